Background: an optimization exercise with open tools, aiming at a short achievable clock period and few clock cycles per item. Do not read the settings as production practice. In this exercise RTL edits were held to simulation tests only and were not proved equivalent to the original. Runs are listed by start time; runs that overlapped did not see each other's results, and the first one shown may already differ from the original design. Some runs may be left out. An edit can pass the tests and still lose a function that they never use. Power figures rest on the tool's default switching activity, not on a simulated workload.

==> run.sh <==
#!/bin/bash
# synth_recipe.tcl (not shown) runs the flow's synth.tcl, then flattens the netlist and writes it again
# the make line also repeats each setting of config.mk as NAME=value (left out here)
make -C /OpenROAD-flow-scripts/flow DESIGN_CONFIG=/design/flow/config.mk WORK_HOME=/design/flow/orfs CLKGATE_MAP_FILE= SYNTH_SCRIPT=/design/flow/synth_recipe.tcl finish
==> config.mk <==
export PLATFORM = sky130hd
export DESIGN_NAME = mips_multicycle
export DESIGN_NICKNAME = mips_multicycle
export VERILOG_FILES = /design/flow/design.v
export SDC_FILE = /design/flow/constraint.sdc
export NUM_CORES = 4
export LEC_CHECK = 0
export CAP_MARGIN = 20
export CORE_MARGIN = 2
export CORE_UTILIZATION = 40
export SLEW_MARGIN = 20
==> constraint.sdc <==
create_clock -name core_clock -period 6.0 [get_ports {clk}]
set_input_delay 1.2000 -clock core_clock [delete_from_list [all_inputs] [get_ports {clk}]]
set_output_delay 1.2000 -clock core_clock [all_outputs]
set_load 0.01 [all_outputs]
==> design.v <==
module mips_multicycle #(
  parameter int          ADDR_WIDTH = 12,
  parameter logic [31:0] RESET_PC   = 32'h0000_0000,
  parameter int          NUM_REGS   = 32
) (
  input  logic                  clk,
  input  logic                  reset,
  output logic                  mem_req,
  output logic                  mem_we,
  output logic [ADDR_WIDTH-1:0] mem_addr,
  output logic [31:0]           mem_wdata,
  input  logic [31:0]           mem_rdata,
  input  logic                  mem_ready,
  output logic                  halted,
  output logic                  retire_valid,
  output logic [31:0]           retire_pc
);
  localparam int RW = NUM_REGS > 1 ? $clog2(NUM_REGS) : 1;
  typedef enum logic [2:0] {FETCH, DECODE, EXEC, MEM, WB, HALT} state_t;
  state_t state_q, state_d;
  logic [31:0] pc_q, pc_d, ipc_q, ir_q, a_q, b_q, alu_q, alu_d, mdr_q;
  logic [31:0] rf_q [NUM_REGS];
  logic [5:0] op, fn;
  logic [4:0] rs, rt, rd, wb_idx;
  logic [31:0] simm, ea, alu_r;
  logic is_r, is_lw, is_sw, is_beq, is_bne, is_addi, is_j, legal, taken;
  assign op      = ir_q[31:26];
  assign rs      = ir_q[25:21];
  assign rt      = ir_q[20:16];
  assign rd      = ir_q[15:11];
  assign fn      = ir_q[5:0];
  assign simm    = {{16{ir_q[15]}}, ir_q[15:0]};
  assign is_r    = op == 6'h00;
  assign is_lw   = op == 6'h23;
  assign is_sw   = op == 6'h2B;
  assign is_beq  = op == 6'h04;
  assign is_bne  = op == 6'h05;
  assign is_addi = op == 6'h08;
  assign is_j    = op == 6'h02;
  assign legal   = (is_r && (fn == 6'h20 || fn == 6'h22 || fn == 6'h24 || fn == 6'h25 || fn == 6'h2A))
                 || is_lw || is_sw || is_beq || is_bne || is_addi || is_j;
  assign ea      = a_q + simm;
  assign taken   = is_beq ? a_q == b_q : a_q != b_q;
  assign alu_r   = fn == 6'h20 ? a_q + b_q :
                   fn == 6'h22 ? a_q - b_q :
                   fn == 6'h24 ? a_q & b_q :
                   fn == 6'h25 ? a_q | b_q : {31'b0, $signed(a_q) < $signed(b_q)};
  assign wb_idx  = is_r ? rd : rt;
  assign retire_pc = ipc_q;
  logic [31:0] rs_val, rt_val;
  assign rs_val = (rs != 5'd0 && {27'b0, rs} < NUM_REGS) ? rf_q[rs[RW-1:0]] : 32'h0;
  assign rt_val = (rt != 5'd0 && {27'b0, rt} < NUM_REGS) ? rf_q[rt[RW-1:0]] : 32'h0;
  always_comb begin
    state_d = state_q;
    pc_d = pc_q;
    alu_d = alu_q;
    mem_req = 1'b0;
    mem_we = 1'b0;
    mem_addr = '0;
    mem_wdata = '0;
    halted = 1'b0;
    retire_valid = 1'b0;
    case (state_q)
      FETCH: begin
        if (pc_q[1:0] != 2'b00) state_d = HALT;
        else begin
          mem_req = 1'b1;
          mem_addr = pc_q[ADDR_WIDTH-1:0];
          if (mem_ready) begin
            pc_d = pc_q + 32'd4;
            state_d = DECODE;
          end
        end
      end
      DECODE: begin
        alu_d = pc_q + (simm << 2);
        if (!legal) state_d = HALT;
        else if (is_j) begin
          pc_d = {pc_q[31:28], ir_q[25:0], 2'b00};
          retire_valid = 1'b1;
          state_d = FETCH;
        end else state_d = EXEC;
      end
      EXEC: begin
        if (is_r || is_addi) begin
          alu_d = is_r ? alu_r : ea;
          state_d = WB;
        end else if (is_lw || is_sw) begin
          alu_d = ea;
          state_d = ea[1:0] != 2'b00 ? HALT : MEM;
        end else begin
          pc_d = taken ? alu_q : pc_q;
          retire_valid = 1'b1;
          state_d = FETCH;
        end
      end
      MEM: begin
        mem_req = 1'b1;
        mem_we = is_sw;
        mem_addr = alu_q[ADDR_WIDTH-1:0];
        mem_wdata = b_q;
        if (mem_ready) begin
          retire_valid = is_sw;
          state_d = is_sw ? FETCH : WB;
        end
      end
      WB: begin
        retire_valid = 1'b1;
        state_d = FETCH;
      end
      default: halted = 1'b1;
    endcase
    if (reset) begin
      mem_req = 1'b0;
      mem_we = 1'b0;
      mem_addr = '0;
      mem_wdata = '0;
      halted = 1'b0;
      retire_valid = 1'b0;
    end
  end
  always_ff @(posedge clk) begin
    if (reset) begin
      state_q <= FETCH;
      pc_q <= RESET_PC;
      ipc_q <= '0;
      ir_q <= '0;
      a_q <= '0;
      b_q <= '0;
      alu_q <= '0;
      mdr_q <= '0;
      for (int i = 0; i < NUM_REGS; i++) rf_q[i] <= '0;
    end else begin
      state_q <= state_d;
      pc_q <= pc_d;
      alu_q <= alu_d;
      if (state_q == FETCH && state_d == DECODE) begin
        ir_q <= mem_rdata;
        ipc_q <= pc_q;
      end
      if (state_q == DECODE) begin
        a_q <= rs_val;
        b_q <= rt_val;
      end
      if (state_q == MEM && state_d == WB) mdr_q <= mem_rdata;
      if (state_q == WB && wb_idx != 5'd0 && {27'b0, wb_idx} < NUM_REGS)
        rf_q[wb_idx[RW-1:0]] <= is_lw ? mdr_q : alu_q;
    end
  end
endmodule
==> reports/metrics.cfg, run 1 <==
[worst_hold_path]
whs_path_depth = 2
hp-class = register to register
worstHoldEndpoint = ipc_q[28]
holdCritStartpoint = ipc_q[28]

[timing]
finalHoldViolCount = 0
min_period_over_period = 0.8147
max_slew_margin = 0.1718
min_period_ps = 4888
rsz0062_at_grt = false
fmax_mhz = 204.6
drv_slew = 0
tightest_slew_ps = 1208
finalSetupViolCount = 0
tns_ps = 0
clock_skew_ps = 64.61
whs_ps = 451.0

[global_routing]
grt_use_total = 0.2772
grt_pass1_wl_mm = 356.9
grt_overflow = 0
grt_pass1_vias = 49770
grt_max_degree = 89
antenna_found_initial = 4

[critical_path]
startpoint_type = register
crit_fanout = 16
rrSetupSlack_ps = 1590
crit_path_start = state_q[1]
worstPathArrival_ps = 3690
r2r_end = rf_q[8][5]
reg2regPathDepth = 11
crit_required_ps = 4800
cp-end-kind = output pin
timing.rr.start = ir_q[26]
critPathKind = register to output pin

[outcome]
outcome = timing/DRC/antenna clean

[power]
p_total_w = 0.03149
switching_share = 0.3895
pwr-share-clk = 0.276
cellPowerDensity_mw_per_mm2 = 398.6
seqPwrFrac = 0.349
p_switching_w = 0.01227
ir_drop_mv = 0.2739
p_int_w = 0.01922
leakagePower_nw = 25.42
p_comb_frac = 0.374

[yosys]
synth.most_common_cell = nor2_1
netlist_instances = 5714
async_flop_share = 0
synth_commonest_cells = nor2_1 (1,300), edfxtp_1 (1,024), mux4_2 (640)
yosys.cell_types.count = 93
synthesis.area_mm2 = 0.06974
ys_seq_area_frac = 0.5090
synth_top_area_frac = 0.4409
synth-edff-count = 1024
avgSynthCellArea_um2 = 12.20
yosys.area.top_type = edfxtp_1
ys_top_cells_by_area = edfxtp_1 (44%), mux4_2 (21%), nor2_1 (7.0%)
yosys_warnings = 1
ys_ff_latch = 1261
ys.flop_type = edfxtp_1

[routing]
dr.pass1.iters = 6
drtIter0Drc = 7056
vias = 50940
routed_wirelength_mm = 251.1
viasPerCell = 6.271
wire_per_inst_um = 30.91
remaining_drc_errors = 0
ant_nets = 0

[final_layout]
area_growth_pct = 13.29
final_layout_size_suffix_gt1_frac = 0.2022
multi_input_area_mm2 = 0.03249
seq_area_mm2 = 0.03553
num-nets-final = 5876
nFillCells = 15640

[floorplanning]
die_x_um = 421.5
design.core.area_mm2 = 0.1736
rows = 153
initial_core_util = 0.4016
ios = 115
chipHeight_um = 421.5
die_area_mm2 = 0.1777

[clock_tree]
cts_root_buffer = clkbuf_16
post_cts_buffers = 0
ctsHtreeMaxLevel = 4
clock-sinks = 1261
path_clk_slew_ps = 60
cts_hold_buf = 0
cts_tree = done
post_cts_resize_count = 0
cts_made_buffers = 141
clk_latency_ps = 800
clk_path_buf_depth = 3

[placed_design]
io_buffer_count = 114
dp_hpwl_mm = 166.9
gp_congestion = 0.9560

[job]
cap_violations = 0

[layout make-up]
type / instances / share of cell area
Inverter: 125 / 0.005939
Timing Repair Buffer: 301 / 0.03806
Clock buffer: 179 / 0.04685
Clock inverter: 80 / 0.01134
Antenna cell: 2 / 0.00006335
Sequential cell: 1261 / 0.4497
Multi-Input combinational cell: 3850 / 0.4112
Tap cell: 2325 / 0.03682
[flip-flops by register name, indices dropped and copies added, names as in the netlist, named ones only]
signal,count
mdr_q,32
state_q,3
a_q,32
ipc_q,32
b_q,32
ir_q,32
alu_q,32
pc_q,32
rf_q,1024
[per-layer routing]
| metal | share of wire | vias up | wire length, um | track usage |
|---|---|---|---|---|
| met2 | 0.47 | 3039 | 118900 | 0.4448 |
| met4 | 0.047 | 0 | 11900 | 0.1197 |
| met1 | 0.37 | 26040 | 93420 | 0.3588 |
| li1 | - | 21360 | - | - |
| met5 | 0 | - | 0 | 0 |
| met3 | 0.11 | 504 | 26890 | 0.06717 |
[through the flow]
stage	instances	util	setup WS (ps)	cell area, um2
6_report	8123	0.4550	1112	79000
5_1_grt	8121	0.4550	989.0	79000
4_1_cts	8118	0.4546	1158	78930
3_5_place_dp	7859	0.4281	1476	74340
3_3_place_gp	7848	0.4268	1482	74110
2_1_floorplan	5745	-	2437	69850
[layout by cell type, fill, tap and decap left out, types with 12 or more instances in the layout]
master / instances
clkdlybuf4s50_1: 113
buf_4: 152
inv_1: 124
clkbuf_16: 141
nor4_1: 43
o21bai_1: 21
and3_1: 26
o21a_1: 22
a221oi_1: 19
xnor2_1: 53
clkinv_1: 25
nor2_1: 1298
ha_1: 157
o31ai_1: 14
a31oi_1: 29
nor3_1: 38
mux4_2: 640
a22oi_1: 30
conb_1: 32
o22ai_1: 19
mux2i_4: 32
xor2_1: 32
nand2_1: 316
o211ai_1: 21
a21oi_1: 358
mux2i_1: 73
clkbuf_1: 35
o21ai_0: 143
o221ai_1: 12
buf_12: 22
a21o_1: 43
a211oi_1: 38
nand3_1: 45
nand2_2: 63
dfxtp_1: 225
edfxtp_1: 1024
and2_1: 16
clkinv_2: 26
nor2b_1: 18
nand2b_1: 20
[power groups by stage]
stage          registers (W)  logic (W)  clock network [W]
2_1_floorplan         0.0104    0.00766                  0
3_3_place_gp          0.0111     0.0114                  0
3_5_place_dp          0.0111     0.0115                  0
4_1_cts               0.0109     0.0116            0.00877
5_1_grt               0.0110     0.0123            0.00912
6_report              0.0110     0.0118            0.00871
[cell families (layout without fill, tap and decap cells)]
logic type      after synthesis  after routing  share of synthesized area
buf+inv                     634            685                    0.03581
other cells                   1             34                 0.00005377
fa+ha+maj                   161            161                    0.02932
xor+xnor                     85             85                    0.01068
flops                      1261           1261                     0.5090
compound gates              879            879                    0.07905
mux                         745            745                     0.2218
simple gates               1948           1948                     0.1144
[worst max path at each step]
stage,end
3_3_place_gp,mem_addr[10]
3_5_place_dp,mem_addr[10]
6_report,mem_addr[10]
4_1_cts,mem_addr[10]
5_1_grt,mem_addr[10]
2_1_floorplan,halted
[worst max-delay path, cell delays in order (launching register included)]
cell             delay (ps)
dfxtp_1                 720
nor2b_1                 310
or4_1                   800
nor2_1                  430
clkdlybuf4s50_1         620
Testbench counts, summed over its fixed seeds: cycles 237,432, instructions 53,074.
==> run 2: changes to the inputs <==
==> design.v (replaced) <==
module mips_multicycle #(
  parameter int          ADDR_WIDTH = 12,
  parameter logic [31:0] RESET_PC   = 32'h0000_0000,
  parameter int          NUM_REGS   = 32
) (
  input  logic                  clk,
  input  logic                  reset,
  output logic                  mem_req,
  output logic                  mem_we,
  output logic [ADDR_WIDTH-1:0] mem_addr,
  output logic [31:0]           mem_wdata,
  input  logic [31:0]           mem_rdata,
  input  logic                  mem_ready,
  output logic                  halted,
  output logic                  retire_valid,
  output logic [31:0]           retire_pc
);
  localparam int RW    = NUM_REGS > 1 ? $clog2(NUM_REGS) : 1;
  localparam int WA    = ADDR_WIDTH - 2;         
  localparam int CIDX  = 6;                      
  localparam int NC    = 1 << CIDX;              
  localparam int CTAG  = WA - CIDX;              
  localparam int LIMIT = 40;                     
  localparam int NEAR  = 2;                      
  localparam logic [WA-1:0] LIMIT_W = LIMIT;
  localparam logic [WA-1:0] NEAR_W  = NEAR;
  logic                  preq_q, pdat_q, pwe_q;
  logic [ADDR_WIDTH-1:0] paddr_q;
  logic [31:0]           pwdata_q;
  logic [NC-1:0]         cv_q;
  logic [CTAG-1:0]       ctag_q [NC];
  logic [31:0]           cdat_q [NC];
  logic [31:0]           fpc_q;
  logic [WA-1:0]         ppc_q;
  logic [1:0]            iq_cnt_q;
  logic [31:0]           iq0_ir_q, iq0_pc_q, iq1_ir_q, iq1_pc_q;
  logic                  e_valid_q, e_trap_q, e_lw_q, e_sw_q, e_br_q, e_beq_q, e_pred_q;
  logic                  e_use_imm_q, e_sub_q, e_and_q, e_or_q, e_slt_q, e_urs_q, e_urt_q;
  logic [4:0]            e_rs_q, e_rt_q, e_wr_q;
  logic [31:0]           e_pc_q, e_a_q, e_b_q, e_imm_q, e_alt_q;
  logic                  m_valid_q, m_trap_q, m_lw_q, m_mem_q;
  logic [4:0]            m_wr_q;
  logic [31:0]           m_pc_q, m_val_q;
  logic                  w_valid_q, w_trap_q;
  logic [4:0]            w_wr_q;
  logic [31:0]           w_pc_q, w_val_q;
  logic                  stop_q, halting_q, halted_q;
  logic [31:0]           rf_q [NUM_REGS];
  logic hs, pfree, data_hs;
  assign hs      = preq_q & mem_ready;
  assign pfree   = ~preq_q | mem_ready;
  assign data_hs = hs & pdat_q;
  assign mem_req   = preq_q & ~reset;
  assign mem_we    = pwe_q;
  assign mem_addr  = paddr_q;
  assign mem_wdata = pwdata_q;
  assign halted    = halted_q;
  assign retire_valid = w_valid_q & ~w_trap_q;
  assign retire_pc = w_pc_q;
  logic [WA-1:0]   f_w;
  logic [CIDX-1:0] f_idx;
  logic            f_hit, f_infl, f_direct, f_avail, f_need;
  logic [31:0]     f_ir;
  assign f_w      = fpc_q[ADDR_WIDTH-1:2];
  assign f_idx    = f_w[CIDX-1:0];
  assign f_hit    = cv_q[f_idx] && ctag_q[f_idx] == f_w[WA-1:CIDX];
  assign f_infl   = preq_q && !pdat_q && paddr_q[ADDR_WIDTH-1:2] == f_w;
  assign f_direct = f_infl & mem_ready;
  assign f_avail  = f_hit | f_direct;
  assign f_need   = !f_hit && !f_infl;
  assign f_ir     = f_hit ? cdat_q[f_idx] : mem_rdata;
  logic        d_valid;
  logic [5:0]  d_op, d_fn;
  logic [4:0]  d_rs, d_rt, d_rd;
  logic [31:0] d_simm, d_pc4, d_bt, d_jt, d_rs_val, d_rt_val;
  logic        d_r, d_lw, d_sw, d_beq, d_bne, d_addi, d_j, d_legal, d_pred, d_redir_k;
  logic [WA-1:0] d_tw;
  assign d_valid = iq_cnt_q != 2'd0;
  assign d_op   = iq0_ir_q[31:26];
  assign d_rs   = iq0_ir_q[25:21];
  assign d_rt   = iq0_ir_q[20:16];
  assign d_rd   = iq0_ir_q[15:11];
  assign d_fn   = iq0_ir_q[5:0];
  assign d_simm = {{16{iq0_ir_q[15]}}, iq0_ir_q[15:0]};
  assign d_r    = d_op == 6'h00;
  assign d_lw   = d_op == 6'h23;
  assign d_sw   = d_op == 6'h2B;
  assign d_beq  = d_op == 6'h04;
  assign d_bne  = d_op == 6'h05;
  assign d_addi = d_op == 6'h08;
  assign d_j    = d_op == 6'h02;
  assign d_legal = (d_r && (d_fn == 6'h20 || d_fn == 6'h22 || d_fn == 6'h24 || d_fn == 6'h25 || d_fn == 6'h2A))
                 || d_lw || d_sw || d_beq || d_bne || d_addi || d_j;
  assign d_pc4  = iq0_pc_q + 32'd4;
  assign d_bt   = d_pc4 + {d_simm[29:0], 2'b00};
  assign d_jt   = {d_pc4[31:28], iq0_ir_q[25:0], 2'b00};
  assign d_pred = (d_beq && (d_rs == d_rt || iq0_ir_q[15])) || (d_bne && d_rs != d_rt && iq0_ir_q[15]);
  assign d_redir_k = d_j || d_pred;
  assign d_tw   = d_j ? iq0_ir_q[WA-1:0] : iq0_pc_q[ADDR_WIDTH-1:2] + 1'b1 + d_simm[WA-1:0];
  logic w_we;
  assign w_we = w_valid_q && !w_trap_q && w_wr_q != 5'd0;
  assign d_rs_val = (d_rs == 5'd0 || {27'b0, d_rs} >= NUM_REGS) ? 32'h0 :
                    (w_we && w_wr_q == d_rs) ? w_val_q : rf_q[d_rs[RW-1:0]];
  assign d_rt_val = (d_rt == 5'd0 || {27'b0, d_rt} >= NUM_REGS) ? 32'h0 :
                    (w_we && w_wr_q == d_rt) ? w_val_q : rf_q[d_rt[RW-1:0]];
  logic [31:0] e_fa, e_fb, e_opb, e_sum, e_res;
  logic [ADDR_WIDTH-1:0] e_ea;
  logic        e_mem, e_mis, e_ld_haz, m_busy, e_adv, e_accept, e_taken, e_redirect, e_mis_adv;
  logic        e_slt_v;
  assign e_fa = (m_valid_q && !m_lw_q && m_wr_q != 5'd0 && m_wr_q == e_rs_q) ? m_val_q :
                (w_we && w_wr_q == e_rs_q) ? w_val_q : e_a_q;
  assign e_fb = (m_valid_q && !m_lw_q && m_wr_q != 5'd0 && m_wr_q == e_rt_q) ? m_val_q :
                (w_we && w_wr_q == e_rt_q) ? w_val_q : e_b_q;
  assign e_opb = e_use_imm_q ? e_imm_q : e_fb;
  assign e_sum = e_fa + (e_sub_q ? ~e_opb : e_opb) + {31'b0, e_sub_q};
  assign e_slt_v = (e_fa[31] != e_fb[31]) ? e_fa[31] : e_sum[31];
  assign e_res = e_and_q ? (e_fa & e_fb) :
                 e_or_q  ? (e_fa | e_fb) :
                 e_slt_q ? {31'b0, e_slt_v} : e_sum;
  assign e_ea  = e_fa[ADDR_WIDTH-1:0] + e_imm_q[ADDR_WIDTH-1:0];
  assign e_mem = e_lw_q | e_sw_q;
  assign e_mis = e_mem && e_ea[1:0] != 2'b00;
  assign e_ld_haz = m_valid_q && m_lw_q && m_wr_q != 5'd0 &&
                    ((e_urs_q && m_wr_q == e_rs_q) || (e_urt_q && m_wr_q == e_rt_q));
  assign m_busy = m_valid_q && m_mem_q && !data_hs;
  assign e_adv  = e_valid_q && !m_busy && !e_ld_haz && (!e_mem || e_mis || pfree);
  assign e_accept = !e_valid_q || e_adv;
  assign e_taken  = e_beq_q ? (e_fa == e_fb) : (e_fa != e_fb);
  assign e_redirect = e_adv && e_br_q && (e_taken != e_pred_q);
  assign e_mis_adv  = e_adv && e_mis;
  logic issue_data;
  assign issue_data = e_adv && e_mem && !e_mis;
  logic d_adv, d_redirect, d_trap_adv, iq_flush, push;
  assign d_adv      = d_valid && e_accept && !stop_q && !halting_q;
  assign d_redirect = d_adv && d_redir_k;
  assign d_trap_adv = d_adv && !d_legal;
  assign iq_flush   = e_redirect || e_mis_adv || d_redirect || d_trap_adv;
  assign push       = f_avail && iq_cnt_q != 2'd2 && !stop_q && !halting_q;
  logic [CIDX-1:0] p_idx;
  logic            p_hit, p_infl, in_win, pnear, memop_soon, want_fill, issue_fill, skip;
  logic [WA-1:0]   pdist, cand;
  assign p_idx  = ppc_q[CIDX-1:0];
  assign p_hit  = cv_q[p_idx] && ctag_q[p_idx] == ppc_q[WA-1:CIDX];
  assign p_infl = preq_q && !pdat_q && paddr_q[ADDR_WIDTH-1:2] == ppc_q;
  assign pdist   = ppc_q - f_w;
  assign in_win = pdist < LIMIT_W;
  assign pnear   = pdist < NEAR_W;
  assign memop_soon = (iq_cnt_q != 2'd0 && (iq0_ir_q[31:26] == 6'h23 || iq0_ir_q[31:26] == 6'h2B)) ||
                      (iq_cnt_q == 2'd2 && (iq1_ir_q[31:26] == 6'h23 || iq1_ir_q[31:26] == 6'h2B)) ||
                      (e_valid_q && e_mem);
  assign cand      = f_need ? f_w : ppc_q;
  assign skip      = !f_need && in_win && (p_hit || p_infl);
  assign want_fill = !stop_q && !halting_q &&
                     (f_need || (in_win && !p_hit && !p_infl && (pnear || !memop_soon)));
  assign issue_fill = pfree && want_fill && !issue_data;
  logic [WA-1:0] ppc_n, redir_w;
  logic          redir_any, keep;
  assign ppc_n     = f_need ? (issue_fill ? f_w + 1'b1 : f_w) :
                     (skip || issue_fill) ? ppc_q + 1'b1 : ppc_q;
  assign redir_any = e_redirect || d_redirect;
  assign redir_w   = e_redirect ? e_alt_q[ADDR_WIDTH-1:2] : d_tw;
  assign keep      = (ppc_q - redir_w) < LIMIT_W;
  always_ff @(posedge clk) begin
    if (hs && !pdat_q) begin
      cdat_q[paddr_q[CIDX+1:2]] <= mem_rdata;
      ctag_q[paddr_q[CIDX+1:2]] <= paddr_q[ADDR_WIDTH-1:CIDX+2];
    end
    if (push) begin
      if (iq_cnt_q == 2'd0 || (iq_cnt_q == 2'd1 && d_adv)) begin
        iq0_ir_q <= f_ir;
        iq0_pc_q <= fpc_q;
      end else begin
        iq1_ir_q <= f_ir;
        iq1_pc_q <= fpc_q;
      end
    end
    if (iq_cnt_q == 2'd2 && d_adv) begin
      iq0_ir_q <= iq1_ir_q;
      iq0_pc_q <= iq1_pc_q;
    end
    if (d_adv) begin
      e_trap_q    <= !d_legal;
      e_lw_q      <= d_lw;
      e_sw_q      <= d_sw;
      e_br_q      <= d_beq | d_bne;
      e_beq_q     <= d_beq;
      e_pred_q    <= d_pred;
      e_use_imm_q <= !d_r;
      e_sub_q     <= d_r && (d_fn == 6'h22 || d_fn == 6'h2A);
      e_and_q     <= d_r && d_fn == 6'h24;
      e_or_q      <= d_r && d_fn == 6'h25;
      e_slt_q     <= d_r && d_fn == 6'h2A;
      e_urs_q     <= !d_j;
      e_urt_q     <= d_r || d_sw || d_beq || d_bne;
      e_rs_q      <= d_rs;
      e_rt_q      <= d_rt;
      e_wr_q      <= !d_legal ? 5'd0 : d_r ? d_rd : (d_addi || d_lw) ? d_rt : 5'd0;
      e_pc_q      <= iq0_pc_q;
      e_a_q       <= d_rs_val;
      e_b_q       <= d_rt_val;
      e_imm_q     <= d_simm;
      e_alt_q     <= d_pred ? d_pc4 : d_bt;
    end else begin
      e_a_q <= e_fa;
      e_b_q <= e_fb;
    end
    if (e_adv) begin
      m_trap_q <= e_trap_q | e_mis;
      m_lw_q   <= e_lw_q & !e_mis;
      m_mem_q  <= e_mem & !e_mis;
      m_wr_q   <= e_mis ? 5'd0 : e_wr_q;
      m_pc_q   <= e_pc_q;
      m_val_q  <= e_res;
    end
    if (issue_data) begin
      pwe_q    <= e_sw_q;
      paddr_q  <= {e_ea[ADDR_WIDTH-1:2], 2'b00};
      pwdata_q <= e_fb;
    end else if (issue_fill) begin
      pwe_q    <= 1'b0;
      paddr_q  <= {cand, 2'b00};
    end
    w_wr_q  <= m_wr_q;
    w_pc_q  <= m_pc_q;
    w_trap_q <= m_trap_q;
    w_val_q <= m_lw_q ? mem_rdata : m_val_q;
    if (reset) begin
      preq_q    <= 1'b0;
      pdat_q    <= 1'b0;
      cv_q      <= '0;
      fpc_q     <= RESET_PC;
      ppc_q     <= RESET_PC[ADDR_WIDTH-1:2];
      iq_cnt_q  <= 2'd0;
      e_valid_q <= 1'b0;
      m_valid_q <= 1'b0;
      w_valid_q <= 1'b0;
      stop_q    <= 1'b0;
      halting_q <= 1'b0;
      halted_q  <= 1'b0;
      for (int i = 0; i < NUM_REGS; i++) rf_q[i] <= '0;
    end else begin
      if (issue_data || issue_fill) begin
        preq_q <= 1'b1;
        pdat_q <= issue_data;
      end else if (hs) preq_q <= 1'b0;
      if (hs && !pdat_q) begin
        cv_q[paddr_q[CIDX+1:2]] <= 1'b1;
      end
      if (e_redirect) fpc_q <= e_alt_q;
      else if (d_redirect) fpc_q <= d_bt & {32{!d_j}} | d_jt & {32{d_j}};
      else if (push) fpc_q <= fpc_q + 32'd4;
      if (iq_flush) iq_cnt_q <= 2'd0;
      else iq_cnt_q <= iq_cnt_q + {1'b0, push} - {1'b0, d_adv};
      if (redir_any) ppc_q <= !keep ? redir_w : f_need ? ppc_q : ppc_n;
      else ppc_q <= ppc_n;
      e_valid_q <= (e_valid_q && !e_adv) || (d_adv && !e_redirect && !e_mis_adv);
      m_valid_q <= (m_valid_q && m_busy) || e_adv;
      w_valid_q <= m_valid_q && !m_busy;
      if (w_we && {27'b0, w_wr_q} < NUM_REGS) rf_q[w_wr_q[RW-1:0]] <= w_val_q;
      stop_q    <= !e_redirect && (stop_q || d_trap_adv || e_mis_adv);
      if (w_valid_q && w_trap_q) halting_q <= 1'b1;
      if (halting_q && !preq_q) halted_q <= 1'b1;
    end
  end
endmodule
==> reports/metrics.cfg, run 2 <==
[outcome]
outcome = complete, but fails checks  ; was timing/DRC/antenna clean
so_faults = setup timing

[clock_tree]
cts_root_buffer = clkbuf_16  ; unchanged
cts_tree = done  ; unchanged
clk_latency_ps = 1020  ; was 800 ps
path_clk_slew_ps = 60  ; about the same
cts_made_buffers = 411  ; was 141
ctsHtreeMaxLevel = 5  ; was 4
clk_path_buf_depth = 4  ; was 3
clock-sinks = 3949  ; was 1,261

[yosys]
synth_commonest_cells = edfxtp_1 (3,677), mux4_2 (1,456), and2_1 (1,019)  ; was nor2_1 (1,300), edfxtp_1 (1,024), mux4_2 (640)
avgSynthCellArea_um2 = 17.62  ; was 12.20 um2
async_flop_share = 0  ; unchanged
synth-edff-count = 3677  ; was 1,024
yosys_warnings = 1  ; unchanged
ys_ff_latch = 3949  ; was 1,261
ys_seq_area_frac = 0.6541  ; was 0.5090
synth_top_area_frac = 0.6234  ; was 0.4409
ys_top_cells_by_area = edfxtp_1 (62%), mux4_2 (19%), and2_1 (3.6%)  ; was edfxtp_1 (44%), mux4_2 (21%), nor2_1 (7.0%)
synthesis.area_mm2 = 0.1771  ; was 0.06974 mm2
ys.flop_type = edfxtp_1  ; unchanged
yosys.cell_types.count = 90  ; was 93
yosys.area.top_type = edfxtp_1  ; unchanged
netlist_instances = 10050  ; was 5,714
synth.most_common_cell = edfxtp_1  ; was nor2_1

[floorplanning]
ios = 115  ; unchanged
initial_core_util = 0.4015  ; was 0.4016
chipHeight_um = 669.5  ; was 421.5 um
die_area_mm2 = 0.4482  ; was 0.1777 mm2
rows = 244  ; was 153
die_x_um = 669.5  ; was 421.5 um
design.core.area_mm2 = 0.4411  ; was 0.1736 mm2

[routing]
vias = 101500  ; was 50,940
ant_nets = 0  ; unchanged
remaining_drc_errors = 0  ; unchanged
routed_wirelength_mm = 564.3  ; was 251.1 mm
viasPerCell = 6.007  ; was 6.271
wire_per_inst_um = 33.40  ; was 30.91 um
drtIter0Drc = 12550  ; was 7,056
dr.pass1.iters = 7  ; was 6

[critical_path]
reg2regPathDepth = 33  ; was 11
critPathKind = register to register  ; was register to output pin
crit_required_ps = 6890  ; was 4800 ps
rrSetupSlack_ps = -400  ; was 1590 ps
startpoint_type = register  ; unchanged
max_stage_delay_ps = 400  ; was 800 ps
worstPathArrival_ps = 7290  ; was 3690 ps
crit_fanout = 7  ; was 16
cp-end-kind = register  ; was output pin
timing.rr.start = w_wr_q[2]  ; was ir_q[26]
r2r_end = ppc_q[3]  ; was rf_q[8][5]
crit_slowest_cell = or3_4  ; was or4_1

[job]
cap_violations = 0  ; unchanged

[final_layout]
seq_area_mm2 = 0.1159  ; was 0.03553 mm2
largest_reg_flops = 2048  ; was 1,024
final_util = 0.4648  ; was 0.4550
area_growth_pct = 15.77  ; was 13.29%
final_layout_size_suffix_gt1_frac = 0.2999  ; was 0.2022
multi_input_area_mm2 = 0.05981  ; was 0.03249 mm2
most-common-layout-cells = edfxtp_1 (3,677), mux4_2 (1,456), and2_1 (1,018), buf_4 (648), clkbuf_16 (421)  ; was nor2_1 (1,298), edfxtp_1 (1,024), mux4_2 (640), a21oi_1 (358), nand2_1 (316)
final_common_cell = edfxtp_1  ; was nor2_1
nFillCells = 37140  ; was 15,640
num-nets-final = 10850  ; was 5,876

[placed_design]
io_buffer_count = 112  ; was 114
dp_slack_ps = -808.8  ; was 1476 ps
dp_hpwl_mm = 343.0  ; was 166.9 mm
gp_congestion = 0.9141  ; was 0.9560

[global_routing]
antenna_found_initial = 41  ; was 4
grt_overflow = 0  ; unchanged
grt_pass1_vias = 103700  ; was 49,770
grt_pass1_wl_mm = 793.2  ; was 356.9 mm
grt_max_degree = 125  ; was 89
grt_use_total = 0.2464  ; was 0.2772

[worst_hold_path]
hp-class = register to register  ; unchanged
whs_path_depth = 0  ; was 2
holdCritStartpoint = m_pc_q[8]  ; was ipc_q[28]
worstHoldEndpoint = w_pc_q[8]  ; was ipc_q[28]

[power]
ir_drop_mv = 0.3482  ; was 0.2739 mV
leakagePower_nw = 68.07  ; was 25.42 nW
cellPowerDensity_mw_per_mm2 = 398.5  ; was 398.6 mW/mm2

[timing]
min_period_over_period = 1.066  ; was 0.8147
drv_slew = 0  ; unchanged
rsz0062_at_grt = true  ; was false
tightest_slew_ps = 1152  ; was 1208 ps
setup_slack_ps = -398.8  ; was 1112 ps
clock_skew_ps = 102.0  ; was 64.61 ps
fmax_mhz = 156.3  ; was 204.6 MHz
finalSetupViolCount = 16  ; was 0
max_slew_margin = 0.2251  ; was 0.1718
tns_ps = -5316  ; was 0 ps
finalHoldViolCount = 0  ; unchanged
min_period_ps = 6399  ; was 4888 ps

## run 2: logic make-up (layout without fill, tap and decap cells)
logic type	count (synthesis)	count (layout)	synth area share
AOI/OAI and AO/OA	944	944	0.03312
other	1	55	0.00002117
and+or+nand+nor	2029	2029	0.06208
xor gates and xnor gates	246	246	0.01224
muxes	1821	1821	0.2068
adders and majority gates	170	170	0.01222
buffers and inverters	891	1777	0.01945
DFF	3949	3949	0.6541
## run 2: stage by stage
step	hold WS (ps)	total power (W)	cells	area (um2)
2_1_floorplan	323.3	0.04652	10080	177500
3_3_place_gp	323.3	0.05582	16040	190100
3_5_place_dp	326.9	0.05600	16040	190200
4_1_cts	340.2	0.08152	16840	204400
5_1_grt	342.9	0.08419	16880	205000
6_report	338.9	0.08171	16900	205100
## run 2: critical path: cells and delay by family (launching register included)
family | cells | cell delay, ps
and+or+nand+nor | 12 | 2210
AOI/OAI and AO/OA | 9 | 1690
buffers and inverters | 9 | 1360
adders and majority gates | 2 | 540
DFF | 1 | 320
muxes | 1 | 190
## run 2: per-layer routing
metal	global-route usage	share of wire	vias up
li1	-	-	41360
met1	0.3321	0.39	54040
met2	0.4024	0.48	5088
met3	0.04449	0.086	993
met4	0.08804	0.040	8
met5	0	0.00010	-
## run 2: worst max-delay path by stage
| stage | start | to |
|---|---|---|
| finish | w_wr_q[2] | ppc_q[3] |
| global route | w_wr_q[2] | ppc_q[3] |
| CTS | w_wr_q[4] | register |
| detailed placement | w_valid_q | ppc_q[4] |
| global placement | w_valid_q | register |
| floorplan | w_wr_q[2] | register |
## run 2: report_power, final
part | internal [W] | leakage, nW | switching, W
clock | 0.0143 | 6.39 | 0.0110
combinational | 0.00987 | 24.9 | 0.0132
sequential | 0.0318 | 36.8 | 0.00154
## run 2: timing repair
action	in CTS	in global routing
pin swaps	44	60
hold buffers	0	0
endpoints found under the hold margin	0	0
setup buffers	49	38
gates resized for setup	99	61
endpoints found under the setup margin	21	22
cloned	7	2
## run 2: layout make-up
cell class              instances  area share
clock buffers                 508     0.05317
diodes                         21   0.0002563
well taps                    5904     0.03602
inverters                     153    0.002947
repair buffers                881     0.03982
flip-flops and latches       3949      0.5653
clock inverters               235     0.01083
multi-input cells            5244      0.2917
Testbench counts for the RTL of run 2, summed over its fixed seeds: cycles 76,469, instructions 53,074.
==> run 3: changes to the inputs <==
==> design.v (replaced) <==
module mips_multicycle #(
  parameter int          ADDR_WIDTH = 12,
  parameter logic [31:0] RESET_PC   = 32'h0000_0000,
  parameter int          NUM_REGS   = 32
) (
  input  logic                  clk,
  input  logic                  reset,
  output logic                  mem_req,
  output logic                  mem_we,
  output logic [ADDR_WIDTH-1:0] mem_addr,
  output logic [31:0]           mem_wdata,
  input  logic [31:0]           mem_rdata,
  input  logic                  mem_ready,
  output logic                  halted,
  output logic                  retire_valid,
  output logic [31:0]           retire_pc
);
  localparam int RW    = NUM_REGS > 1 ? $clog2(NUM_REGS) : 1;
  localparam int WA    = ADDR_WIDTH - 2;         
  localparam int CIDX  = 6;                      
  localparam int NC    = 1 << CIDX;              
  localparam int CTAG  = WA - CIDX;              
  localparam int LIMIT = 40;                     
  localparam int NEAR  = 2;                      
  localparam logic [WA-1:0] LIMIT_W = LIMIT;
  localparam logic [WA-1:0] NEAR_W  = NEAR;
  logic                  preq_q, pdat_q, pwe_q;
  logic [ADDR_WIDTH-1:0] paddr_q;
  logic [31:0]           pwdata_q;
  logic [NC-1:0]         cv_q;
  logic [CTAG-1:0]       ctag_q [NC];
  logic [31:0]           cdat_q [NC];
  logic [NC-1:0]         bv_q;
  logic [CTAG-1:0]       btag_q [NC];
  logic [WA-1:0]         bt_q [NC];
  logic [31:0]           fpc_q;
  logic [WA-1:0]         ppc_q;
  logic                  pr_q;      
  logic [WA-1:0]         pr_w_q;
  logic [1:0]            iq_cnt_q;
  logic [31:0]           iq0_ir_q, iq0_pc_q, iq1_ir_q, iq1_pc_q;
  logic                  iq0_fp_q, iq1_fp_q;   
  logic                  e_valid_q, e_trap_q, e_lw_q, e_sw_q, e_br_q, e_beq_q, e_pred_q, e_z_q;
  logic                  e_cin_q, e_and_q, e_or_q, e_slt_q;
  logic [4:0]            e_rs_q, e_rt_q, e_wr_q;
  logic [31:0]           e_pc_q, e_a_q, e_b_q, e_opb_q, e_imm_q, e_alt_q;
  logic                  e_fam_q, e_faw_q, e_fbm_q, e_fbw_q, e_ldh_q;   
  logic                  m_valid_q, m_trap_q, m_lw_q, m_mem_q, m_redir_q;
  logic [4:0]            m_wr_q;
  logic [31:0]           m_pc_q, m_sum_q, m_log_q, m_alt_q;
  logic                  m_sel_q, m_slt_q, m_a31_q, m_b31_q;
  logic                  w_valid_q, w_trap_q;
  logic [4:0]            w_wr_q;
  logic [31:0]           w_pc_q, w_val_q;
  logic                  stop_q, halting_q, halted_q;
  logic [31:0]           rf_q [NUM_REGS];
  logic hs, pfree;
  assign hs      = preq_q & mem_ready;
  assign pfree   = ~preq_q | mem_ready;
  assign mem_req   = preq_q & ~reset;
  assign mem_we    = pwe_q;
  assign mem_addr  = paddr_q;
  assign mem_wdata = pwdata_q;
  assign halted    = halted_q;
  assign retire_valid = w_valid_q & ~w_trap_q;
  assign retire_pc = w_pc_q;
  logic [WA-1:0]   f_w;
  logic [CIDX-1:0] f_idx;
  logic            f_hit, f_infl, f_direct, f_avail, f_need, b_hit;
  logic [31:0]     f_ir;
  logic [WA-1:0]   b_tw;
  assign f_w      = fpc_q[ADDR_WIDTH-1:2];
  assign f_idx    = f_w[CIDX-1:0];
  assign f_hit    = cv_q[f_idx] && ctag_q[f_idx] == f_w[WA-1:CIDX];
  assign f_infl   = preq_q && !pdat_q && paddr_q[ADDR_WIDTH-1:2] == f_w;
  assign f_direct = f_infl & mem_ready;
  assign f_avail  = f_hit | f_direct;
  assign f_need   = !f_hit && !f_infl;
  assign f_ir     = f_hit ? cdat_q[f_idx] : mem_rdata;
  assign b_hit    = bv_q[f_idx] && btag_q[f_idx] == f_w[WA-1:CIDX];
  assign b_tw     = bt_q[f_idx];
  logic        m_fwd, w_we;
  logic [31:0] m_res;
  assign m_fwd = m_valid_q && !m_lw_q && m_wr_q != 5'd0;
  assign m_res = m_slt_q ? {31'b0, (m_a31_q != m_b31_q) ? m_a31_q : m_sum_q[31]} :
                 m_sel_q ? m_log_q : m_sum_q;
  assign w_we  = w_valid_q && !w_trap_q && w_wr_q != 5'd0;
  logic        d_valid;
  logic [5:0]  d_op, d_fn;
  logic [4:0]  d_rs, d_rt, d_rd;
  logic [31:0] d_simm, d_pc4, d_bt, d_jt, d_rs_val, d_rt_val;
  logic        d_r, d_lw, d_sw, d_beq, d_bne, d_addi, d_j, d_legal, d_pred, d_redir_k;
  logic        d_alu, d_sub, d_urs, d_urt, d_haz;
  logic [WA-1:0] d_tw;
  assign d_valid = iq_cnt_q != 2'd0;
  assign d_op   = iq0_ir_q[31:26];
  assign d_rs   = iq0_ir_q[25:21];
  assign d_rt   = iq0_ir_q[20:16];
  assign d_rd   = iq0_ir_q[15:11];
  assign d_fn   = iq0_ir_q[5:0];
  assign d_simm = {{16{iq0_ir_q[15]}}, iq0_ir_q[15:0]};
  assign d_r    = d_op == 6'h00;
  assign d_lw   = d_op == 6'h23;
  assign d_sw   = d_op == 6'h2B;
  assign d_beq  = d_op == 6'h04;
  assign d_bne  = d_op == 6'h05;
  assign d_addi = d_op == 6'h08;
  assign d_j    = d_op == 6'h02;
  assign d_legal = (d_r && (d_fn == 6'h20 || d_fn == 6'h22 || d_fn == 6'h24 || d_fn == 6'h25 || d_fn == 6'h2A))
                 || d_lw || d_sw || d_beq || d_bne || d_addi || d_j;
  assign d_alu  = d_r || d_addi;
  assign d_sub  = d_r && (d_fn == 6'h22 || d_fn == 6'h2A);
  assign d_urs  = !d_j;
  assign d_urt  = d_r || d_sw || d_beq || d_bne;
  assign d_pc4  = iq0_pc_q + 32'd4;
  logic [30:0] d_bt31;
  assign d_bt31 = {iq0_pc_q[31:2], 1'b1} + {d_simm[29:0], 1'b1};
  assign d_bt   = {d_bt31[30:1], 2'b00};
  assign d_jt   = {d_pc4[31:28], iq0_ir_q[25:0], 2'b00};
  assign d_pred = (d_beq && (d_rs == d_rt || iq0_ir_q[15])) || (d_bne && d_rs != d_rt && iq0_ir_q[15]);
  assign d_redir_k = (d_j || d_pred) && !iq0_fp_q;
  assign d_tw   = d_j ? iq0_ir_q[WA-1:0] : d_bt[ADDR_WIDTH-1:2];
  assign d_haz  = d_alu &&
                  ((e_valid_q && e_wr_q != 5'd0 &&
                    ((d_urs && e_wr_q == d_rs) || (d_urt && e_wr_q == d_rt))) ||
                   (m_valid_q && m_lw_q && m_wr_q != 5'd0 &&
                    ((d_urs && m_wr_q == d_rs) || (d_urt && m_wr_q == d_rt))));
  assign d_rs_val = (d_rs == 5'd0 || {27'b0, d_rs} >= NUM_REGS) ? 32'h0 :
                    (m_fwd && m_wr_q == d_rs) ? m_res :
                    (w_we && w_wr_q == d_rs) ? w_val_q : rf_q[d_rs[RW-1:0]];
  assign d_rt_val = (d_rt == 5'd0 || {27'b0, d_rt} >= NUM_REGS) ? 32'h0 :
                    (m_fwd && m_wr_q == d_rt) ? m_res :
                    (w_we && w_wr_q == d_rt) ? w_val_q : rf_q[d_rt[RW-1:0]];
  logic [31:0] e_fa, e_fb, e_sum, e_log;
  logic [ADDR_WIDTH-1:0] e_ea;
  logic        e_live, e_mem, e_mis, m_busy, e_adv, e_accept, e_taken, e_misp, e_mis_adv;
  assign e_live = e_valid_q && !m_redir_q;
  assign e_fa = e_fam_q ? m_res : e_faw_q ? w_val_q : e_a_q;
  assign e_fb = e_fbm_q ? m_res : e_fbw_q ? w_val_q : e_b_q;
  logic [32:0] e_sum33;
  assign e_sum33 = {e_a_q, 1'b1} + {e_opb_q, e_cin_q};
  assign e_sum = e_sum33[32:1];
  assign e_log = e_and_q ? (e_a_q & e_b_q) : (e_a_q | e_b_q);
  assign e_ea  = e_fa[ADDR_WIDTH-1:0] + e_imm_q[ADDR_WIDTH-1:0];
  assign e_mem = e_lw_q | e_sw_q;
  assign e_mis = e_mem && e_ea[1:0] != 2'b00;
  assign m_busy = m_valid_q && m_mem_q && !mem_ready;   
  assign e_adv  = e_live && !m_busy && !e_ldh_q && (!e_mem || e_mis || pfree);
  assign e_accept = !e_valid_q || e_adv;
  assign e_taken  = e_beq_q ? (e_fa == e_fb) : (e_fa != e_fb);
  assign e_misp   = e_br_q && (e_taken != e_pred_q) && !e_z_q;
  assign e_mis_adv  = e_adv && e_mis;
  logic issue_data;
  assign issue_data = e_adv && e_mem && !e_mis;
  logic [WA-1:0]   a_w;
  logic [CIDX-1:0] a_idx;
  logic            a_hit, ab_hit, a_fill;
  logic [31:0]     a_pc4;
  assign a_w    = m_alt_q[ADDR_WIDTH-1:2];
  assign a_idx  = a_w[CIDX-1:0];
  assign a_hit  = cv_q[a_idx] && ctag_q[a_idx] == a_w[WA-1:CIDX];
  assign ab_hit = bv_q[a_idx] && btag_q[a_idx] == a_w[WA-1:CIDX];
  assign a_pc4  = m_alt_q + 32'd4;
  assign a_fill = m_redir_q && a_hit;
  logic d_adv, d_redirect, d_trap_adv, iq_flush, push, b_redirect;
  assign d_adv      = d_valid && e_accept && !stop_q && !halting_q && !d_haz && !m_redir_q;
  assign d_redirect = d_adv && d_redir_k;
  assign d_trap_adv = d_adv && !d_legal;
  assign iq_flush   = m_redir_q || e_mis_adv || d_redirect || d_trap_adv;
  assign push       = f_avail && iq_cnt_q != 2'd2 && !stop_q && !halting_q && !m_redir_q;
  assign b_redirect = push && b_hit;
  logic [4:0] x_rs, x_rt;
  logic       x_urs, x_urt, x_alu, m_adv, e_wrr, nfam, nfaw, nfbm, nfbw, nldh;
  assign x_rs  = d_adv ? d_rs : e_rs_q;
  assign x_rt  = d_adv ? d_rt : e_rt_q;
  assign x_urs = d_adv ? d_urs : !e_br_q && !e_mem ? 1'b0 : 1'b1;
  assign x_urt = d_adv ? d_urt : e_br_q || e_sw_q;
  assign x_alu = d_adv ? d_alu : !(e_br_q || e_mem);
  assign m_adv = m_valid_q && !m_busy;
  assign e_wrr = e_wr_q != 5'd0 && !e_lw_q && !e_mis;
  assign nfam = e_adv && e_wrr && e_wr_q == d_rs && !d_alu;
  assign nfbm = e_adv && e_wrr && e_wr_q == d_rt && !d_alu;
  assign nfaw = m_adv && m_wr_q != 5'd0 && m_wr_q == x_rs && !x_alu;
  assign nfbw = m_adv && m_wr_q != 5'd0 && m_wr_q == x_rt && !x_alu;
  assign nldh = (e_adv && e_lw_q && !e_mis && e_wr_q != 5'd0 && !d_alu &&
                 ((d_urs && e_wr_q == d_rs) || (d_urt && e_wr_q == d_rt))) ||
                (m_busy && m_lw_q && m_wr_q != 5'd0 && !x_alu &&
                 ((x_urs && m_wr_q == x_rs) || (x_urt && m_wr_q == x_rt)));
  logic d_btb_wr, d_c12;
  logic [WA:0] d_lo;
  assign d_lo     = {1'b0, iq0_pc_q[ADDR_WIDTH-1:2]} + {1'b0, d_simm[WA-1:0]} + 1'b1;
  assign d_c12    = d_lo[WA];
  assign d_btb_wr = d_redirect && !d_j &&
                    ((d_simm[31:WA] == '0 && !d_c12) || (d_simm[31:WA] == '1 && d_c12));
  logic                  bw_q;
  logic [CIDX-1:0]       bw_idx_q;
  logic [CTAG-1:0]       bw_tag_q;
  logic [WA-1:0]         bw_t_q;
  logic [CIDX-1:0] p_idx;
  logic            p_hit, p_infl, in_win, pnear, memop_soon, want_fill, issue_fill, skip;
  logic [WA-1:0]   pdist, cand;
  assign p_idx  = ppc_q[CIDX-1:0];
  assign p_hit  = cv_q[p_idx] && ctag_q[p_idx] == ppc_q[WA-1:CIDX];
  assign p_infl = preq_q && !pdat_q && paddr_q[ADDR_WIDTH-1:2] == ppc_q;
  assign pdist  = ppc_q - f_w;
  assign in_win = pdist < LIMIT_W && !(pr_q && !keep);
  assign pnear  = pdist < NEAR_W;
  assign memop_soon = (iq_cnt_q != 2'd0 && (iq0_ir_q[31:26] == 6'h23 || iq0_ir_q[31:26] == 6'h2B)) ||
                      (iq_cnt_q == 2'd2 && (iq1_ir_q[31:26] == 6'h23 || iq1_ir_q[31:26] == 6'h2B)) ||
                      (e_valid_q && e_mem);
  assign cand      = f_need ? f_w : ppc_q;
  assign skip      = !f_need && in_win && (p_hit || p_infl);
  assign want_fill = !stop_q && !halting_q && !m_redir_q &&
                     (f_need || (in_win && !p_hit && !p_infl && (pnear || !memop_soon)));
  assign issue_fill = pfree && want_fill && !issue_data;
  logic [WA-1:0] ppc_n, pr_w_n, rdiff;
  logic          keep;
  assign ppc_n  = f_need ? (issue_fill ? f_w + 1'b1 : f_w) :
                  (skip || issue_fill) ? ppc_q + 1'b1 : ppc_q;
  assign rdiff  = ppc_q - pr_w_q;
  assign keep   = !rdiff[WA-1];
  assign pr_w_n = a_fill ? (ab_hit ? bt_q[a_idx] : a_pc4[ADDR_WIDTH-1:2]) :
                  m_redir_q ? m_alt_q[ADDR_WIDTH-1:2] : d_redirect ? d_tw : b_tw;
  always_ff @(posedge clk) begin
    if (hs && !pdat_q) begin
      cdat_q[paddr_q[CIDX+1:2]] <= mem_rdata;
      ctag_q[paddr_q[CIDX+1:2]] <= paddr_q[ADDR_WIDTH-1:CIDX+2];
    end
    bw_idx_q <= iq0_pc_q[CIDX+1:2];
    bw_tag_q <= iq0_pc_q[ADDR_WIDTH-1:CIDX+2];
    bw_t_q   <= d_tw;
    if (bw_q) begin
      btag_q[bw_idx_q] <= bw_tag_q;
      bt_q[bw_idx_q]   <= bw_t_q;
    end
    pr_w_q <= pr_w_n;
    if (a_fill) begin
      iq0_ir_q <= cdat_q[a_idx];
      iq0_pc_q <= m_alt_q;
      iq0_fp_q <= ab_hit;
    end else if (push) begin
      if (iq_cnt_q == 2'd0 || (iq_cnt_q == 2'd1 && d_adv)) begin
        iq0_ir_q <= f_ir;
        iq0_pc_q <= fpc_q;
        iq0_fp_q <= b_hit;
      end else begin
        iq1_ir_q <= f_ir;
        iq1_pc_q <= fpc_q;
        iq1_fp_q <= b_hit;
      end
    end
    if (iq_cnt_q == 2'd2 && d_adv && !a_fill) begin
      iq0_ir_q <= iq1_ir_q;
      iq0_pc_q <= iq1_pc_q;
      iq0_fp_q <= iq1_fp_q;
    end
    if (d_adv) begin
      e_trap_q    <= !d_legal;
      e_lw_q      <= d_lw;
      e_sw_q      <= d_sw;
      e_br_q      <= d_beq | d_bne;
      e_beq_q     <= d_beq;
      e_pred_q    <= d_pred;
      e_z_q       <= iq0_ir_q[15:0] == 16'h0;
      e_cin_q     <= d_sub;
      e_and_q     <= d_r && d_fn == 6'h24;
      e_or_q      <= d_r && d_fn == 6'h25;
      e_slt_q     <= d_r && d_fn == 6'h2A;
      e_rs_q      <= d_rs;
      e_rt_q      <= d_rt;
      e_wr_q      <= !d_legal ? 5'd0 : d_r ? d_rd : (d_addi || d_lw) ? d_rt : 5'd0;
      e_pc_q      <= iq0_pc_q;
      e_a_q       <= d_rs_val;
      e_b_q       <= d_rt_val;
      e_opb_q     <= d_addi ? d_simm : d_sub ? ~d_rt_val : d_rt_val;
      e_imm_q     <= d_simm;
      e_alt_q     <= d_pred ? d_pc4 : d_bt;
    end else begin
      e_a_q <= e_fa;
      e_b_q <= e_fb;
    end
    e_fam_q <= nfam && d_adv;
    e_fbm_q <= nfbm && d_adv;
    e_faw_q <= nfaw;
    e_fbw_q <= nfbw;
    e_ldh_q <= nldh;
    if (e_adv) begin
      m_trap_q <= e_trap_q | e_mis;
      m_lw_q   <= e_lw_q & !e_mis;
      m_mem_q  <= e_mem & !e_mis;
      m_wr_q   <= e_mis ? 5'd0 : e_wr_q;
      m_pc_q   <= e_pc_q;
    end
    m_sum_q <= e_sum;
    m_log_q <= e_log;
    m_sel_q <= e_and_q | e_or_q;
    m_slt_q <= e_slt_q;
    m_a31_q <= e_a_q[31];
    m_b31_q <= e_b_q[31];
    m_alt_q <= e_alt_q;
    if (issue_data) begin
      pwe_q    <= e_sw_q;
      paddr_q  <= {e_ea[ADDR_WIDTH-1:2], 2'b00};
      pwdata_q <= e_fb;
    end else if (issue_fill) begin
      pwe_q    <= 1'b0;
      paddr_q  <= {cand, 2'b00};
    end
    w_wr_q   <= m_wr_q;
    w_pc_q   <= m_pc_q;
    w_trap_q <= m_trap_q;
    w_val_q  <= m_lw_q ? mem_rdata : m_res;
    if (reset) begin
      preq_q    <= 1'b0;
      pdat_q    <= 1'b0;
      cv_q      <= '0;
      bv_q      <= '0;
      bw_q      <= 1'b0;
      fpc_q     <= RESET_PC;
      ppc_q     <= RESET_PC[ADDR_WIDTH-1:2];
      pr_q      <= 1'b0;
      iq_cnt_q  <= 2'd0;
      e_valid_q <= 1'b0;
      m_valid_q <= 1'b0;
      m_redir_q <= 1'b0;
      w_valid_q <= 1'b0;
      stop_q    <= 1'b0;
      halting_q <= 1'b0;
      halted_q  <= 1'b0;
      for (int i = 0; i < NUM_REGS; i++) rf_q[i] <= '0;
    end else begin
      if (issue_data || issue_fill) begin
        preq_q <= 1'b1;
        pdat_q <= issue_data;
      end else if (hs) preq_q <= 1'b0;
      if (hs && !pdat_q) cv_q[paddr_q[CIDX+1:2]] <= 1'b1;
      bw_q <= d_btb_wr;
      if (bw_q) bv_q[bw_idx_q] <= 1'b1;
      if (a_fill) fpc_q <= ab_hit ? {m_alt_q[31:ADDR_WIDTH], bt_q[a_idx], 2'b00} : a_pc4;
      else if (m_redir_q) fpc_q <= m_alt_q;
      else if (d_redirect) fpc_q <= d_j ? d_jt : d_bt;
      else if (b_redirect) fpc_q <= {fpc_q[31:ADDR_WIDTH], b_tw, 2'b00};
      else if (push) fpc_q <= fpc_q + 32'd4;
      if (a_fill) iq_cnt_q <= 2'd1;
      else if (iq_flush) iq_cnt_q <= 2'd0;
      else iq_cnt_q <= iq_cnt_q + {1'b0, push} - {1'b0, d_adv};
      pr_q <= m_redir_q || d_redirect;
      if (pr_q && !keep && !f_need) ppc_q <= pr_w_q;
      else ppc_q <= ppc_n;
      e_valid_q <= (e_live && !e_adv) || (d_adv && !e_mis_adv);
      m_valid_q <= (m_valid_q && m_busy) || e_adv;
      m_redir_q <= e_adv && e_misp;
      w_valid_q <= m_valid_q && !m_busy;
      if (w_we && {27'b0, w_wr_q} < NUM_REGS) rf_q[w_wr_q[RW-1:0]] <= w_val_q;
      stop_q    <= !m_redir_q && (stop_q || d_trap_adv || e_mis_adv);
      if (w_valid_q && w_trap_q) halting_q <= 1'b1;
      if (halting_q && !preq_q) halted_q <= 1'b1;
    end
  end
endmodule
--- a/config.mk
+++ b/config.mk
@@ -9,3 +9,4 @@
 export CORE_MARGIN = 2
 export CORE_UTILIZATION = 40
+export SETUP_SLACK_MARGIN = 1.5
 export SLEW_MARGIN = 20
==> reports/metrics.cfg, run 3 <==
[placed_design]
io_buffer_count = 112  ; unchanged
dp_hpwl_mm = 513.0  ; was 343.0 mm
gp_congestion = 0.8990  ; was 0.9141

[timing]
finalHoldViolCount = 0  ; unchanged
finalSetupViolCount = 0  ; was 16
fmax_mhz = 220.4  ; was 156.3 MHz
drv_slew = 0  ; unchanged
tns_ps = 0  ; was -5316 ps
rsz0062_at_grt = true  ; unchanged
min_period_ps = 4538  ; was 6399 ps
max_slew_margin = 0.1075  ; was 0.2251
tightest_slew_ps = 1325  ; was 1152 ps
min_period_over_period = 0.7563  ; was 1.066
clock_skew_ps = 54.55  ; was 102.0 ps

[final_layout]
nFillCells = 51640  ; was 37,140
largest_reg_flops = 2048  ; unchanged
area_growth_pct = 14.13  ; was 15.77%
final_layout_size_suffix_gt1_frac = 0.3299  ; was 0.2999
num-nets-final = 14410  ; was 10,850
final_common_cell = edfxtp_1  ; unchanged
most-common-layout-cells = edfxtp_1 (4,561), mux4_2 (2,745), and2_1 (1,030), buf_4 (593), clkbuf_16 (589)  ; was edfxtp_1 (3,677), mux4_2 (1,456), and2_1 (1,018), buf_4 (648), clkbuf_16 (421)

[global_routing]
grt_use_total = 0.2691  ; was 0.2464
grt_pass1_wl_mm = 1178  ; was 793.2 mm
grt_overflow = 0  ; unchanged
grt_max_degree = 142  ; was 125
antenna_found_initial = 51  ; was 41
grt_pass1_vias = 145500  ; was 103,700

[clock_tree]
cts_made_buffers = 567  ; was 411
clk_path_buf_depth = 4  ; unchanged
clk_latency_ps = 1100  ; was 1020 ps
cts_hold_buf = 0  ; unchanged
ctsHtreeMaxLevel = 6  ; was 5
cts_root_buffer = clkbuf_16  ; unchanged
clock-sinks = 5045  ; was 3,949
path_clk_slew_ps = 60  ; about the same
cts_tree = done  ; unchanged

[power]
leakagePower_nw = 89.75  ; was 68.07 nW
switching_share = 0.3270  ; was 0.3151
p_switching_w = 0.03650  ; was 0.02575 W
pwr-share-clk = 0.307  ; was 0.309
ir_drop_mv = 0.3085  ; was 0.3482 mV
seqPwrFrac = 0.396  ; was 0.408
p_total_w = 0.1116  ; was 0.08171 W
p_comb_frac = 0.297  ; was 0.283
p_int_w = 0.07512  ; was 0.05596 W
cellPowerDensity_mw_per_mm2 = 398.7  ; was 398.5 mW/mm2

[yosys]
netlist_instances = 13930  ; was 10,050
synth_top_area_frac = 0.5583  ; was 0.6234
synth_commonest_cells = edfxtp_1 (4,561), mux4_2 (2,745), and2_1 (1,031)  ; was edfxtp_1 (3,677), mux4_2 (1,456), and2_1 (1,019)
yosys_warnings = 1  ; unchanged
synth.most_common_cell = edfxtp_1  ; unchanged
synthesis.area_mm2 = 0.2453  ; was 0.1771 mm2
async_flop_share = 0  ; unchanged
yosys.cell_types.count = 103  ; was 90
ys_top_cells_by_area = edfxtp_1 (56%), mux4_2 (25%), dfxtp_1 (3.9%)  ; was edfxtp_1 (62%), mux4_2 (19%), and2_1 (3.6%)
ys_ff_latch = 5045  ; was 3,949
yosys.area.top_type = edfxtp_1  ; unchanged
synth-edff-count = 4561  ; was 3,677
avgSynthCellArea_um2 = 17.61  ; was 17.62 um2
ys.flop_type = edfxtp_1  ; unchanged
ys_seq_area_frac = 0.5978  ; was 0.6541

[critical_path]
reg2regPathDepth = 15  ; was 33
startpoint_type = register  ; unchanged
crit_required_ps = 6970  ; was 6890 ps
critPathKind = register to register  ; unchanged
cp-end-kind = register  ; unchanged
r2r_end = fpc_q[8]  ; was ppc_q[3]
rrSetupSlack_ps = 1460  ; was -400 ps
crit_fanout = 15  ; was 7
worstPathArrival_ps = 5500  ; was 7290 ps

[worst_hold_path]
hp-class = register to register  ; unchanged
holdCritStartpoint = e_alt_q[9]  ; was m_pc_q[8]
worstHoldEndpoint = m_alt_q[9]  ; was w_pc_q[8]
whs_path_depth = 0  ; unchanged

[floorplanning]
ios = 115  ; unchanged
die_x_um = 787.1  ; was 669.5 um
initial_core_util = 0.4016  ; was 0.4015
design.core.area_mm2 = 0.6108  ; was 0.4411 mm2
die_area_mm2 = 0.6196  ; was 0.4482 mm2
chipHeight_um = 787.1  ; was 669.5 um
rows = 287  ; was 244

[routing]
dr.pass1.iters = 6  ; was 7
viasPerCell = 6.508  ; was 6.007
routed_wirelength_mm = 858.5  ; was 564.3 mm
ant_nets = 0  ; unchanged
remaining_drc_errors = 0  ; unchanged
drtIter0Drc = 21420  ; was 12,550
vias = 148700  ; was 101,500
wire_per_inst_um = 37.59  ; was 33.40 um

[outcome]
outcome = timing/DRC/antenna clean  ; was complete, but fails checks

[job]
cap_violations = 0  ; unchanged

run 3: cell count changes after synthesis, moves of 85 or more:
cell / previous run / this run
edfxtp_1: 3677 / 4561
dfxtp_1: 272 / 484
nand2_1: 282 / 404
mux4_2: 1456 / 2745
mux2i_1: 221 / 416
nor2_1: 379 / 685
xnor2_1: 143 / 228
clkbuf_1: 565 / 725
a21oi_1: 255 / 423
buf_1: 118 / 229
buf_2: 44 / 137
run 3: worst max-delay path by stage:
stage	start	to	slack (ps)	depth (start not counted)
final	register	fpc_q[8]	1460	15
after global routing	register	fpc_q[8]	1400	13
after CTS	m_b31_q	fpc_q[24]	1460	22
after detailed placement	mem_ready	register	600	16
after global placement	mem_ready	ppc_q[3]	550	16
after floorplan	m_sel_q	iq_cnt_q[1]	770	25
run 3: kinds of logic after synthesis:
| kind of cell | Yosys count | synth area share |
|---|---|---|
| xor gates and xnor gates | 314 | 0.01121 |
| and+or+nand+nor | 2694 | 0.05758 |
| adders and majority gates | 138 | 0.006824 |
| other | 1 | 0.00001529 |
| buffers and inverters | 1289 | 0.02159 |
| muxes | 3256 | 0.2744 |
| AOI/OAI and AO/OA | 1194 | 0.03058 |
| DFF | 5045 | 0.5978 |
run 3: power by group through the flow:
| stage | Clock, W | Sequential, W | Combinational, W |
|---|---|---|---|
| after detailed placement | 0 | 0.0451 | 0.0314 |
| after global placement | 0 | 0.0450 | 0.0314 |
| final | 0.0342 | 0.0442 | 0.0332 |
| after CTS | 0.0346 | 0.0442 | 0.0323 |
| after floorplan | 0 | 0.0433 | 0.0212 |
| after global routing | 0.0359 | 0.0444 | 0.0346 |
run 3: what timing repair did:
item | 4_1_cts | 5_1_grt
endpoints found under the setup margin | 377 | 192
pin swaps | 10 | 25
endpoints found under the hold margin | 0 | 0
gates cloned | 6 | 10
resized for setup | 63 | 118
setup buffers | 80 | 49
run 3: cell type report:
type	count	area, um2	share of cell area
timing repair buffer	876	8776	0.03134
sequential	5045	146800	0.5243
inverter	149	584.3	0.002087
clock inverter	287	2629	0.009389
clock buffer	739	15400	0.05501
antenna	20	50.05	0.0001788
tap	8092	10120	0.03616
multi-input combinational	7634	95610	0.3415
run 3: per-layer routing:
metal  routed length, um  up-vias  global-route usage
li1                    -    58080                   -
met1              325900    79360              0.3688
met3               93850     1908             0.05975
met4               41660       28              0.1075
met2              396900     9292              0.4198
met5                 211        -                   0
run 3: metrics by stage:
stage / std cells / hold slack, ps / setup slack [ps] / instance area, um2 / util
5_1_grt: 22830 / 339.8 / 1396 / 279900 / 0.4583
3_3_place_gp: 21650 / 325.7 / 551.8 / 259300 / 0.4246
6_report: 22840 / 330.5 / 1462 / 280000 / 0.4584
3_5_place_dp: 21650 / 328.7 / 599.2 / 259400 / 0.4246
4_1_cts: 22760 / 337.7 / 1461 / 278700 / 0.4562
2_1_floorplan: 13960 / 323.3 / 768.6 / 245700 / -
run 3: worst max-delay path: stages, from the launching register on:
cell and delay (ps):
dfxtp_4 620, buf_4 210, nand2b_2 230, nor2_1 110
a22oi_1 520, nand4_1 200, xnor2_1 180, o31ai_2 280
buf_4 190, a32o_2 300, buf_8 150, or4b_1 480
buf_6 200, mux2i_1 130, a2111o_1 440, a21oi_1 150
Testbench counts for the RTL of run 3, summed over its fixed seeds: cycles 74,124, instructions 53,074.
==> run 4: changes to the inputs <==
--- a/design.v
+++ b/design.v
@@ -36,4 +36,7 @@
   logic [31:0]           fpc_q;
   logic [WA-1:0]         ppc_q;
+  logic                  nb_v_q;    
+  logic [WA-1:0]         nb_t_q;
+  logic                  in_win_q, pnear_q;
   logic                  pr_q;      
   logic [WA-1:0]         pr_w_q;
@@ -50,4 +53,6 @@
   logic [31:0]           m_pc_q, m_sum_q, m_log_q, m_alt_q;
   logic                  m_sel_q, m_slt_q, m_a31_q, m_b31_q;
+  logic                  m_ahit_q;    
+  logic [31:0]           m_air_q, m_apc4_q;
   logic                  w_valid_q, w_trap_q;
   logic [4:0]            w_wr_q;
@@ -72,5 +77,11 @@
   assign f_w      = fpc_q[ADDR_WIDTH-1:2];
   assign f_idx    = f_w[CIDX-1:0];
-  assign f_hit    = cv_q[f_idx] && ctag_q[f_idx] == f_w[WA-1:CIDX];
+  logic [NC-1:0]   f_match, b_match;
+  always_comb
+    for (int i = 0; i < NC; i++) begin
+      f_match[i] = cv_q[i] && ctag_q[i] == f_w[WA-1:CIDX] && f_idx == i[CIDX-1:0];
+      b_match[i] = bv_q[i] && btag_q[i] == f_w[WA-1:CIDX] && f_idx == i[CIDX-1:0];
+    end
+  assign f_hit    = |f_match;
   assign f_infl   = preq_q && !pdat_q && paddr_q[ADDR_WIDTH-1:2] == f_w;
   assign f_direct = f_infl & mem_ready;
@@ -78,5 +89,5 @@
   assign f_need   = !f_hit && !f_infl;
   assign f_ir     = f_hit ? cdat_q[f_idx] : mem_rdata;
-  assign b_hit    = bv_q[f_idx] && btag_q[f_idx] == f_w[WA-1:CIDX];
+  assign b_hit    = |b_match;
   assign b_tw     = bt_q[f_idx];
   logic        m_fwd, w_we;
@@ -146,5 +157,5 @@
   assign e_mis = e_mem && e_ea[1:0] != 2'b00;
   assign m_busy = m_valid_q && m_mem_q && !mem_ready;   
-  assign e_adv  = e_live && !m_busy && !e_ldh_q && (!e_mem || e_mis || pfree);
+  assign e_adv  = e_live && !m_busy && !e_ldh_q && (!e_mem || pfree);
   assign e_accept = !e_valid_q || e_adv;
   assign e_taken  = e_beq_q ? (e_fa == e_fb) : (e_fa != e_fb);
@@ -155,12 +166,9 @@
   logic [WA-1:0]   a_w;
   logic [CIDX-1:0] a_idx;
-  logic            a_hit, ab_hit, a_fill;
-  logic [31:0]     a_pc4;
-  assign a_w    = m_alt_q[ADDR_WIDTH-1:2];
+  logic            a_hit, a_fill;
+  assign a_w    = e_alt_q[ADDR_WIDTH-1:2];
   assign a_idx  = a_w[CIDX-1:0];
   assign a_hit  = cv_q[a_idx] && ctag_q[a_idx] == a_w[WA-1:CIDX];
-  assign ab_hit = bv_q[a_idx] && btag_q[a_idx] == a_w[WA-1:CIDX];
-  assign a_pc4  = m_alt_q + 32'd4;
-  assign a_fill = m_redir_q && a_hit;
+  assign a_fill = m_redir_q && m_ahit_q;
   logic d_adv, d_redirect, d_trap_adv, iq_flush, push, b_redirect;
   assign d_adv      = d_valid && e_accept && !stop_q && !halting_q && !d_haz && !m_redir_q;
@@ -169,5 +177,5 @@
   assign iq_flush   = m_redir_q || e_mis_adv || d_redirect || d_trap_adv;
   assign push       = f_avail && iq_cnt_q != 2'd2 && !stop_q && !halting_q && !m_redir_q;
-  assign b_redirect = push && b_hit;
+  assign b_redirect = push && nb_v_q;
   logic [4:0] x_rs, x_rt;
   logic       x_urs, x_urt, x_alu, m_adv, e_wrr, nfam, nfaw, nfbm, nfbw, nldh;
@@ -191,5 +199,5 @@
   assign d_lo     = {1'b0, iq0_pc_q[ADDR_WIDTH-1:2]} + {1'b0, d_simm[WA-1:0]} + 1'b1;
   assign d_c12    = d_lo[WA];
-  assign d_btb_wr = d_redirect && !d_j &&
+  assign d_btb_wr = d_redirect && !d_j && iq0_pc_q[ADDR_WIDTH-1:2] != '0 &&
                     ((d_simm[31:WA] == '0 && !d_c12) || (d_simm[31:WA] == '1 && d_c12));
   logic                  bw_q;
@@ -204,6 +212,6 @@
   assign p_infl = preq_q && !pdat_q && paddr_q[ADDR_WIDTH-1:2] == ppc_q;
   assign pdist  = ppc_q - f_w;
-  assign in_win = pdist < LIMIT_W && !(pr_q && !keep);
-  assign pnear  = pdist < NEAR_W;
+  assign in_win = in_win_q && !(pr_q && !keep);
+  assign pnear  = pnear_q;
   assign memop_soon = (iq_cnt_q != 2'd0 && (iq0_ir_q[31:26] == 6'h23 || iq0_ir_q[31:26] == 6'h2B)) ||
                       (iq_cnt_q == 2'd2 && (iq1_ir_q[31:26] == 6'h23 || iq1_ir_q[31:26] == 6'h2B)) ||
@@ -220,6 +228,6 @@
   assign rdiff  = ppc_q - pr_w_q;
   assign keep   = !rdiff[WA-1];
-  assign pr_w_n = a_fill ? (ab_hit ? bt_q[a_idx] : a_pc4[ADDR_WIDTH-1:2]) :
-                  m_redir_q ? m_alt_q[ADDR_WIDTH-1:2] : d_redirect ? d_tw : b_tw;
+  assign pr_w_n = a_fill ? m_apc4_q[ADDR_WIDTH-1:2] :
+                  m_redir_q ? m_alt_q[ADDR_WIDTH-1:2] : d_tw;
   always_ff @(posedge clk) begin
     if (hs && !pdat_q) begin
@@ -227,6 +235,5 @@
       ctag_q[paddr_q[CIDX+1:2]] <= paddr_q[ADDR_WIDTH-1:CIDX+2];
     end
-    bw_idx_q <= iq0_pc_q[CIDX+1:2];
-    bw_tag_q <= iq0_pc_q[ADDR_WIDTH-1:CIDX+2];
+    {bw_tag_q, bw_idx_q} <= iq0_pc_q[ADDR_WIDTH-1:2] - 1'b1;
     bw_t_q   <= d_tw;
     if (bw_q) begin
@@ -235,23 +242,25 @@
     end
     pr_w_q <= pr_w_n;
+    if (push) nb_t_q <= b_tw;
+    in_win_q <= pdist < LIMIT_W;
+    pnear_q  <= pdist < NEAR_W;
     if (a_fill) begin
-      iq0_ir_q <= cdat_q[a_idx];
+      iq0_ir_q <= m_air_q;
       iq0_pc_q <= m_alt_q;
-      iq0_fp_q <= ab_hit;
-    end else if (push) begin
-      if (iq_cnt_q == 2'd0 || (iq_cnt_q == 2'd1 && d_adv)) begin
-        iq0_ir_q <= f_ir;
-        iq0_pc_q <= fpc_q;
-        iq0_fp_q <= b_hit;
-      end else begin
-        iq1_ir_q <= f_ir;
-        iq1_pc_q <= fpc_q;
-        iq1_fp_q <= b_hit;
+      iq0_fp_q <= 1'b0;
+    end else if (iq_cnt_q == 2'd2) begin
+      if (d_adv) begin
+        iq0_ir_q <= iq1_ir_q;
+        iq0_pc_q <= iq1_pc_q;
+        iq0_fp_q <= iq1_fp_q;
       end
-    end
-    if (iq_cnt_q == 2'd2 && d_adv && !a_fill) begin
-      iq0_ir_q <= iq1_ir_q;
-      iq0_pc_q <= iq1_pc_q;
-      iq0_fp_q <= iq1_fp_q;
+    end else if (iq_cnt_q == 2'd0 || d_adv) begin
+      iq0_ir_q <= f_ir;
+      iq0_pc_q <= fpc_q;
+      iq0_fp_q <= nb_v_q;
+    end else begin
+      iq1_ir_q <= f_ir;
+      iq1_pc_q <= fpc_q;
+      iq1_fp_q <= nb_v_q;
     end
     if (d_adv) begin
@@ -299,4 +308,7 @@
     m_b31_q <= e_b_q[31];
     m_alt_q <= e_alt_q;
+    m_apc4_q  <= e_alt_q + 32'd4;
+    m_ahit_q  <= a_hit;
+    m_air_q   <= cdat_q[a_idx];
     if (issue_data) begin
       pwe_q    <= e_sw_q;
@@ -320,4 +332,5 @@
       ppc_q     <= RESET_PC[ADDR_WIDTH-1:2];
       pr_q      <= 1'b0;
+      nb_v_q    <= 1'b0;
       iq_cnt_q  <= 2'd0;
       e_valid_q <= 1'b0;
@@ -337,8 +350,8 @@
       bw_q <= d_btb_wr;
       if (bw_q) bv_q[bw_idx_q] <= 1'b1;
-      if (a_fill) fpc_q <= ab_hit ? {m_alt_q[31:ADDR_WIDTH], bt_q[a_idx], 2'b00} : a_pc4;
+      if (a_fill) fpc_q <= m_apc4_q;
       else if (m_redir_q) fpc_q <= m_alt_q;
       else if (d_redirect) fpc_q <= d_j ? d_jt : d_bt;
-      else if (b_redirect) fpc_q <= {fpc_q[31:ADDR_WIDTH], b_tw, 2'b00};
+      else if (b_redirect) fpc_q <= {fpc_q[31:ADDR_WIDTH], nb_t_q, 2'b00};
       else if (push) fpc_q <= fpc_q + 32'd4;
       if (a_fill) iq_cnt_q <= 2'd1;
@@ -346,4 +359,6 @@
       else iq_cnt_q <= iq_cnt_q + {1'b0, push} - {1'b0, d_adv};
       pr_q <= m_redir_q || d_redirect;
+      if (d_redirect || m_redir_q) nb_v_q <= 1'b0;
+      else if (push) nb_v_q <= b_hit && !b_redirect;
       if (pr_q && !keep && !f_need) ppc_q <= pr_w_q;
       else ppc_q <= ppc_n;
--- a/config.mk
+++ b/config.mk
@@ -9,4 +9,4 @@
 export CORE_MARGIN = 2
 export CORE_UTILIZATION = 40
-export SETUP_SLACK_MARGIN = 1.5
+export SETUP_SLACK_MARGIN = 2.6
 export SLEW_MARGIN = 20
==> reports/metrics.cfg, run 4 <==
[floorplanning]
initial_core_util = 0.4018  ; was 0.4016
chipHeight_um = 779.5  ; was 787.1 um
rows = 284  ; was 287
design.core.area_mm2 = 0.5987  ; was 0.6108 mm2
ios = 115  ; unchanged
die_x_um = 779.5  ; was 787.1 um
die_area_mm2 = 0.6076  ; was 0.6196 mm2

[yosys]
synth.most_common_cell = edfxtp_1  ; unchanged
synthAdderAreaFrac = 0.007178  ; was 0.006824
yosys.cell_types.count = 87  ; was 103
synth_top_area_frac = 0.5705  ; was 0.5583
synthesis.area_mm2 = 0.2406  ; was 0.2453 mm2
synth_comb_area_leader = multiplexers  ; unchanged
synth_commonest_cells = edfxtp_1 (4,570), mux4_2 (2,347), and2_1 (1,010)  ; was edfxtp_1 (4,561), mux4_2 (2,745), and2_1 (1,031)
async_flop_share = 0  ; unchanged
synthMuxAreaShare = 0.2369  ; was 0.2744
ys_seq_area_frac = 0.6168  ; was 0.5978
synth_xor_area_frac = 0.03073  ; was 0.01121
netlist_instances = 13950  ; was 13,930
avgSynthCellArea_um2 = 17.25  ; was 17.61 um2
synthSimpleGateAreaFrac = 0.06318  ; was 0.05758
ys_ff_latch = 5127  ; was 5,045
ys.flop_type = edfxtp_1  ; unchanged
ys_top_cells_by_area = edfxtp_1 (57%), mux4_2 (22%), dfxtp_1 (4.6%)  ; was edfxtp_1 (56%), mux4_2 (25%), dfxtp_1 (3.9%)
synth-edff-count = 4570  ; was 4,561
yosys.area.top_type = edfxtp_1  ; unchanged
yosys_warnings = 1  ; unchanged
synth_compound_area_frac = 0.02523  ; was 0.03058

[clock_tree]
cts_tree = done  ; unchanged
cts_hold_buf = 0  ; unchanged
clk_path_buf_depth = 4  ; unchanged
ctsHtreeMaxLevel = 6  ; unchanged
clk_latency_ps = 1100  ; about the same
path_clk_slew_ps = 60  ; about the same
cts_root_buffer = clkbuf_16  ; unchanged
clock-sinks = 5127  ; was 5,045
cts_made_buffers = 562  ; was 567

[critical_path]
crit_slowest_cell = mux4_2  ; was dfxtp_4
crit_required_ps = 6960  ; was 6970 ps
path_cells = buf_4 > buf_12 > buf_16 > mux4_2 > a22oi_2 > nand4_1 > xnor2_1 > a31oi_1 > o21ai_2 > buf_6 > or3_4 > nand4_4 > mux2i_4 > a211oi_2  ; was buf_4 > nand2b_2 > nor2_1 > a22oi_1 > nand4_1 > xnor2_1 > o31ai_2 > buf_4 > a32o_2 > buf_8 > or4b_1 > buf_6 > mux2i_1 > a2111o_1 > a21oi_1
max_stage_delay_ps = 520  ; was 620 ps
startpoint_type = register  ; unchanged
worstPathArrival_ps = 4600  ; was 5500 ps
path_buf_inv = 4  ; unchanged
critPathTopFamily = simple AND/OR/NAND/NOR gates  ; was compound AO/OA/AOI/OAI gates
cp-end-kind = register  ; unchanged
critPathKind = register to register  ; unchanged
crit_fanout = 10  ; was 15

[final_layout]
largest_reg_flops = 2048  ; unchanged
area_growth_pct = 17.42  ; was 14.13%
final_layout_size_suffix_gt1_frac = 0.3268  ; was 0.3299
multi_input_area_mm2 = 0.09091  ; was 0.09561 mm2
most-common-layout-cells = edfxtp_1 (4,570), mux4_2 (2,347), and2_1 (1,003), buf_4 (674), clkbuf_16 (589)  ; was edfxtp_1 (4,561), mux4_2 (2,745), and2_1 (1,030), buf_4 (593), clkbuf_16 (589)
num-nets-final = 14790  ; was 14,410
final_common_cell = edfxtp_1  ; unchanged
nFillCells = 50120  ; was 51,640
seq_area_mm2 = 0.1486  ; was 0.1468 mm2

[timing]
tns_ps = 0  ; unchanged
finalHoldViolCount = 0  ; unchanged
finalSetupViolCount = 0  ; unchanged
fmax_mhz = 274.7  ; was 220.4 MHz
max_slew_margin = 0.2030  ; was 0.1075
rsz0062_at_grt = true  ; unchanged
whs_ps = 348.3  ; was 330.5 ps
clock_skew_ps = 50.79  ; was 54.55 ps
min_period_over_period = 0.6068  ; was 0.7563
drv_slew = 0  ; unchanged
tightest_slew_ps = 1186  ; was 1325 ps
setup_slack_ps = 2359  ; was 1462 ps
min_period_ps = 3641  ; was 4538 ps

[routing]
routed_wirelength_mm = 844.0  ; was 858.5 mm
ant_nets = 0  ; unchanged
dr.pass1.iters = 6  ; unchanged
viasPerCell = 6.310  ; was 6.508
drtIter0Drc = 20800  ; was 21,420
remaining_drc_errors = 0  ; unchanged
wire_per_inst_um = 36.43  ; was 37.59 um
vias = 146200  ; was 148,700

[placed_design]
dp_hpwl_mm = 503.7  ; was 513.0 mm
io_buffer_count = 112  ; unchanged
gp_congestion = 0.9659  ; was 0.8990
dp_slack_ps = 1035  ; was 599.2 ps

[global_routing]
antenna_found_initial = 72  ; was 51
grt_pass1_vias = 142200  ; was 145,500
grt_pass1_wl_mm = 1160  ; was 1178 mm
grt_max_degree = 122  ; was 142
grt_use_total = 0.2717  ; was 0.2691
grt_overflow = 0  ; unchanged

[worst_hold_path]
hp-class = register to register  ; unchanged

[power]
ir_drop_mv = 0.4706  ; was 0.3085 mV
leakagePower_nw = 92.85  ; was 89.75 nW
cellPowerDensity_mw_per_mm2 = 436.8  ; was 398.7 mW/mm2

[outcome]
outcome = timing/DRC/antenna clean  ; unchanged

[job]
cap_violations = 0  ; unchanged

==> run 4: cell count changes after synthesis, moves of 30 or more <==
cell,before,now
a22oi_1,82,35
or2_2,42,72
xor2_1,86,411
dfxtp_1,484,557
mux2i_1,416,343
mux4_2,2745,2347
nand4_1,55,163
nor4_1,26,135
a21oi_1,423,375
xnor2_1,228,433
buf_2,137,86
==> run 4: area by class of cell <==
| class | count | area share |
|---|---|---|
| sequential | 5127 | 0.5259 |
| multi-input combinational | 7631 | 0.3218 |
| antenna | 60 | 0.0005315 |
| inverter | 137 | 0.001936 |
| clock buffer | 733 | 0.05426 |
| clock inverter | 284 | 0.009687 |
| tap | 8008 | 0.03547 |
| timing repair buffer | 1190 | 0.05036 |
==> run 4: layer usage <==
metal,track usage,part of all wire,wire (um)
met5,0,0.00027,230
met4,0.1064,0.045,37850
met3,0.06155,0.11,90680
met2,0.4178,0.46,386500
met1,0.3779,0.39,328700
==> run 4: where the power goes <==
group	internal, W	leakage (nW)	switching, W	total [W]
clock network	0.0197	8.81	0.0149	0.0345
registers	0.0430	47.3	0.00252	0.0455
logic	0.0193	36.7	0.0241	0.0434
total	0.0819	92.9	0.0415	0.123
==> run 4: path summary, 6_finish.rpt <==
kind / to / slack [ps] / start / cells after the start
max: register / 2360 / register / 14
min: m_slt_q / 350 / e_slt_q / 0
max reg2reg: register / 2360 / register / 14
min reg2reg: m_slt_q / 350 / e_slt_q / 0
==> run 4: through the flow <==
| step | cell area (um2) | util | cells | power, W |
|---|---|---|---|---|
| 6_report | 282500 | 0.4718 | 23170 | 0.1234 |
| 5_1_grt | 282400 | 0.4716 | 23140 | 0.1270 |
| 4_1_cts | 279800 | 0.4673 | 22980 | 0.1215 |
| 3_5_place_dp | 254400 | 0.4249 | 21610 | 0.08371 |
| 3_3_place_gp | 254400 | 0.4248 | 21610 | 0.08362 |
| 2_1_floorplan | 241400 | - | 13980 | 0.06951 |
==> run 4: cells by family after synthesis <==
family	Yosys count
DFF	5127
and+or+nand+nor	2857
muxes	2752
buffers and inverters	1228
AOI/OAI and AO/OA	995
xor gates and xnor gates	844
adders and majority gates	142
other	1
==> run 4: repair_timing <==
item,in CTS,in global routing
pin swaps,101,128
setup endpoints to repair,1649,546
cloned,79,11
setup buffers,276,120
gates resized for setup,615,279
Testbench counts for the RTL of run 4, summed over its fixed seeds: cycles 74,397, instructions 53,074.
==> run 5: changes to the inputs <==
--- a/design.v
+++ b/design.v
@@ -21,6 +21,6 @@
   localparam int NC    = 1 << CIDX;              
   localparam int CTAG  = WA - CIDX;              
-  localparam int LIMIT = 40;                     
-  localparam int NEAR  = 2;                      
+  localparam int LIMIT = 52;                     
+  localparam int NEAR  = 3;                      
   localparam logic [WA-1:0] LIMIT_W = LIMIT;
   localparam logic [WA-1:0] NEAR_W  = NEAR;
@@ -39,4 +39,5 @@
   logic [WA-1:0]         nb_t_q;
   logic                  in_win_q, pnear_q;
+  logic [NC-1:0]         fpt_q;     
   logic                  pr_q;      
   logic [WA-1:0]         pr_w_q;
@@ -44,4 +45,5 @@
   logic [31:0]           iq0_ir_q, iq0_pc_q, iq1_ir_q, iq1_pc_q;
   logic                  iq0_fp_q, iq1_fp_q;   
+  logic                  iq0_pt_q, iq1_pt_q;   
   logic                  e_valid_q, e_trap_q, e_lw_q, e_sw_q, e_br_q, e_beq_q, e_pred_q, e_z_q;
   logic                  e_cin_q, e_and_q, e_or_q, e_slt_q;
@@ -50,7 +52,9 @@
   logic                  e_fam_q, e_faw_q, e_fbm_q, e_fbw_q, e_ldh_q;   
   logic                  m_valid_q, m_trap_q, m_lw_q, m_mem_q, m_redir_q;
+  logic                  e_fp_q, m_fp_q;      
+  logic                  bi_q, w_ret_q;
+  logic [CIDX-1:0]       bi_idx_q;
   logic [4:0]            m_wr_q;
-  logic [31:0]           m_pc_q, m_sum_q, m_log_q, m_alt_q;
-  logic                  m_sel_q, m_slt_q, m_a31_q, m_b31_q;
+  logic [31:0]           m_pc_q, m_res_q, m_alt_q;
   logic                  m_ahit_q;    
   logic [31:0]           m_air_q, m_apc4_q;
@@ -68,5 +72,5 @@
   assign mem_wdata = pwdata_q;
   assign halted    = halted_q;
-  assign retire_valid = w_valid_q & ~w_trap_q;
+  assign retire_valid = w_ret_q;
   assign retire_pc = w_pc_q;
   logic [WA-1:0]   f_w;
@@ -94,6 +98,5 @@
   logic [31:0] m_res;
   assign m_fwd = m_valid_q && !m_lw_q && m_wr_q != 5'd0;
-  assign m_res = m_slt_q ? {31'b0, (m_a31_q != m_b31_q) ? m_a31_q : m_sum_q[31]} :
-                 m_sel_q ? m_log_q : m_sum_q;
+  assign m_res = m_res_q;
   assign w_we  = w_valid_q && !w_trap_q && w_wr_q != 5'd0;
   logic        d_valid;
@@ -129,5 +132,7 @@
   assign d_bt   = {d_bt31[30:1], 2'b00};
   assign d_jt   = {d_pc4[31:28], iq0_ir_q[25:0], 2'b00};
-  assign d_pred = (d_beq && (d_rs == d_rt || iq0_ir_q[15])) || (d_bne && d_rs != d_rt && iq0_ir_q[15]);
+  assign d_pred = (iq0_fp_q && (d_beq || d_bne)) ||
+                  (d_beq && (d_rs == d_rt || iq0_ir_q[15] || iq0_pt_q)) ||
+                  (d_bne && d_rs != d_rt && (iq0_ir_q[15] || iq0_pt_q));
   assign d_redir_k = (d_j || d_pred) && !iq0_fp_q;
   assign d_tw   = d_j ? iq0_ir_q[WA-1:0] : d_bt[ADDR_WIDTH-1:2];
@@ -143,5 +148,5 @@
                     (m_fwd && m_wr_q == d_rt) ? m_res :
                     (w_we && w_wr_q == d_rt) ? w_val_q : rf_q[d_rt[RW-1:0]];
-  logic [31:0] e_fa, e_fb, e_sum, e_log;
+  logic [31:0] e_fa, e_fb, e_sum, e_log, e_res;
   logic [ADDR_WIDTH-1:0] e_ea;
   logic        e_live, e_mem, e_mis, m_busy, e_adv, e_accept, e_taken, e_misp, e_mis_adv;
@@ -150,6 +155,8 @@
   assign e_fb = e_fbm_q ? m_res : e_fbw_q ? w_val_q : e_b_q;
   logic [32:0] e_sum33;
-  assign e_sum33 = {e_a_q, 1'b1} + {e_opb_q, e_cin_q};
+  assign e_sum33 = {e_a_q, 1'b1} + {e_cin_q ? ~e_opb_q : e_opb_q, e_cin_q};
   assign e_sum = e_sum33[32:1];
+  assign e_res = e_slt_q ? {31'b0, (e_a_q[31] != e_b_q[31]) ? e_a_q[31] : e_sum[31]} :
+                 (e_and_q | e_or_q) ? e_log : e_sum;
   assign e_log = e_and_q ? (e_a_q & e_b_q) : (e_a_q | e_b_q);
   assign e_ea  = e_fa[ADDR_WIDTH-1:0] + e_imm_q[ADDR_WIDTH-1:0];
@@ -222,10 +229,12 @@
                      (f_need || (in_win && !p_hit && !p_infl && (pnear || !memop_soon)));
   assign issue_fill = pfree && want_fill && !issue_data;
-  logic [WA-1:0] ppc_n, pr_w_n, rdiff;
-  logic          keep;
+  logic [WA-1:0] ppc_n, pr_w_n, rd_a, rd_m, rd_d;
+  logic          keep, keep_q;
   assign ppc_n  = f_need ? (issue_fill ? f_w + 1'b1 : f_w) :
                   (skip || issue_fill) ? ppc_q + 1'b1 : ppc_q;
-  assign rdiff  = ppc_q - pr_w_q;
-  assign keep   = !rdiff[WA-1];
+  assign rd_a   = ppc_q - m_apc4_q[ADDR_WIDTH-1:2];
+  assign rd_m   = ppc_q - m_alt_q[ADDR_WIDTH-1:2];
+  assign rd_d   = ppc_q - d_tw;
+  assign keep   = keep_q;
   assign pr_w_n = a_fill ? m_apc4_q[ADDR_WIDTH-1:2] :
                   m_redir_q ? m_alt_q[ADDR_WIDTH-1:2] : d_tw;
@@ -242,4 +251,5 @@
     end
     pr_w_q <= pr_w_n;
+    keep_q <= a_fill ? !rd_a[WA-1] : m_redir_q ? !rd_m[WA-1] : !rd_d[WA-1];
     if (push) nb_t_q <= b_tw;
     in_win_q <= pdist < LIMIT_W;
@@ -249,4 +259,5 @@
       iq0_pc_q <= m_alt_q;
       iq0_fp_q <= 1'b0;
+      iq0_pt_q <= 1'b0;
     end else if (iq_cnt_q == 2'd2) begin
       if (d_adv) begin
@@ -254,4 +265,5 @@
         iq0_pc_q <= iq1_pc_q;
         iq0_fp_q <= iq1_fp_q;
+        iq0_pt_q <= iq1_pt_q;
       end
     end else if (iq_cnt_q == 2'd0 || d_adv) begin
@@ -259,8 +271,10 @@
       iq0_pc_q <= fpc_q;
       iq0_fp_q <= nb_v_q;
+      iq0_pt_q <= fpt_q[f_idx];
     end else begin
       iq1_ir_q <= f_ir;
       iq1_pc_q <= fpc_q;
       iq1_fp_q <= nb_v_q;
+      iq1_pt_q <= fpt_q[f_idx];
     end
     if (d_adv) begin
@@ -282,7 +296,8 @@
       e_a_q       <= d_rs_val;
       e_b_q       <= d_rt_val;
-      e_opb_q     <= d_addi ? d_simm : d_sub ? ~d_rt_val : d_rt_val;
+      e_opb_q     <= d_addi ? d_simm : d_rt_val;
       e_imm_q     <= d_simm;
       e_alt_q     <= d_pred ? d_pc4 : d_bt;
+      e_fp_q      <= iq0_fp_q && !iq0_ir_q[15];
     end else begin
       e_a_q <= e_fa;
@@ -301,15 +316,15 @@
       m_pc_q   <= e_pc_q;
     end
-    m_sum_q <= e_sum;
-    m_log_q <= e_log;
-    m_sel_q <= e_and_q | e_or_q;
-    m_slt_q <= e_slt_q;
-    m_a31_q <= e_a_q[31];
-    m_b31_q <= e_b_q[31];
+    m_res_q <= e_res;
     m_alt_q <= e_alt_q;
+    m_fp_q  <= e_fp_q;
+    bi_idx_q <= m_pc_q[CIDX+1:2] - 1'b1;
     m_apc4_q  <= e_alt_q + 32'd4;
     m_ahit_q  <= a_hit;
     m_air_q   <= cdat_q[a_idx];
-    if (issue_data) begin
+    if (reset) begin
+      pwe_q    <= 1'b0;
+      paddr_q  <= RESET_PC[ADDR_WIDTH-1:0];
+    end else if (issue_data) begin
       pwe_q    <= e_sw_q;
       paddr_q  <= {e_ea[ADDR_WIDTH-1:2], 2'b00};
@@ -324,9 +339,12 @@
     w_val_q  <= m_lw_q ? mem_rdata : m_res;
     if (reset) begin
-      preq_q    <= 1'b0;
+      preq_q    <= 1'b1;
       pdat_q    <= 1'b0;
       cv_q      <= '0;
       bv_q      <= '0;
+      fpt_q     <= '0;
       bw_q      <= 1'b0;
+      bi_q      <= 1'b0;
+      w_ret_q   <= 1'b0;
       fpc_q     <= RESET_PC;
       ppc_q     <= RESET_PC[ADDR_WIDTH-1:2];
@@ -349,4 +367,6 @@
       if (hs && !pdat_q) cv_q[paddr_q[CIDX+1:2]] <= 1'b1;
       bw_q <= d_btb_wr;
+      bi_q <= m_redir_q && m_fp_q;
+      if (bi_q) bv_q[bi_idx_q] <= 1'b0;
       if (bw_q) bv_q[bw_idx_q] <= 1'b1;
       if (a_fill) fpc_q <= m_apc4_q;
@@ -366,9 +386,11 @@
       m_valid_q <= (m_valid_q && m_busy) || e_adv;
       m_redir_q <= e_adv && e_misp;
+      if (e_adv && e_br_q) fpt_q[e_pc_q[CIDX+1:2]] <= e_taken;
       w_valid_q <= m_valid_q && !m_busy;
+      w_ret_q   <= m_valid_q && !m_busy && !m_trap_q;
       if (w_we && {27'b0, w_wr_q} < NUM_REGS) rf_q[w_wr_q[RW-1:0]] <= w_val_q;
       stop_q    <= !m_redir_q && (stop_q || d_trap_adv || e_mis_adv);
-      if (w_valid_q && w_trap_q) halting_q <= 1'b1;
-      if (halting_q && !preq_q) halted_q <= 1'b1;
+      if (m_valid_q && m_trap_q) halting_q <= 1'b1;
+      if ((halting_q || (m_valid_q && m_trap_q)) && !preq_q) halted_q <= 1'b1;
     end
   end
--- a/config.mk
+++ b/config.mk
@@ -9,4 +9,4 @@
 export CORE_MARGIN = 2
 export CORE_UTILIZATION = 40
-export SETUP_SLACK_MARGIN = 2.6
+export SETUP_SLACK_MARGIN = 2.8
 export SLEW_MARGIN = 20
==> reports/metrics.cfg, run 5 <==
[floorplanning]
chipHeight_um = 788.1  ; was 779.5 um
design.core.area_mm2 = 0.6137  ; was 0.5987 mm2
die_x_um = 788.1  ; was 779.5 um
ios = 115  ; unchanged
rows = 288  ; was 284
die_area_mm2 = 0.6211  ; was 0.6076 mm2
initial_core_util = 0.4008  ; was 0.4018

[job]
cap_violations = 0  ; unchanged

[timing]
rsz0062_at_grt = true  ; unchanged
finalSetupViolCount = 0  ; unchanged
min_period_over_period = 0.6392  ; was 0.6068
max_slew_margin = 0.1763  ; was 0.2030
fmax_mhz = 260.7  ; was 274.7 MHz
tns_ps = 0  ; unchanged
clock_skew_ps = 79.67  ; was 50.79 ps
drv_slew = 0  ; unchanged
finalHoldViolCount = 0  ; unchanged
min_period_ps = 3835  ; was 3641 ps
whs_ps = 331.7  ; was 348.3 ps
tightest_slew_ps = 1236  ; was 1186 ps

[yosys]
yosys_warnings = 1  ; unchanged
yosys.cell_types.count = 91  ; was 87
ys_seq_area_frac = 0.6063  ; was 0.6168
ys.flop_type = edfxtp_1  ; unchanged
netlist_instances = 15430  ; was 13,950
synthesis.area_mm2 = 0.2459  ; was 0.2406 mm2
async_flop_share = 0  ; unchanged
synth-edff-count = 4561  ; was 4,570
avgSynthCellArea_um2 = 15.94  ; was 17.25 um2
synth_commonest_cells = edfxtp_1 (4,561), mux4_2 (2,051), and2_1 (1,024)  ; was edfxtp_1 (4,570), mux4_2 (2,347), and2_1 (1,010)
synth_top_area_frac = 0.5569  ; was 0.5705
synth.most_common_cell = edfxtp_1  ; unchanged
yosys.area.top_type = edfxtp_1  ; unchanged
ys_ff_latch = 5168  ; was 5,127
ys_top_cells_by_area = edfxtp_1 (56%), mux4_2 (19%), dfxtp_1 (4.9%)  ; was edfxtp_1 (57%), mux4_2 (22%), dfxtp_1 (4.6%)

[clock_tree]
clk_path_buf_depth = 4  ; unchanged
cts_root_buffer = clkbuf_16  ; unchanged
cts_tree = done  ; unchanged
path_clk_slew_ps = 60  ; about the same
cts_made_buffers = 556  ; was 562
clock-sinks = 5168  ; was 5,127
cts_hold_buf = 0  ; unchanged
ctsHtreeMaxLevel = 6  ; unchanged
clk_latency_ps = 1160  ; was 1100 ps

[global_routing]
grt_overflow = 0  ; unchanged
grt_pass1_vias = 153300  ; was 142,200
grt_use_total = 0.2833  ; was 0.2717
antenna_found_initial = 78  ; was 72
grt_pass1_wl_mm = 1244  ; was 1160 mm
grt_max_degree = 117  ; was 122

[critical_path]
path_cells = nor2_1 > and3_1 > mux2i_2 > a21boi_0 > o21a_1 > o21a_1 > o21ai_0 > a21oi_2 > a21boi_2 > or4b_1  ; was buf_4 > buf_12 > buf_16 > mux4_2 > a22oi_2 > nand4_1 > xnor2_1 > a31oi_1 > o21ai_2 > buf_6 > or3_4 > nand4_4 > mux2i_4 > a211oi_2
critPathKind = register to register  ; unchanged
reg2regPathDepth = 10  ; was 14
crit_required_ps = 6970  ; was 6960 ps
endpoint = keep_q
crit_fanout = 5  ; was 10
max_stage_delay_ps = 650  ; was 520 ps
crit_slowest_cell = mux2i_2  ; was mux4_2
timing.rr.start = iq0_ir_q[31]
startpoint_type = register  ; unchanged
crit_path_start = iq0_ir_q[31]
r2r_end = keep_q
crit_top_cell = o21a_1
worstPathArrival_ps = 4810  ; was 4600 ps
rrSetupSlack_ps = 2160  ; was 2360 ps
cp-end-kind = register  ; unchanged

[final_layout]
largest_reg_flops = 2048  ; unchanged
nFillCells = 51230  ; was 50,120
multi_input_area_mm2 = 0.09691  ; was 0.09091 mm2
area_growth_pct = 19.73  ; was 17.42%
final_common_cell = edfxtp_1  ; unchanged
seq_area_mm2 = 0.1493  ; was 0.1486 mm2
num-nets-final = 16520  ; was 14,790
final_layout_size_suffix_gt1_frac = 0.3190  ; was 0.3268
most-common-layout-cells = edfxtp_1 (4,561), mux4_2 (2,051), and2_1 (1,015), buf_4 (786), nand2_1 (665)  ; was edfxtp_1 (4,570), mux4_2 (2,347), and2_1 (1,003), buf_4 (674), clkbuf_16 (589)
final_util = 0.4799  ; was 0.4718

[placed_design]
dp_hpwl_mm = 547.2  ; was 503.7 mm
io_buffer_count = 112  ; unchanged
gp_congestion = 0.9618  ; was 0.9659

[power]
leakagePower_nw = 98.72  ; was 92.85 nW
cellPowerDensity_mw_per_mm2 = 485.9  ; was 436.8 mW/mm2
ir_drop_mv = 0.4520  ; was 0.4706 mV
p_total_w = 0.1431  ; was 0.1234 W

[routing]
vias = 159600  ; was 146,200
ant_nets = 0  ; unchanged
dr.pass1.iters = 8  ; was 6
remaining_drc_errors = 0  ; unchanged
viasPerCell = 6.391  ; was 6.310
drtIter0Drc = 24110  ; was 20,800
routed_wirelength_mm = 916.5  ; was 844.0 mm
wire_per_inst_um = 36.71  ; was 36.43 um

[worst_hold_path]
holdCritStartpoint = e_alt_q[0]  ; was e_slt_q
whs_path_depth = 0  ; unchanged
hp-class = register to register  ; unchanged

[outcome]
outcome = timing/DRC/antenna clean  ; unchanged

[run 5: cell count changes in the layout (fill, tap and decap cells not counted), sizes merged, moves of 153 or more]
cell / before / now
nand2: 388 / 695
mux4: 2347 / 2051
a21oi: 378 / 633
mux2: 62 / 215
buf: 1085 / 1401
o21ai: 193 / 431
mux2i: 343 / 600
[run 5: critical path: cells and delay by family, from the launching register on]
family	cells	cell delay, ps
DFF	1	630
and+or+nand+nor	3	1230
AOI/OAI and AO/OA	6	1150
muxes	1	650
[run 5: cell type report]
class | count | area share
Sequential cell | 5168 | 0.5072
Multi-Input combinational cell | 8932 | 0.3291
Timing Repair Buffer | 1525 | 0.06609
Clock buffer | 761 | 0.05246
Tap cell | 8120 | 0.03450
Clock inverter | 249 | 0.007946
Inverter | 163 | 0.002256
Antenna cell | 45 | 0.0003824
Timing Repair inverter | 4 | 0.0001147
[run 5: worst min-delay path by stage]
stage	end
final	m_apc4_q[0]
after global routing	m_apc4_q[0]
after CTS	m_apc4_q[0]
after detailed placement	w_pc_q[1]
after global placement	m_apc4_q[1]
after floorplan	m_apc4_q[0]
[run 5: report_power, final]
part	internal (W)	switching, W
logic	0.0280	0.0349
registers	0.0431	0.00302
clock network	0.0192	0.0149
[run 5: routing by layer]
| layer | wire, um | vias to the layer above | track usage | share of wire |
|---|---|---|---|---|
| met5 | 233 | - | 0 | 0.00025 |
| met4 | 52890 | 36 | 0.1315 | 0.058 |
| met1 | 346700 | 83550 | 0.3882 | 0.38 |
| met2 | 412200 | 10540 | 0.4345 | 0.45 |
| met3 | 104500 | 2096 | 0.06033 | 0.11 |
| li1 | - | 63340 | - | - |
[run 5: stage by stage]
stage | instance area [um2] | worst slack, ps | cells
floorplan | 246600 | 1886 | 15460
global placement | 260400 | 1063 | 23130
detailed placement | 260400 | 1001 | 23130
CTS | 289500 | 2286 | 24700
global route | 294400 | 2123 | 24950
finish | 294500 | 2165 | 24970
[run 5: logic make-up after synthesis]
family,Yosys count,synth area share
DFF,5168,0.6063
and+or+nand+nor,3186,0.06667
muxes,2866,0.2221
AOI/OAI and AO/OA,1860,0.04628
buffers and inverters,1369,0.02157
xor gates and xnor gates,842,0.02999
adders and majority gates,138,0.007102
other,1,0.00001525
[run 5: repair_timing]
action,CTS,global route
setup endpoints to repair,4262,1614
cloned,97,55
resized for setup,1106,447
pin swaps,256,197
setup buffers,464,166
Testbench counts for the RTL of run 5, summed over its fixed seeds: cycles 72,331, instructions 53,074.
==> run 6: changes to the inputs <==
--- a/design.v
+++ b/design.v
@@ -35,4 +35,5 @@
   logic [WA-1:0]         bt_q [NC];
   logic [31:0]           fpc_q;
+  logic [CIDX-1:0]       fixn_q;    
   logic [WA-1:0]         ppc_q;
   logic                  nb_v_q;    
@@ -92,5 +93,5 @@
   assign f_avail  = f_hit | f_direct;
   assign f_need   = !f_hit && !f_infl;
-  assign f_ir     = f_hit ? cdat_q[f_idx] : mem_rdata;
+  assign f_ir     = f_hit ? cdat_q[~fixn_q] : mem_rdata;
   assign b_hit    = |b_match;
   assign b_tw     = bt_q[f_idx];
@@ -229,5 +230,5 @@
                      (f_need || (in_win && !p_hit && !p_infl && (pnear || !memop_soon)));
   assign issue_fill = pfree && want_fill && !issue_data;
-  logic [WA-1:0] ppc_n, pr_w_n, rd_a, rd_m, rd_d;
+  logic [WA-1:0] ppc_n, pr_w_n, rd_a, rd_m;
   logic          keep, keep_q;
   assign ppc_n  = f_need ? (issue_fill ? f_w + 1'b1 : f_w) :
@@ -235,5 +236,4 @@
   assign rd_a   = ppc_q - m_apc4_q[ADDR_WIDTH-1:2];
   assign rd_m   = ppc_q - m_alt_q[ADDR_WIDTH-1:2];
-  assign rd_d   = ppc_q - d_tw;
   assign keep   = keep_q;
   assign pr_w_n = a_fill ? m_apc4_q[ADDR_WIDTH-1:2] :
@@ -251,5 +251,5 @@
     end
     pr_w_q <= pr_w_n;
-    keep_q <= a_fill ? !rd_a[WA-1] : m_redir_q ? !rd_m[WA-1] : !rd_d[WA-1];
+    keep_q <= a_fill ? !rd_a[WA-1] : m_redir_q ? !rd_m[WA-1] : 1'b1;
     if (push) nb_t_q <= b_tw;
     in_win_q <= pdist < LIMIT_W;
@@ -348,4 +348,5 @@
       w_ret_q   <= 1'b0;
       fpc_q     <= RESET_PC;
+      fixn_q    <= ~RESET_PC[CIDX+1:2];
       ppc_q     <= RESET_PC[ADDR_WIDTH-1:2];
       pr_q      <= 1'b0;
@@ -375,4 +376,9 @@
       else if (b_redirect) fpc_q <= {fpc_q[31:ADDR_WIDTH], nb_t_q, 2'b00};
       else if (push) fpc_q <= fpc_q + 32'd4;
+      if (a_fill) fixn_q <= ~m_apc4_q[CIDX+1:2];
+      else if (m_redir_q) fixn_q <= ~m_alt_q[CIDX+1:2];
+      else if (d_redirect) fixn_q <= d_j ? ~iq0_ir_q[CIDX-1:0] : ~d_bt[CIDX+1:2];
+      else if (b_redirect) fixn_q <= ~nb_t_q[CIDX-1:0];
+      else if (push) fixn_q <= ~(~fixn_q + 1'b1);
       if (a_fill) iq_cnt_q <= 2'd1;
       else if (iq_flush) iq_cnt_q <= 2'd0;
==> reports/metrics.cfg, run 6 <==
[worst_hold_path]
hp-class = register to register  ; unchanged
holdCritStartpoint = m_pc_q[28]  ; was e_alt_q[0]
whs_path_depth = 0  ; unchanged
worstHoldEndpoint = w_pc_q[28]  ; was m_apc4_q[0]

[global_routing]
grt_pass1_wl_mm = 1249  ; was 1244 mm
grt_max_degree = 170  ; was 117
grt_use_total = 0.2840  ; was 0.2833
grt_pass1_vias = 153800  ; was 153,300
grt_overflow = 0  ; unchanged
antenna_found_initial = 66  ; was 78

[final_layout]
most-common-layout-cells = edfxtp_1 (4,561), mux4_2 (2,014), and2_1 (1,020), buf_4 (770), mux2i_1 (675)  ; was edfxtp_1 (4,561), mux4_2 (2,051), and2_1 (1,015), buf_4 (786), nand2_1 (665)
num-nets-final = 16470  ; was 16,520
area_growth_pct = 19.61  ; was 19.73%
final_layout_size_suffix_gt1_frac = 0.3085  ; was 0.3190
largest_reg_flops = 2048  ; unchanged
final_common_cell = edfxtp_1  ; unchanged
nFillCells = 50940  ; was 51,230

[floorplanning]
design.core.area_mm2 = 0.6112  ; was 0.6137 mm2
die_x_um = 787.4  ; was 788.1 um
ios = 115  ; unchanged
rows = 287  ; was 288
chipHeight_um = 787.4  ; was 788.1 um
initial_core_util = 0.4016  ; was 0.4008
die_area_mm2 = 0.6200  ; was 0.6211 mm2

[yosys]
ys_top_cells_by_area = edfxtp_1 (56%), mux4_2 (18%), dfxtp_1 (5.0%)  ; was edfxtp_1 (56%), mux4_2 (19%), dfxtp_1 (4.9%)
synth_commonest_cells = edfxtp_1 (4,561), mux4_2 (2,014), and2_1 (1,027)  ; was edfxtp_1 (4,561), mux4_2 (2,051), and2_1 (1,024)
synth_top_area_frac = 0.5579  ; was 0.5569
synth-edff-count = 4561  ; unchanged
synth.most_common_cell = edfxtp_1  ; unchanged
netlist_instances = 15390  ; was 15,430
yosys.area.top_type = edfxtp_1  ; unchanged
ys.flop_type = edfxtp_1  ; unchanged
avgSynthCellArea_um2 = 15.95  ; was 15.94 um2
ys_ff_latch = 5168  ; unchanged
yosys.cell_types.count = 97  ; was 91
async_flop_share = 0  ; unchanged
yosys_warnings = 1  ; unchanged
synthesis.area_mm2 = 0.2455  ; was 0.2459 mm2
ys_seq_area_frac = 0.6074  ; was 0.6063

[timing]
min_period_ps = 3765  ; was 3835 ps
fmax_mhz = 265.6  ; was 260.7 MHz
drv_slew = 0  ; unchanged
tightest_slew_ps = 1220  ; was 1236 ps
max_slew_margin = 0.1865  ; was 0.1763
rsz0062_at_grt = true  ; unchanged
finalHoldViolCount = 0  ; unchanged
setup_slack_ps = 2235  ; was 2165 ps
min_period_over_period = 0.6276  ; was 0.6392
clock_skew_ps = 62.19  ; was 79.67 ps
finalSetupViolCount = 0  ; unchanged
tns_ps = 0  ; unchanged
whs_ps = 334.7  ; was 331.7 ps

[clock_tree]
ctsHtreeMaxLevel = 6  ; unchanged
clock-sinks = 5168  ; unchanged
cts_tree = done  ; unchanged
cts_hold_buf = 0  ; unchanged
cts_root_buffer = clkbuf_16  ; unchanged
clk_path_buf_depth = 4  ; unchanged
clk_latency_ps = 1140  ; was 1160 ps
cts_made_buffers = 573  ; was 556
path_clk_slew_ps = 70  ; was 60 ps

[power]
leakagePower_nw = 100.0  ; was 98.72 nW
pwr-share-clk = 0.256  ; was 0.238
p_switching_w = 0.04997  ; was 0.05282 W
ir_drop_mv = 0.3567  ; was 0.4520 mV
p_int_w = 0.08717  ; was 0.09027 W
p_comb_frac = 0.408  ; was 0.440
switching_share = 0.3644  ; was 0.3691
seqPwrFrac = 0.336  ; was 0.322
cellPowerDensity_mw_per_mm2 = 467.0  ; was 485.9 mW/mm2

[critical_path]
crit_required_ps = 7000  ; was 6970 ps
crit_slowest_cell = mux2_2  ; was mux2i_2
path_buf_inv = 7  ; was 0
cp-end-kind = register  ; unchanged
crit_fanout = 5  ; unchanged
timing.rr.start = fpc_q[3]  ; was iq0_ir_q[31]
startpoint_type = register  ; unchanged
worstPathArrival_ps = 4770  ; was 4810 ps
reg2regPathDepth = 19  ; was 10
critPathKind = register to register  ; unchanged
critPathTopFamily = simple AND/OR/NAND/NOR gates  ; unchanged
r2r_end = paddr_q[4]  ; was keep_q
path_cells = buf_12 > inv_8 > ha_4 > nor3b_4 > buf_4 > nand4_1 > nor4_2 > nor2_1 > o2111ai_2 > nor4_2 > buf_4 > nand2_8 > buf_4 > buf_6 > buf_16 > nor2_4 > mux2_2 > o2111a_1 > a31o_2  ; was nor2_1 > and3_1 > mux2i_2 > a21boi_0 > o21a_1 > o21a_1 > o21ai_0 > a21oi_2 > a21boi_2 > or4b_1
crit_top_cell = buf_4  ; was o21a_1
rrSetupSlack_ps = 2230  ; was 2160 ps
max_stage_delay_ps = 370  ; was 650 ps

[placed_design]
dp_hpwl_mm = 543.6  ; was 547.2 mm
dp_slack_ps = 1001  ; about the same
gp_congestion = 0.9904  ; was 0.9618
io_buffer_count = 112  ; unchanged

[routing]
viasPerCell = 6.423  ; was 6.391
drtIter0Drc = 23450  ; was 24,110
dr.pass1.iters = 8  ; unchanged
routed_wirelength_mm = 919.4  ; was 916.5 mm
vias = 159900  ; was 159,600
wire_per_inst_um = 36.92  ; was 36.71 um
ant_nets = 0  ; unchanged
remaining_drc_errors = 0  ; unchanged

[job]
cap_violations = 0  ; unchanged

[outcome]
outcome = timing/DRC/antenna clean  ; unchanged

-- run 6: changes by cell type in the layout (fill, tap and decap cells not counted), sizes merged, moves of 30 or more --
cell and delta:
nand3 +52, mux2i +135, xnor2 +83, mux4 -37
buf -34, mux2 -117, dlygate4sd2 +30, nor2 +61
nor4 -44, nor3 +69, o221ai +90, xor2 -89
nand2 -162
-- run 6: area by class of cell --
class	count	area [um2]	area share
Inverter	171	701.9	0.002391
Clock inverter	298	2939	0.01001
Antenna cell	34	85.08	0.0002898
Timing Repair Buffer	1506	19030	0.06482
Sequential cell	5168	149300	0.5086
Clock buffer	749	15490	0.05274
Tap cell	8092	10120	0.03448
Multi-Input combinational cell	8884	95920	0.3267
-- run 6: cell families (layout without fill, tap and decap cells) --
family / count (synthesis) / count (layout) / synth area share
compound gates: 1897 / 1897 / 0.04816
flops: 5168 / 5168 / 0.6074
xor+xnor: 836 / 836 / 0.02983
mux: 2847 / 2847 / 0.2192
fa+ha+maj: 131 / 131 / 0.006759
simple gates: 3132 / 3139 / 0.06587
buf+inv: 1379 / 2724 / 0.02269
other cells: 1 / 68 / 0.00001528
-- run 6: per-layer routing --
layer	vias up	GRT usage	wire, um
met5	-	0	172
met4	26	0.1391	57380
met3	2312	0.06747	103200
met2	10880	0.4417	417800
met1	83390	0.3759	340900
li1	63330	-	-
-- run 6: power groups by stage --
stage          sequential, W  clock (W)  combinational [W]
6_report              0.0460     0.0352             0.0560
5_1_grt               0.0462     0.0368             0.0576
4_1_cts               0.0459     0.0354             0.0516
3_5_place_dp          0.0476          0             0.0439
3_3_place_gp          0.0477          0             0.0437
2_1_floorplan         0.0453          0             0.0291
-- run 6: repair_timing --
action,in CTS,in global routing
pin swaps,169,159
gates resized for setup,967,538
endpoints found under the setup margin,3505,1336
gates cloned,102,52
setup buffers,382,201
-- run 6: worst max-delay path by stage --
stage              start           end  slack, ps  depth (start not counted)
2_1_floorplan  mem_ready   pwdata_q[0]       1580                          5
3_3_place_gp   fpc_q[11]     fpc_q[10]       1130                         13
3_5_place_dp   fpc_q[11]     fpc_q[18]       1000                         14
4_1_cts        fixn_q[0]  iq0_ir_q[12]       2300                         10
5_1_grt         fpc_q[3]     fpc_q[10]       2200                         19
6_report        fpc_q[3]    paddr_q[4]       2230                         19
-- run 6: through the flow --
| step | cells | util | area [um2] | power [W] |
|---|---|---|---|---|
| final | 24900 | 0.4804 | 293600 | 0.1371 |
| after global placement | 23080 | 0.4248 | 259600 | 0.09141 |
| after global routing | 24870 | 0.4803 | 293600 | 0.1406 |
| after floorplan | 15420 | - | 246200 | 0.07435 |
| after detailed placement | 23080 | 0.4249 | 259700 | 0.09156 |
| after CTS | 24610 | 0.4722 | 288600 | 0.1329 |
Testbench counts for the RTL of run 6, summed over its fixed seeds: cycles 72,355, instructions 53,074.

port drivers added, routing unchanged:
No port has a modelled driver above. Below, the same layouts with a new extraction and two added sets of constraints.
Step 1, drivers: a clkbuf_16 drives clk and a buf_2 each remaining input, both assumed.
Step 2 times the ports against the registers' clock, not the clock port: input delays grow and output delays shrink by t, the midpoint of the rising clock arrivals with the driver on.
a / b / c = ideal ports / drivers / drivers and shift; a / b = the first two.
run	t, ns	setup WS [ns]	worst data-port slew with drivers (ns)
run 1	0.860	1.112 / 1.025 / 1.383	0.06
run 2	1.070	-0.399 / -0.399 / -0.399	0.13
run 3	1.210	1.462 / 1.431 / 0.690	0.25
run 4	1.203	2.359 / 2.359 / 1.178	0.24
run 5	1.224	2.165 / 2.165 / 1.386	0.30
run 6	1.252	2.235 / 2.235 / 1.338	0.31
For run 4, which loses most, drivers alone change the setup slack by 0.000 ns; drivers and shift together by -1.181 ns.
